Context: an optimization exercise on an open-source flow, tuned for a short achievable clock period and few clock cycles. The choices shown serve that exercise and are no tape-out recipe. In this exercise RTL edits were held to simulation tests only and were not proved equivalent to the original. The runs stand in the order in which they began. Some may have run side by side, so a run need not build on the results above it, and the first need not be the original design. Some runs may be left out. An edit can pass the tests and still lose a function that they never use. Power and IR drop assume default switching activity.

`design.v`:
```
	localparam logic [3:0] OP_ADD = 4'h0;
	localparam logic [3:0] OP_SUB = 4'h1;
	localparam logic [3:0] OP_XOR = 4'h2;
	localparam logic [3:0] OP_LW  = 4'h8;
	localparam logic [3:0] OP_SW  = 4'h9;
	localparam logic [3:0] OP_LLB = 4'hA;
	localparam logic [3:0] OP_LHB = 4'hB;
	localparam logic [3:0] OP_B   = 4'hC;
	localparam logic [3:0] OP_HLT = 4'hF;
	localparam logic [2:0] COND_NE = 3'b000;
	localparam logic [2:0] COND_EQ = 3'b001;
	localparam logic [2:0] COND_GT = 3'b010;
	localparam logic [2:0] COND_LT = 3'b011;
	localparam logic [2:0] COND_AL = 3'b111;
	localparam int MEM_WORDS = 64;
	localparam int MEM_AW    = 6;
module fetch_stage (
	input  logic      clk,
	input  logic      arst_n,
	input  logic      stall,
	input  logic      branch_taken,
	input  logic [15:0]     branch_target,
	input  logic      imem_we,
	input  logic [7:0] imem_addr,
	input  logic [15:0]     imem_wdata,
	output logic      fd_valid,
	output logic [15:0]     fd_instr,
	output logic [15:0]     fd_pc,
	output logic [15:0]     fd_pc_next
);
	localparam logic [3:0] OP_ADD = 4'h0;
	localparam logic [3:0] OP_SUB = 4'h1;
	localparam logic [3:0] OP_XOR = 4'h2;
	localparam logic [3:0] OP_LW  = 4'h8;
	localparam logic [3:0] OP_SW  = 4'h9;
	localparam logic [3:0] OP_LLB = 4'hA;
	localparam logic [3:0] OP_LHB = 4'hB;
	localparam logic [3:0] OP_B   = 4'hC;
	localparam logic [3:0] OP_HLT = 4'hF;
	localparam logic [2:0] COND_NE = 3'b000;
	localparam logic [2:0] COND_EQ = 3'b001;
	localparam logic [2:0] COND_GT = 3'b010;
	localparam logic [2:0] COND_LT = 3'b011;
	localparam logic [2:0] COND_AL = 3'b111;
	localparam int MEM_WORDS = 64;
	localparam int MEM_AW    = 6;
	logic [15:0]     pc_q;
	logic [15:0]     pc_d;
	logic [15:0]     pc_plus2;
	logic [15:0]     imem_rd;
	logic [MEM_AW-1:0] fetch_idx;
	logic      fetch_hlt;
	logic [15:0] imem [MEM_WORDS];
	always_ff @(posedge clk) begin
		if (imem_we) begin
			imem[imem_addr[MEM_AW-1:0]] <= imem_wdata;
		end
	end
	assign fetch_idx = pc_q[MEM_AW:1];
	assign imem_rd   = imem[fetch_idx];
	assign pc_plus2  = pc_q + 16'd2;
	assign fetch_hlt = (imem_rd[15:12] == OP_HLT);
	always_comb begin
		if (branch_taken) begin
			pc_d = branch_target;
		end else if (stall || fetch_hlt) begin
			pc_d = pc_q;
		end else begin
			pc_d = pc_plus2;
		end
	end
	always_ff @(posedge clk or negedge arst_n) begin
		if (!arst_n) begin
			pc_q <= '0;
		end else begin
			pc_q <= pc_d;
		end
	end
	always_ff @(posedge clk or negedge arst_n) begin
		if (!arst_n) begin
			fd_valid <= 1'b0;
		end else if (branch_taken) begin
			fd_valid <= 1'b0;
		end else if (!stall) begin
			fd_valid <= 1'b1;
		end
	end
	always_ff @(posedge clk) begin
		if (!stall) begin
			fd_instr   <= imem_rd;
			fd_pc      <= pc_q;
			fd_pc_next <= pc_plus2;
		end
	end
endmodule
module decode_stage (
	input  logic     clk,
	input  logic     arst_n,
	input  logic     fd_valid,
	input  logic [15:0]    fd_instr,
	input  logic [15:0]    fd_pc,
	input  logic [15:0]    fd_pc_next,
	input  logic     stall,
	input  logic     branch_taken,
	input  logic     wb_en,
	input  logic [3:0] wb_dest,
	input  logic [15:0]    wb_data,
	input  logic [3:0] dbg_sel,
	output logic [15:0]    dbg_data,
	output logic [3:0] src1,
	output logic [3:0] src2,
	output logic     dx_valid,
	output logic     dx_reg_we,
	output logic     dx_mem_rd,
	output logic     dx_mem_wr,
	output logic     dx_branch,
	output logic     dx_load_byte,
	output logic     dx_halt,
	output logic [3:0] dx_src1,
	output logic [3:0] dx_src2,
	output logic [3:0] dx_dest,
	output logic [15:0]    dx_a,
	output logic [15:0]    dx_b,
	output logic [15:0]    dx_imm,
	output logic [15:0]    dx_instr,
	output logic [15:0]    dx_pc,
	output logic [15:0]    dx_pc_next
);
	localparam logic [3:0] OP_ADD = 4'h0;
	localparam logic [3:0] OP_SUB = 4'h1;
	localparam logic [3:0] OP_XOR = 4'h2;
	localparam logic [3:0] OP_LW  = 4'h8;
	localparam logic [3:0] OP_SW  = 4'h9;
	localparam logic [3:0] OP_LLB = 4'hA;
	localparam logic [3:0] OP_LHB = 4'hB;
	localparam logic [3:0] OP_B   = 4'hC;
	localparam logic [3:0] OP_HLT = 4'hF;
	localparam logic [2:0] COND_NE = 3'b000;
	localparam logic [2:0] COND_EQ = 3'b001;
	localparam logic [2:0] COND_GT = 3'b010;
	localparam logic [2:0] COND_LT = 3'b011;
	localparam logic [2:0] COND_AL = 3'b111;
	localparam int MEM_WORDS = 64;
	localparam int MEM_AW    = 6;
	logic [3:0]      op;
	logic [3:0] rs_idx;
	logic [3:0] rt_idx;
	logic [3:0] rd_idx;
	logic     reg_we;
	logic     mem_rd;
	logic     mem_wr;
	logic     is_branch;
	logic     load_byte;
	logic     is_hlt;
	logic     issue;
	logic [15:0]    imm;
	logic [15:0]    rd1;
	logic [15:0]    rd2;
	logic [15:0] rf [16];
	assign op     = fd_instr[15:12];
	assign rd_idx = fd_instr[11:8];
	always_comb begin
		reg_we    = 1'b0;
		mem_rd    = 1'b0;
		mem_wr    = 1'b0;
		is_branch = 1'b0;
		load_byte = 1'b0;
		is_hlt    = 1'b0;
		case (op)
			OP_ADD, OP_SUB, OP_XOR: reg_we = 1'b1;
			OP_LW: begin
				reg_we = 1'b1;
				mem_rd = 1'b1;
			end
			OP_SW: mem_wr = 1'b1;
			OP_LLB, OP_LHB: begin
				reg_we    = 1'b1;
				load_byte = 1'b1;
			end
			OP_B:   is_branch = 1'b1;
			OP_HLT: is_hlt = 1'b1;
			default: reg_we = 1'b0;
		endcase
	end
	assign rs_idx = load_byte ? fd_instr[11:8] : fd_instr[7:4];
	assign rt_idx = (mem_rd || mem_wr) ? fd_instr[11:8] : fd_instr[3:0];
	assign src1 = rs_idx;
	assign src2 = (mem_rd || mem_wr || load_byte) ? rs_idx : rt_idx;
	always_comb begin
		if (mem_rd || mem_wr) begin
			imm = {{11{fd_instr[3]}}, fd_instr[3:0], 1'b0};
		end else if (load_byte) begin
			imm = (op == OP_LHB) ? {fd_instr[7:0], 8'h00} : {8'h00, fd_instr[7:0]};
		end else if (is_branch) begin
			imm = {{6{fd_instr[8]}}, fd_instr[8:0], 1'b0};
		end else begin
			imm = '0;
		end
	end
	always_ff @(posedge clk or negedge arst_n) begin
		if (!arst_n) begin
			for (int i = 0; i < 16; i++) begin
				rf[i] <= '0;
			end
		end else if (wb_en) begin
			rf[wb_dest] <= wb_data;
		end
	end
	assign rd1 = (wb_en && wb_dest == rs_idx) ? wb_data : rf[rs_idx];
	assign rd2 = (wb_en && wb_dest == rt_idx) ? wb_data : rf[rt_idx];
	assign dbg_data = rf[dbg_sel];
	assign issue = fd_valid && !stall && !branch_taken;
	always_ff @(posedge clk or negedge arst_n) begin
		if (!arst_n) begin
			dx_valid     <= 1'b0;
			dx_reg_we    <= 1'b0;
			dx_mem_rd    <= 1'b0;
			dx_mem_wr    <= 1'b0;
			dx_branch    <= 1'b0;
			dx_load_byte <= 1'b0;
			dx_halt      <= 1'b0;
		end else begin
			dx_valid     <= issue;
			dx_reg_we    <= issue && reg_we;
			dx_mem_rd    <= issue && mem_rd;
			dx_mem_wr    <= issue && mem_wr;
			dx_branch    <= issue && is_branch;
			dx_load_byte <= issue && load_byte;
			dx_halt      <= issue && is_hlt;
		end
	end
	always_ff @(posedge clk) begin
		dx_src1    <= rs_idx;
		dx_src2    <= rt_idx;
		dx_dest    <= rd_idx;
		dx_a       <= rd1;
		dx_b       <= rd2;
		dx_imm     <= imm;
		dx_instr   <= fd_instr;
		dx_pc      <= fd_pc;
		dx_pc_next <= fd_pc_next;
	end
endmodule
module hazard_unit (
	input  logic [3:0]         src1,
	input  logic [3:0]         src2,
	input  logic             dx_valid,
	input  logic             dx_mem_rd,
	input  logic [3:0]         dx_dest,
	input  logic [3:0]         dx_src1,
	input  logic [3:0]         dx_src2,
	input  logic             xm_valid,
	input  logic             xm_reg_we,
	input  logic             xm_mem_rd,
	input  logic [3:0]         xm_dest,
	input  logic [3:0]         xm_src2,
	input  logic             wb_en,
	input  logic [3:0]         wb_dest,
	output logic             stall,
	output logic       [1:0] fwd_a_sel,
	output logic       [1:0] fwd_b_sel,
	output logic             fwd_st
);
	localparam logic [3:0] OP_ADD = 4'h0;
	localparam logic [3:0] OP_SUB = 4'h1;
	localparam logic [3:0] OP_XOR = 4'h2;
	localparam logic [3:0] OP_LW  = 4'h8;
	localparam logic [3:0] OP_SW  = 4'h9;
	localparam logic [3:0] OP_LLB = 4'hA;
	localparam logic [3:0] OP_LHB = 4'hB;
	localparam logic [3:0] OP_B   = 4'hC;
	localparam logic [3:0] OP_HLT = 4'hF;
	localparam logic [2:0] COND_NE = 3'b000;
	localparam logic [2:0] COND_EQ = 3'b001;
	localparam logic [2:0] COND_GT = 3'b010;
	localparam logic [2:0] COND_LT = 3'b011;
	localparam logic [2:0] COND_AL = 3'b111;
	localparam int MEM_WORDS = 64;
	localparam int MEM_AW    = 6;
	logic load_in_ex;
	logic xm_fwd_ok;
	assign load_in_ex = dx_valid && dx_mem_rd;
	assign stall      = load_in_ex && (dx_dest == src1 || dx_dest == src2);
	assign xm_fwd_ok = xm_valid && xm_reg_we && !xm_mem_rd;
	always_comb begin
		fwd_a_sel = 2'b00;
		if (xm_fwd_ok && xm_dest == dx_src1) begin
			fwd_a_sel = 2'b01;
		end else if (wb_en && wb_dest == dx_src1) begin
			fwd_a_sel = 2'b10;
		end
	end
	always_comb begin
		fwd_b_sel = 2'b00;
		if (xm_fwd_ok && xm_dest == dx_src2) begin
			fwd_b_sel = 2'b01;
		end else if (wb_en && wb_dest == dx_src2) begin
			fwd_b_sel = 2'b10;
		end
	end
	assign fwd_st = xm_valid && wb_en && (wb_dest == xm_src2);
endmodule
module execute_stage (
	input  logic       clk,
	input  logic       arst_n,
	input  logic       dx_valid,
	input  logic       dx_reg_we,
	input  logic       dx_mem_rd,
	input  logic       dx_mem_wr,
	input  logic       dx_branch,
	input  logic       dx_load_byte,
	input  logic       dx_halt,
	input  logic [3:0]   dx_src2,
	input  logic [3:0]   dx_dest,
	input  logic [15:0]      dx_a,
	input  logic [15:0]      dx_b,
	input  logic [15:0]      dx_imm,
	input  logic [15:0]      dx_instr,
	input  logic [15:0]      dx_pc,
	input  logic [15:0]      dx_pc_next,
	input  logic [1:0] fwd_a_sel,
	input  logic [1:0] fwd_b_sel,
	input  logic [15:0]      wb_data,
	output logic       branch_taken,
	output logic [15:0]      branch_target,
	output logic       xm_valid,
	output logic       xm_reg_we,
	output logic       xm_mem_rd,
	output logic       xm_mem_wr,
	output logic       xm_halt,
	output logic [3:0]   xm_dest,
	output logic [3:0]   xm_src2,
	output logic [15:0]      xm_result,
	output logic [15:0]      xm_store,
	output logic [15:0]      xm_pc
);
	localparam logic [3:0] OP_ADD = 4'h0;
	localparam logic [3:0] OP_SUB = 4'h1;
	localparam logic [3:0] OP_XOR = 4'h2;
	localparam logic [3:0] OP_LW  = 4'h8;
	localparam logic [3:0] OP_SW  = 4'h9;
	localparam logic [3:0] OP_LLB = 4'hA;
	localparam logic [3:0] OP_LHB = 4'hB;
	localparam logic [3:0] OP_B   = 4'hC;
	localparam logic [3:0] OP_HLT = 4'hF;
	localparam logic [2:0] COND_NE = 3'b000;
	localparam logic [2:0] COND_EQ = 3'b001;
	localparam logic [2:0] COND_GT = 3'b010;
	localparam logic [2:0] COND_LT = 3'b011;
	localparam logic [2:0] COND_AL = 3'b111;
	localparam int MEM_WORDS = 64;
	localparam int MEM_AW    = 6;
	logic [15:0] a_fwd;
	logic [15:0] b_fwd;
	logic [15:0] op_a;
	logic [15:0] op_b;
	logic [15:0] alu_res;
	logic [3:0]   ex_op;
	logic [3:0]   alu_op;
	logic  use_imm;
	logic  add_ovf;
	logic  sub_ovf;
	logic  res_zero;
	logic [2:0]  flags;
	logic [2:0] cond;
	logic  cond_met;
	always_comb begin
		case (fwd_a_sel)
			2'b01:   a_fwd = xm_result;
			2'b10:   a_fwd = wb_data;
			default: a_fwd = dx_a;
		endcase
	end
	always_comb begin
		case (fwd_b_sel)
			2'b01:   b_fwd = xm_result;
			2'b10:   b_fwd = wb_data;
			default: b_fwd = dx_b;
		endcase
	end
	assign ex_op   = dx_instr[15:12];
	assign use_imm = dx_mem_rd || dx_mem_wr || dx_load_byte;
	always_comb begin
		if (dx_mem_rd || dx_mem_wr) begin
			op_a = a_fwd & 16'hFFFE;
		end else if (dx_load_byte) begin
			op_a = (ex_op == OP_LHB) ? (a_fwd & 16'h00FF) : (a_fwd & 16'hFF00);
		end else begin
			op_a = a_fwd;
		end
	end
	assign op_b   = use_imm ? dx_imm : b_fwd;
	assign alu_op = use_imm ? OP_ADD : ex_op;
	always_comb begin
		case (alu_op)
			OP_SUB:  alu_res = op_a - op_b;
			OP_XOR:  alu_res = op_a ^ op_b;
			default: alu_res = op_a + op_b;
		endcase
	end
	assign add_ovf  = (op_a[15] == op_b[15]) && (alu_res[15] != op_a[15]);
	assign sub_ovf  = (op_a[15] != op_b[15]) && (alu_res[15] != op_a[15]);
	assign res_zero = (alu_res == 16'h0000);
	always_ff @(posedge clk or negedge arst_n) begin
		if (!arst_n) begin
			flags <= '0;
		end else if (dx_valid) begin
			case (ex_op)
				OP_ADD:  flags <= {alu_res[15], add_ovf, res_zero};
				OP_SUB:  flags <= {alu_res[15], sub_ovf, res_zero};
				OP_XOR:  flags[0] <= res_zero;
				default: flags <= flags;
			endcase
		end
	end
	assign cond = dx_instr[11:9];
	always_comb begin
		case (cond)
			COND_NE: cond_met = !flags[0];
			COND_EQ: cond_met = flags[0];
			COND_GT: cond_met = !flags[0] && !flags[2];
			COND_LT: cond_met = flags[2];
			COND_AL: cond_met = 1'b1;
			default: cond_met = 1'b0;
		endcase
	end
	assign branch_taken  = dx_valid && dx_branch && cond_met;
	assign branch_target = dx_pc_next + dx_imm;
	always_ff @(posedge clk or negedge arst_n) begin
		if (!arst_n) begin
			xm_valid  <= 1'b0;
			xm_reg_we <= 1'b0;
			xm_mem_rd <= 1'b0;
			xm_mem_wr <= 1'b0;
			xm_halt   <= 1'b0;
		end else begin
			xm_valid  <= dx_valid;
			xm_reg_we <= dx_valid && dx_reg_we;
			xm_mem_rd <= dx_valid && dx_mem_rd;
			xm_mem_wr <= dx_valid && dx_mem_wr;
			xm_halt   <= dx_valid && dx_halt;
		end
	end
	always_ff @(posedge clk) begin
		xm_dest   <= dx_dest;
		xm_src2   <= dx_src2;
		xm_result <= alu_res;
		xm_store  <= b_fwd;
		xm_pc     <= dx_pc;
	end
endmodule
module memory_stage (
	input  logic     clk,
	input  logic     arst_n,
	input  logic     xm_valid,
	input  logic     xm_reg_we,
	input  logic     xm_mem_rd,
	input  logic     xm_mem_wr,
	input  logic     xm_halt,
	input  logic [3:0] xm_dest,
	input  logic [15:0]    xm_result,
	input  logic [15:0]    xm_store,
	input  logic [15:0]    xm_pc,
	input  logic     fwd_st,
	output logic     mw_valid,
	output logic     wb_en,
	output logic [3:0] wb_dest,
	output logic [15:0]    wb_data,
	output logic [15:0]    mw_pc,
	output logic     mw_halt
);
	localparam logic [3:0] OP_ADD = 4'h0;
	localparam logic [3:0] OP_SUB = 4'h1;
	localparam logic [3:0] OP_XOR = 4'h2;
	localparam logic [3:0] OP_LW  = 4'h8;
	localparam logic [3:0] OP_SW  = 4'h9;
	localparam logic [3:0] OP_LLB = 4'hA;
	localparam logic [3:0] OP_LHB = 4'hB;
	localparam logic [3:0] OP_B   = 4'hC;
	localparam logic [3:0] OP_HLT = 4'hF;
	localparam logic [2:0] COND_NE = 3'b000;
	localparam logic [2:0] COND_EQ = 3'b001;
	localparam logic [2:0] COND_GT = 3'b010;
	localparam logic [2:0] COND_LT = 3'b011;
	localparam logic [2:0] COND_AL = 3'b111;
	localparam int MEM_WORDS = 64;
	localparam int MEM_AW    = 6;
	logic [MEM_AW-1:0] dmem_idx;
	logic [15:0]     st_data;
	logic [15:0]     dmem_rd;
	logic [15:0] dmem [MEM_WORDS];
	assign dmem_idx = xm_result[MEM_AW:1];
	assign dmem_rd  = dmem[dmem_idx];
	assign st_data = fwd_st ? wb_data : xm_store;
	always_ff @(posedge clk) begin
		if (xm_valid && xm_mem_wr) begin
			dmem[dmem_idx] <= st_data;
		end
	end
	always_ff @(posedge clk or negedge arst_n) begin
		if (!arst_n) begin
			mw_valid <= 1'b0;
			wb_en    <= 1'b0;
			mw_halt  <= 1'b0;
			mw_pc    <= '0;
		end else begin
			mw_valid <= xm_valid;
			wb_en    <= xm_valid && xm_reg_we;
			mw_halt  <= mw_halt || (xm_valid && xm_halt);
			if (xm_valid && !mw_halt) begin
				mw_pc <= xm_pc;
			end
		end
	end
	always_ff @(posedge clk) begin
		wb_dest <= xm_dest;
		wb_data <= xm_mem_rd ? dmem_rd : xm_result;
	end
endmodule
module cpu_top (
	input  logic      clk,
	input  logic      arst_n,
	input  logic      imem_we,
	input  logic [7:0] imem_addr,
	input  logic [15:0]     imem_wdata,
	input  logic [3:0]  dbg_sel,
	output logic [15:0]     dbg_data,
	output logic      hlt,
	output logic [15:0]     pc
);
	localparam logic [3:0] OP_ADD = 4'h0;
	localparam logic [3:0] OP_SUB = 4'h1;
	localparam logic [3:0] OP_XOR = 4'h2;
	localparam logic [3:0] OP_LW  = 4'h8;
	localparam logic [3:0] OP_SW  = 4'h9;
	localparam logic [3:0] OP_LLB = 4'hA;
	localparam logic [3:0] OP_LHB = 4'hB;
	localparam logic [3:0] OP_B   = 4'hC;
	localparam logic [3:0] OP_HLT = 4'hF;
	localparam logic [2:0] COND_NE = 3'b000;
	localparam logic [2:0] COND_EQ = 3'b001;
	localparam logic [2:0] COND_GT = 3'b010;
	localparam logic [2:0] COND_LT = 3'b011;
	localparam logic [2:0] COND_AL = 3'b111;
	localparam int MEM_WORDS = 64;
	localparam int MEM_AW    = 6;
	logic     fd_valid;
	logic [15:0]    fd_instr;
	logic [15:0]    fd_pc;
	logic [15:0]    fd_pc_next;
	logic [3:0] src1;
	logic [3:0] src2;
	logic     dx_valid;
	logic     dx_reg_we;
	logic     dx_mem_rd;
	logic     dx_mem_wr;
	logic     dx_branch;
	logic     dx_load_byte;
	logic     dx_halt;
	logic [3:0] dx_src1;
	logic [3:0] dx_src2;
	logic [3:0] dx_dest;
	logic [15:0]    dx_a;
	logic [15:0]    dx_b;
	logic [15:0]    dx_imm;
	logic [15:0]    dx_instr;
	logic [15:0]    dx_pc;
	logic [15:0]    dx_pc_next;
	logic       stall;
	logic [1:0] fwd_a_sel;
	logic [1:0] fwd_b_sel;
	logic       fwd_st;
	logic       branch_taken;
	logic [15:0]      branch_target;
	logic     xm_valid;
	logic     xm_reg_we;
	logic     xm_mem_rd;
	logic     xm_mem_wr;
	logic     xm_halt;
	logic [3:0] xm_dest;
	logic [3:0] xm_src2;
	logic [15:0]    xm_result;
	logic [15:0]    xm_store;
	logic [15:0]    xm_pc;
	logic     wb_en;
	logic [3:0] wb_dest;
	logic [15:0]    wb_data;
	fetch_stage u_fetch (.*);
	decode_stage u_decode (.*);
	hazard_unit u_hazard (.*);
	execute_stage u_execute (.*);
	memory_stage u_memory (
		.mw_valid (),
		.mw_halt  (hlt),
		.mw_pc    (pc),
		.*
	);
endmodule
```
`constraint.sdc`:
```
create_clock -name core_clock -period 6.0 [get_ports {clk}]
set_input_delay 1.2000 -clock core_clock [delete_from_list [all_inputs] [get_ports {clk}]]
set_output_delay 1.2000 -clock core_clock [all_outputs]
set_load 0.01 [all_outputs]
```
`run.sh`:
```
#!/bin/bash
# synth_recipe.tcl (not shown) runs the flow's synth.tcl, then flattens the netlist and writes it again
# the make line also repeats each setting of config.mk as NAME=value (left out here)
make -C /OpenROAD-flow-scripts/flow DESIGN_CONFIG=/design/flow/config.mk WORK_HOME=/design/flow/orfs CLKGATE_MAP_FILE= SYNTH_SCRIPT=/design/flow/synth_recipe.tcl finish
```
`config.mk`:
```
export PLATFORM = sky130hd
export DESIGN_NAME = cpu_top
export DESIGN_NICKNAME = cpu_top
export VERILOG_FILES = /design/flow/design.v
export SDC_FILE = /design/flow/constraint.sdc
export NUM_CORES = 4
export LEC_CHECK = 0
export CAP_MARGIN = 20
export CORE_MARGIN = 2
export CORE_UTILIZATION = 40
export PLACE_DENSITY = 0.6
export SLEW_MARGIN = 20
```
==> flow_summary.json, run 1 <==
{
  "dp_hpwl_microns": 171000,
  "drc": 0,
  "n_fill_cell": 21616,
  "cpMostUsedCell": "o21a_1",
  "seq_area_sq_mm": 0.0741,
  "slew_viol_final": 0,
  "areaGrowthSynthToFinish_pct": 14.5,
  "postCtsSetupBuffers": 0,
  "status": "no timing/DRC/antenna violations",
  "layout-drive-gt1-share": 0.209,
  "multiInputGateArea_sq_mm": 0.0267,
  "path_clk_slew_ns": 0.06,
  "antenna_found_initial": 6,
  "grt_pass1_wl_microns": 426000,
  "clockBufferDepth": 4,
  "wl_microns": 296000,
  "hp-class": "in2async",
  "hold_violations": 0,
  "dieHeight_microns": 510,
  "rsz0062_at_grt": "false",
  "yosysSeqAreaShare": 0.724,
  "reg2reg_slack_ns": 0.47,
  "period_needed_ns": 5.53,
  "crit_chain": "xnor2_1, nand3_2, or2_1, buf_4, a31oi_4, mux2i_1, ha_1, a41oi_1, xor2_1, ha_1, o21a_1, o21a_1, o21a_1, a2111oi_2, nor2_1, a221o_1, and2_1, a2111o_1, a211oi_2, mux2_1",
  "synth_top_area_frac": 0.615,
  "arrival_ns": 6.37,
  "critPathLaunchType": "flop",
  "met3_usage": 0.0523,
  "timing.final.ws_setup_ns": 0.466,
  "critPathMaxStageDelay_ns": 0.46,
  "globalRouteMet2Util": 0.348,
  "synth_area_sq_mm": 0.102,
  "drt-pass1-iter-count": 12,
  "synth_cell_types": 91,
  "busiest_layer": "met2",
  "cap_violations": 0,
  "hold_buffers": 0,
  "place.gp.congestion": 0.925,
  "grt_overflow": 0,
  "p_per_area_mw_per_mm2": 525,
  "leakage_nw": 39.2,
  "synth_area_leaders": "edfxtp_1, dfrtp_1, mux4_2",
  "grt_pass1_vias": 59615,
  "cts_root_buf": "clkbuf_16",
  "reg2reg_depth": 20,
  "cts_resized": 0,
  "worstReg2RegStart": "u_decode.dx_src2[2]",
  "synth_edf_count": 2095,
  "setup_viol": 0,
  "core.rowCount": 185,
  "worst-setup-path-type": "reg2reg",
  "nets": 6432,
  "yosysTopAreaCell": "edfxtp_1",
  "first_iter_violations": 8449,
  "grt_max_degree": 131,
  "async_flop_share": 0.118,
  "viasPerCell": 6.12,
  "cts_buffers": 285,
  "ys_warn_count": 6,
  "synth-seq-cells": 2577,
  "grt_usage": 0.224,
  "insertion_delay_ns": 0.95,
  "worst_pin_slew_ns": 1.25,
  "max_slew_margin": 0.164,
  "ys.flop_type": "edfxtp_1",
  "grt.met1_usage": 0.309,
  "cts.sinks": 2577,
  "synth.avg_cell_area_sq_um": 16.8,
  "fin_setup_tns_ns": 0,
  "h-tree-depth": 5,
  "pre_cts_slack_ns": 0.565,
  "worstReg2RegEnd": "u_execute.flags[2]",
  "skew_ns": 0.0924,
  "core-area_sq_mm": 0.254,
  "worst_setup_path_end_kind": "flop",
  "num_io_pins": 64,
  "critPathMaxFanout": 15,
  "tritoncts": "done",
  "initial_utilization": 0.403,
  "dieArea_sq_mm": 0.260,
  "fmax_ghz": 0.181,
  "crit_path_top_delay_cell": "a2111oi_2",
  "cp.required_ns": 6.84,
  "port_buffers": 61,
  "via_count": 60830,
  "die_w_microns": 510,
  "drt-wirelength-per-cell_microns": 29.8,
  "syn_inst": 6090,
  "fin_crit_sh": 0.922,
  "irDropWorstVdd_mv": 0.351,
  "ant_nets": 0
}
area by class of cell:
cell class / count / area share
clock inverter: 132 / 0.0102
tap: 3366 / 0.0359
timing repair buffer: 382 / 0.0270
multi-input combinational: 3083 / 0.228
clock buffer: 358 / 0.0658
antenna: 1 / 0.0000214
sequential: 2577 / 0.632
inverter: 38 / 0.00122
worst max-delay path: cells and delay by family (launching register included):
family          cells  cell delay, ns
xor+xnor            2            0.40
flops               1            0.40
compound gates      9            2.58
simple gates        4            1.01
buf+inv             1            0.19
mux                 2            0.33
fa+ha+maj           2            0.56
how the worst max path moves through the flow:
stage / startpoint / to / slack, ns
finish: u_decode.dx_src2[2] / u_execute.flags[2] / 0.47
global route: u_memory.wb_dest[2] / u_execute.flags[2] / 0.11
CTS: u_execute.xm_valid / u_execute.flags[2] / 0.56
detailed placement: u_memory.wb_dest[2] / u_execute.flags[2] / 0.56
global placement: u_memory.wb_dest[2] / u_execute.flags[2] / 0.62
floorplan: u_decode.dx_load_byte / u_execute.flags[2] / 1.26
routing by layer:
layer | vias to the layer above | share of wire
li1 | 25418 | -
met1 | 31253 | 0.41
met2 | 3370 | 0.46
met3 | 783 | 0.093
met4 | 6 | 0.037
met5 | - | 0.00011
logic make-up after synthesis:
kind of cell	share of synthesized area
flops	0.724
compound gates	0.105
simple gates	0.0393
mux	0.100
buf+inv	0.0179
xor+xnor	0.00948
fa+ha+maj	0.00430
cell usage in the layout, fill, tap and decap left out, drive strengths merged, types with 64 or more instances in the layout:
master | synthesis | routed
clkinv | 0 | 103
nand2 | 186 | 186
dfrtp | 305 | 305
mux2 | 283 | 283
dfxtp | 177 | 177
xnor2 | 77 | 77
o21ai | 91 | 91
a221oi | 168 | 168
o22ai | 64 | 64
buf | 130 | 338
nand3 | 84 | 84
clkbuf | 262 | 358
nand4 | 79 | 79
mux4 | 242 | 242
a21oi | 132 | 132
a22o | 173 | 173
mux2i | 154 | 154
edfxtp | 2095 | 2095
a31oi | 144 | 144
a22oi | 515 | 515
nor2 | 281 | 281
power by group:
part           total (W)  switching (W)  internal, W  leakage (nW)
logic             0.0204         0.0129      0.00749          10.4
registers         0.0244        0.00207       0.0223          24.4
clock network     0.0168        0.00687      0.00993          4.39
total             0.0616         0.0219       0.0397          39.2
Yosys cell counts (all sizes together), types with 45 or more instances:
library cell / n
xnor2: 77
mux4: 242
a221oi: 168
nand2: 186
nor2: 281
mux2i: 154
a22oi: 515
o21ai: 91
a21oi: 132
nand3: 84
dfrtp: 305
clkbuf: 262
nand4: 79
edfxtp: 2095
dfxtp: 177
nor3: 45
o22ai: 64
buf: 130
a22o: 173
a31oi: 144
mux2: 283
o221ai: 58
metrics by stage:
| step | utilization | instances | power [W] | cell area (sq um) | hold WS, ns |
|---|---|---|---|---|---|
| 4_1_cts | 0.461 | 9935 | 0.0615 | 117000 | 0.243 |
| 5_1_grt | 0.461 | 9936 | 0.0638 | 117000 | 0.287 |
| 6_report | 0.461 | 9937 | 0.0616 | 117000 | 0.247 |
| 2_1_floorplan | - | 6090 | 0.0365 | 102000 | 0.310 |
| 3_5_place_dp | 0.426 | 9445 | 0.0447 | 108000 | 0.313 |
| 3_3_place_gp | 0.426 | 9444 | 0.0445 | 108000 | 0.316 |
registers in the layout (all words and copies together) (netlist names), 16 cells and up:
register,cells
u_decode.dx_b,16
u_execute.xm_result,16
u_fetch.fd_instr,16
u_decode.dx_imm,16
u_memory.mw_pc,16
u_fetch.imem,1024
u_decode.rf,256
u_execute.xm_store,16
u_execute.xm_pc,16
u_decode.dx_a,16
u_decode.dx_pc,16
u_fetch.pc_q,16
u_memory.dmem,1024
u_fetch.fd_pc_next,16
u_memory.wb_data,16
Testbench counts, summed over its fixed seeds: cycles 26,241.
==> inputs of run 2 (changes only) <==
==> design.v (replaced) <==
	localparam logic [3:0] OP_ADD = 4'h0;
	localparam logic [3:0] OP_SUB = 4'h1;
	localparam logic [3:0] OP_XOR = 4'h2;
	localparam logic [3:0] OP_LW  = 4'h8;
	localparam logic [3:0] OP_SW  = 4'h9;
	localparam logic [3:0] OP_LLB = 4'hA;
	localparam logic [3:0] OP_LHB = 4'hB;
	localparam logic [3:0] OP_B   = 4'hC;
	localparam logic [3:0] OP_HLT = 4'hF;
	localparam logic [2:0] COND_NE = 3'b000;
	localparam logic [2:0] COND_EQ = 3'b001;
	localparam logic [2:0] COND_GT = 3'b010;
	localparam logic [2:0] COND_LT = 3'b011;
	localparam logic [2:0] COND_AL = 3'b111;
	localparam int MEM_WORDS = 64;
	localparam int MEM_AW    = 6;
module cpu_top (
	input  logic      clk,
	input  logic      arst_n,
	input  logic      imem_we,
	input  logic [7:0] imem_addr,
	input  logic [15:0]     imem_wdata,
	input  logic [3:0]  dbg_sel,
	output logic [15:0]     dbg_data,
	output logic      hlt,
	output logic [15:0]     pc
);
	localparam logic [3:0] OP_ADD = 4'h0;
	localparam logic [3:0] OP_SUB = 4'h1;
	localparam logic [3:0] OP_XOR = 4'h2;
	localparam logic [3:0] OP_LW  = 4'h8;
	localparam logic [3:0] OP_SW  = 4'h9;
	localparam logic [3:0] OP_LLB = 4'hA;
	localparam logic [3:0] OP_LHB = 4'hB;
	localparam logic [3:0] OP_B   = 4'hC;
	localparam logic [3:0] OP_HLT = 4'hF;
	localparam logic [2:0] COND_NE = 3'b000;
	localparam logic [2:0] COND_EQ = 3'b001;
	localparam logic [2:0] COND_GT = 3'b010;
	localparam logic [2:0] COND_LT = 3'b011;
	localparam logic [2:0] COND_AL = 3'b111;
	localparam int MEM_WORDS = 64;
	localparam int MEM_AW    = 6;
	localparam int P_BR  = 16;   
	localparam int P_HLT = 17;
	localparam int P_RA  = 18;   
	localparam int P_RB  = 22;   
	localparam int P_UA  = 26;   
	localparam int P_UB  = 27;   
	localparam int P_WE  = 28;   
	localparam int P_SET = 29;   
	localparam int P_MEM = 30;   
	localparam int P_SW  = 31;
	localparam int P_AS  = 32;   
	localparam int PW    = 33;
	localparam int I_BR  = 16;
	localparam int I_HLT = 17;
	localparam int I_SET = 18;
	localparam int I_TGT = 19;
	localparam int I_SP  = 25;
	localparam int IW    = 26;
	localparam int S_PT = PW;
	localparam int S_EX = PW + 1;
	localparam int SW   = PW + 2;
	function automatic logic [PW-1:0] predecode(input logic [15:0] ins);
		logic [3:0] op;
		logic [PW-1:0] p;
		op = ins[15:12];
		p = '0;
		p[15:0]  = ins;
		p[P_BR]  = (op == OP_B) && (ins[8:0] != 9'd0);
		p[P_HLT] = (op == OP_HLT);
		p[P_RA +: 4] = ins[7:4];
		p[P_RB +: 4] = ins[3:0];
		p[P_UA]  = (op == OP_ADD) || (op == OP_SUB) || (op == OP_XOR) || (op == OP_LW) || (op == OP_SW);
		p[P_UB]  = (op == OP_ADD) || (op == OP_SUB) || (op == OP_XOR) || (op == OP_SW);
		if (op == OP_LLB || op == OP_LHB) begin
			p[P_RA +: 4] = ins[11:8];
			p[P_UA] = 1'b1;
		end
		if (op == OP_SW) p[P_RB +: 4] = ins[11:8];
		p[P_WE]  = (op == OP_ADD) || (op == OP_SUB) || (op == OP_XOR) || (op == OP_LW) ||
		           (op == OP_LLB) || (op == OP_LHB);
		p[P_SET] = (op == OP_ADD) || (op == OP_SUB) || (op == OP_XOR);
		p[P_MEM] = (op == OP_LW) || (op == OP_SW);
		p[P_SW]  = (op == OP_SW);
		p[P_AS]  = (op == OP_ADD) || (op == OP_SUB);
		predecode = p;
	endfunction
	function automatic logic [15:0] add16(input logic [15:0] a, input logic [15:0] b, input logic cin);
		logic [15:0] p, g, gn, pn, pp;
		p  = a ^ b;
		g  = a & b;
		g[0] = g[0] | (p[0] & cin);
		pp = p;
		for (int d = 1; d < 16; d = d * 2) begin
			gn = g;
			pn = pp;
			for (int i = d; i < 16; i++) begin
				gn[i] = g[i] | (pp[i] & g[i - d]);
				pn[i] = pp[i] & pp[i - d];
			end
			g  = gn;
			pp = pn;
		end
		add16 = p ^ {g[14:0], cin};
	endfunction
	logic          wq_we;
	logic [5:0]    wq_addr;
	logic [63:0]   wq_oh;
	logic [15:0]   wq_data;
	logic          first_q;
	always_ff @(posedge clk) begin
		wq_we   <= imem_we;
		wq_addr <= imem_addr[MEM_AW-1:0];
		wq_oh   <= 64'd1 << imem_addr[MEM_AW-1:0];
		wq_data <= imem_wdata;
	end
	logic [IW-1:0] imem [MEM_WORDS];
	logic [IW-1:0] wr_word;
	logic [5:0]    wr_tgt;
	logic          wr_sp;
	logic [PW-1:0] wr_pd;
	assign wr_pd  = predecode(wq_data);
	assign wr_tgt = wq_addr + 6'd1 + wq_data[5:0];
	always_comb begin
		case (wq_data[11:9])
			COND_NE: wr_sp = 1'b1;
			COND_GT: wr_sp = wq_data[8];
			COND_AL: wr_sp = 1'b1;
			default: wr_sp = 1'b0;
		endcase
	end
	assign wr_word = {wr_pd[P_BR] && wr_sp, wr_tgt, wr_pd[P_SET], wr_pd[P_HLT], wr_pd[P_BR], wq_data};
	always_ff @(posedge clk) begin
		for (int i = 0; i < MEM_WORDS; i++) begin
			if (wq_we && wq_oh[i]) imem[i] <= wr_word;
		end
	end
	logic          f_run;
	logic [63:0]   fp;
	logic          s0v;
	logic          s1v;
	logic [SW-1:0] s0;
	logic [SW-1:0] s1;
	logic [14:0]   d_w;      
	logic [14:0]   nwb_q;
	logic [14:0]   nwo_q;
	logic [15:0]   nw_sum;
	assign nw_sum = add16({1'b0, nwb_q}, {1'b0, nwo_q}, 1'b0);
	logic        eav, ebv;
	logic [3:0]  ea_op, eb_op;
	logic [3:0]  ea_dst, eb_dst;
	logic        ea_we, eb_we;
	logic        ea_set, eb_set;
	logic        ea_as, eb_as;
	logic        ea_sw, eb_sw;
	logic        e_same;
	logic        e_za;
	logic        e_chain;
	logic        e_bra;
	logic [7:0]  ea_mhi, ea_mlo, eb_mhi, eb_mlo;
	logic [15:0] ea_a, ea_b, eb_a, eb_b;
	logic [1:0]  ea_fa, ea_fb, eb_fa, eb_fb;   
	logic [7:0]  ea_imm, eb_imm;
	logic        e_br;
	logic        e_pt;
	logic        e_ex;
	logic [2:0]  e_cond;
	logic [14:0] e_walt;
	logic [63:0] e_walt_oh;
	logic        x_br;
	logic [2:0]  x_cond;
	logic        x_pt;
	logic [14:0] x_walt;
	logic [63:0] x_walt_oh;
	logic        sba_v, sbb_v;
	logic [7:0]  sba_hi, sba_lo, sbb_hi, sbb_lo;
	logic [15:0] sba_d, sbb_d;
	logic [5:0]  ea_midx, eb_midx;
	logic [1:0]  e_fwa, e_fwb;
	logic [15:0] resa_q;
	logic [15:0] resb_q;
	logic [2:0]  flags;    
	logic        hlt_q;
	logic [15:0] pc_q;
	logic [15:0] dbg_q;
	logic [15:0] rf [16];
	logic        wa_v, wb_v;
	logic [3:0]  wa_dst, wb_dst;
	logic [15:0] wa_d, wb_d;
	logic [15:0] dmem [MEM_WORDS];
	logic [7:0] ctab;
	assign ctab = {1'b1, 3'b000, flags[2], !flags[0] && !flags[2], flags[0], !flags[0]};
	logic [IW-1:0] fw0, fw1;
	logic [63:0]   fp_n1;
	logic [63:0]   fp_n2;
	assign fp_n1 = {fp[62:0], fp[63]};
	assign fp_n2 = {fp[61:0], fp[63:62]};
	always_comb begin
		fw0 = '0;
		fw1 = '0;
		for (int i = 0; i < MEM_WORDS; i++) begin
			fw0 = fw0 | ({IW{fp[i]}} & imem[i]);
			fw1 = fw1 | ({IW{fp_n1[i]}} & imem[i]);
		end
	end
	logic br0, br1, hl0, hl1, pt0, pt1, fk, fk1, w1v;
	assign br0 = fw0[I_BR];
	assign br1 = fw1[I_BR];
	assign hl0 = fw0[I_HLT];
	assign hl1 = fw1[I_HLT];
	assign fk  = 1'b0;
	assign fk1 = 1'b0;
	assign pt0 = fw0[I_SP];
	assign pt1 = fw1[I_SP];
	assign w1v = !pt0 && !hl0;
	logic [SW-1:0] fs0, fs1;
	assign fs0 = {fk, pt0, predecode(fw0[15:0])};
	assign fs1 = {fk1, pt1, predecode(fw1[15:0])};
	logic [63:0] tgt0_oh, tgt1_oh;
	assign tgt0_oh = 64'd1 << fw0[I_TGT +: 6];
	assign tgt1_oh = 64'd1 << fw1[I_TGT +: 6];
	logic [3:0] op0, op1, dst0, dst1;
	logic [3:0] ra0, rb0, ra1, rb1;
	assign op0  = s0[15:12];
	assign op1  = s1[15:12];
	assign dst0 = s0[11:8];
	assign dst1 = s1[11:8];
	assign ra0  = s0[P_RA +: 4];
	assign rb0  = s0[P_RB +: 4];
	assign ra1  = s1[P_RA +: 4];
	assign rb1  = s1[P_RB +: 4];
	function automatic logic e_writes(input logic [3:0] r);
		e_writes = (eav && ea_we && ea_dst == r) || (ebv && eb_we && eb_dst == r);
	endfunction
	logic replay;
	logic pair;
	logic x_next;
	assign replay = s0v && (s0[P_MEM] && e_writes(ra0) || s0[P_HLT] && x_next);
	logic lb0, lb1, chain;
	assign lb0   = (op0 == OP_LLB) || (op0 == OP_LHB);
	assign lb1   = (op1 == OP_LLB) || (op1 == OP_LHB);
	assign chain = lb0 && lb1 && (ra1 == dst0);
	assign pair = s0v && s1v && !s0[P_HLT] && !s1[P_HLT] &&
	              !(s0[P_BR] && s1[P_BR]) &&
	              (chain || !(s0[P_WE] && ((s1[P_UA] && ra1 == dst0) || (s1[P_UB] && rb1 == dst0)))) &&
	              !(s1[P_MEM] && e_writes(ra1));
	function automatic logic [15:0] rdreg(input logic [3:0] r);
		if (wb_v && wb_dst == r) rdreg = wb_d;
		else if (wa_v && wa_dst == r) rdreg = wa_d;
		else rdreg = rf[r];
	endfunction
	logic [15:0] rva0, rvb0, rva1, rvb1;
	assign rva0 = rdreg(ra0);
	assign rvb0 = rdreg(rb0);
	assign rva1 = rdreg(ra1);
	assign rvb1 = rdreg(rb1);
	logic [5:0] midx0, midx1;
	logic [5:0] off0, off1;
	assign off0 = {{2{s0[3]}}, s0[3:0]};
	assign off1 = {{2{s1[3]}}, s1[3:0]};
	logic [15:0] madd0, madd1;
	assign madd0 = add16({10'd0, rva0[6:1]}, {10'd0, {2{s0[3]}}, s0[3:0]}, 1'b0);
	assign madd1 = add16({10'd0, rva1[6:1]}, {10'd0, {2{s1[3]}}, s1[3:0]}, 1'b0);
	assign midx0 = madd0[5:0];
	assign midx1 = madd1[5:0];
	function automatic logic [1:0] fwd(input logic [3:0] r);
		if (ebv && eb_we && eb_dst == r) fwd = 2'b10;
		else if (eav && ea_we && ea_dst == r) fwd = 2'b01;
		else fwd = 2'b00;
	endfunction
	logic [14:0] succ0;
	logic [14:0] succ1;
	logic [14:0] w_nt0, w_tk0, w_nt1, w_tk1;
	logic [15:0] a_nt0, a_tk0, a_nt1, a_tk1, a_s1;
	assign a_nt0 = add16({1'b0, d_w}, 16'd1, 1'b0);
	assign a_tk0 = add16({1'b0, d_w}, {{7{s0[8]}}, s0[8:0]}, 1'b1);
	assign a_nt1 = add16({1'b0, d_w}, 16'd2, 1'b0);
	assign a_tk1 = add16({1'b0, d_w}, {{7{s1[8]}}, s1[8:0]} + 16'd1, 1'b1);
	assign a_s1  = add16({1'b0, d_w}, (s0[S_PT] ? {{7{s0[8]}}, s0[8:0]} : (s1[S_PT] ? {{7{s1[8]}}, s1[8:0]} : 16'd0)) + 16'd1, 1'b1);
	assign w_nt0 = a_nt0[14:0];
	assign w_tk0 = a_tk0[14:0];
	assign w_nt1 = a_nt1[14:0];
	assign w_tk1 = a_tk1[14:0];
	assign succ0 = s0[S_PT] ? w_tk0 : w_nt0;
	assign succ1 = a_s1[14:0];
	logic        gb;
	logic        bsel1;
	logic [2:0]  b_cond;
	logic        b_pt;
	logic        b_ex;
	logic [14:0] b_nt;
	logic [14:0] b_tk;
	assign bsel1  = !s0[P_BR];
	assign gb     = !replay && (s0v && s0[P_BR] || pair && s1[P_BR]);
	assign b_cond = bsel1 ? s1[11:9] : s0[11:9];
	assign b_pt   = bsel1 ? s1[S_PT] : s0[S_PT];
	assign b_ex   = bsel1 ? s1[S_EX] : s0[S_EX];
	assign b_nt   = bsel1 ? w_nt1 : w_nt0;
	assign b_tk   = bsel1 ? w_tk1 : w_tk0;
	logic [14:0] nwo_tk, nwo_nt;
	logic [14:0] b_off;
	assign b_off  = bsel1 ? {{6{s1[8]}}, s1[8:0]} : {{6{s0[8]}}, s0[8:0]};
	assign nwo_nt = bsel1 ? 15'd2 : 15'd1;
	assign nwo_tk = b_off + nwo_nt;
	logic [15:0] xaa, xab, xba, xbb;
	logic        za, zb;
	logic        d_known;
	logic        d_act;
	logic        d_redir;
	logic        e_redir;
	logic        x_redir;
	function automatic logic [15:0] opnd(input logic [1:0] f, input logic [15:0] v);
		opnd = f[1] ? resb_q : (f[0] ? resa_q : v);
	endfunction
	assign xaa = opnd(ea_fa, ea_a);
	assign xab = opnd(ea_fb, ea_b);
	assign xba = opnd(eb_fa, eb_a);
	assign xbb = opnd(eb_fb, eb_b);
	function automatic logic zfast(input logic [3:0] op, input logic [15:0] a, input logic [15:0] b);
		if (op == OP_ADD) zfast = ((a ^ b) == {a[14:0] | b[14:0], 1'b0});
		else zfast = (a == b);
	endfunction
	assign za = zfast(ea_op, xaa, xab);
	assign zb = zfast(eb_op, xba, xbb);
	logic eas, ebs;
	assign eas = eav && ea_set && !x_redir;
	assign ebs = ebx && eb_set;
	assign d_act   = ctab[b_cond];
	assign d_known = !(eav && ea_set) && !(ebv && eb_set) ||
	                 (b_cond == COND_AL) || (b_cond[2] && b_cond != COND_AL);
	logic g_set;
	assign g_set = bsel1 && s0[P_SET];
	assign d_redir = gb && !b_ex && !g_set && d_known && (d_act != b_pt) && !e_redir && !x_redir;
	logic [14:0] d_rw;
	assign d_rw = d_act ? b_tk : b_nt;
	logic [63:0] tk_oh, nt_oh;
	assign tk_oh = 64'd1 << b_tk[5:0];
	assign nt_oh = 64'd1 << b_nt[5:0];
	logic [15:0] e_lda, e_ldb, e_rdb;
	always_comb begin
		e_lda = '0;
		e_rdb = '0;
		for (int i = 0; i < MEM_WORDS; i++) begin
			e_lda = e_lda | ({16{ea_mhi[i / 8] && ea_mlo[i % 8]}} & dmem[i]);
			e_rdb = e_rdb | ({16{eb_mhi[i / 8] && eb_mlo[i % 8]}} & dmem[i]);
		end
	end
	logic [15:0] e_lda_m, e_rdb_m;
	assign e_lda_m = e_fwa[1] ? sbb_d : (e_fwa[0] ? sba_d : e_lda);
	assign e_rdb_m = e_fwb[1] ? sbb_d : (e_fwb[0] ? sba_d : e_rdb);
	assign e_same  = (ea_midx == eb_midx);
	assign e_ldb   = (ea_sw && e_same) ? xab : e_rdb_m;
	function automatic logic [15:0] alu(input logic [3:0] op, input logic [15:0] a,
	                                    input logic [15:0] b, input logic [7:0] imm,
	                                    input logic [15:0] ld);
		case (op)
			OP_SUB:  alu = add16(a, ~b, 1'b1);
			OP_XOR:  alu = a ^ b;
			OP_LW:   alu = ld;
			OP_LLB:  alu = {a[15:8], imm};
			OP_LHB:  alu = {imm, a[7:0]};
			default: alu = add16(a, b, 1'b0);
		endcase
	endfunction
	function automatic logic vflag(input logic [3:0] op, input logic [15:0] a,
	                               input logic [15:0] b, input logic [15:0] r);
		if (op == OP_SUB) vflag = (a[15] != b[15]) && (r[15] != a[15]);
		else vflag = (a[15] == b[15]) && (r[15] != a[15]);
	endfunction
	logic [15:0] resa, resb, resa_lb, resb_ch;
	assign resa = alu(ea_op, xaa, xab, ea_imm, e_lda_m);
	assign resa_lb = {(ea_op == OP_LHB) ? ea_imm : xaa[15:8], (ea_op == OP_LLB) ? ea_imm : xaa[7:0]};
	assign resb_ch = {(eb_op == OP_LHB) ? eb_imm : resa_lb[15:8], (eb_op == OP_LLB) ? eb_imm : resa_lb[7:0]};
	assign resb = e_chain ? resb_ch : alu(eb_op, xba, xbb, eb_imm, e_ldb);
	logic e_redir_a;
	logic e_redir_b;
	logic ebx;
	assign e_redir_a = eav && e_br && e_bra && !e_ex && (ctab[e_cond] != e_pt) && !x_redir;
	assign e_redir_b = eav && e_br && !e_bra && !e_za && !e_ex && (ctab[e_cond] != e_pt) && !x_redir;
	assign e_redir   = e_redir_a || e_redir_b;
	assign x_next    = eav && e_br && !e_bra && e_za && !e_ex && !x_redir;
	assign x_redir   = x_br && (ctab[x_cond] != x_pt);
	assign ebx = ebv && !e_redir_a && !x_redir;
	logic hlt_set;
	assign hlt_set = s0v && s0[P_HLT] && !e_redir && !x_redir && !x_next && !hlt_q;
	logic keep1;
	assign keep1 = s0v && s1v && !pair;
	logic f_go;
	assign f_go = f_run && !(first_q && wq_we && (wq_oh[0] || wq_oh[1]));
	logic [63:0] fp_seq;
	logic        go, go2;
	assign go  = f_go && !hlt_q;
	assign go2 = go && !keep1;
	always_comb begin
		fp_seq = ({64{!go}} & fp) |
		         ({64{go && pt0}} & tgt0_oh) |
		         ({64{go && !pt0 && (!go2 || hl0)}} & fp_n1) |
		         ({64{go2 && !pt0 && !hl0 && pt1}} & tgt1_oh) |
		         ({64{go2 && !pt0 && !hl0 && !pt1}} & fp_n2);
	end
	logic        redir;
	logic [63:0] redir_oh;
	assign redir    = x_redir || e_redir || replay || d_redir;
	assign redir_oh = x_redir ? x_walt_oh : (e_redir ? e_walt_oh : (replay ? (64'd1 << d_w[5:0]) : (d_act ? tk_oh : nt_oh)));
	always_ff @(posedge clk or negedge arst_n) begin
		if (!arst_n) begin
			f_run <= 1'b1;
			first_q <= 1'b1;
			fp    <= 64'd1;
			s0v   <= 1'b0;
			s1v   <= 1'b0;
			eav   <= 1'b0;
			ebv   <= 1'b0;
			x_br  <= 1'b0;
			nwb_q <= '0;
			nwo_q <= '0;
			flags <= '0;
			hlt_q <= 1'b0;
			pc_q  <= '0;
		end else begin
			first_q <= 1'b0;
			fp <= redir ? redir_oh : fp_seq;
			if (redir) begin
				nwb_q <= x_redir ? x_walt : (e_redir ? e_walt : d_w);
				nwo_q <= (x_redir || e_redir || replay) ? 15'd0 : (d_act ? nwo_tk : nwo_nt);
				f_run <= 1'b1;
				s0v   <= 1'b0;
				s1v   <= 1'b0;
			end else if (hlt_q) begin
				s0v <= 1'b0;
				s1v <= 1'b0;
			end else if (keep1) begin
				s0v <= 1'b1;
				s1v <= f_go;
				if (f_go) f_run <= !hl0;
			end else begin
				s0v <= f_go;
				s1v <= f_go && w1v;
				if (f_go) f_run <= w1v ? !hl1 : !hl0;
			end
			eav <= s0v && !x_redir && !e_redir && !hlt_q && !replay;
			ebv <= pair && !x_redir && !e_redir && !hlt_q && !replay && !(d_redir && !bsel1);
			x_br <= x_next;
			sba_v <= eav && ea_sw && !x_redir;
			sbb_v <= ebx && eb_sw;
			if (ebs) flags[0] <= zb;
			else if (eas) flags[0] <= za;
			if (ebx && eb_as) begin
				flags[2] <= resb[15];
				flags[1] <= vflag(eb_op, xba, xbb, resb);
			end else if (eas && ea_as) begin
				flags[2] <= resa[15];
				flags[1] <= vflag(ea_op, xaa, xab, resa);
			end
			if (hlt_set) begin
				hlt_q <= 1'b1;
				pc_q  <= {d_w, 1'b0};
			end
		end
	end
	logic wa_set, wb_set;
	assign wa_set = eav && !x_redir && ea_we;
	assign wb_set = ebx && eb_we;
	always_ff @(posedge clk or negedge arst_n) begin
		if (!arst_n) begin
			wa_v <= 1'b0;
			wb_v <= 1'b0;
		end else begin
			wa_v <= wa_set;
			wb_v <= wb_set;
		end
	end
	always_ff @(posedge clk) begin
		wa_dst <= ea_dst;
		wb_dst <= eb_dst;
		wa_d <= resa;
		wb_d <= resb;
	end
	always_ff @(posedge clk or negedge arst_n) begin
		if (!arst_n) begin
			for (int i = 0; i < 16; i++) rf[i] <= '0;
		end else begin
			for (int i = 0; i < 16; i++) begin
				if (wb_v && wb_dst == 4'(i)) rf[i] <= wb_d;
				else if (wa_v && wa_dst == 4'(i)) rf[i] <= wa_d;
			end
		end
	end
	always_ff @(posedge clk) begin
		for (int i = 0; i < MEM_WORDS; i++) begin
			if (sbb_v && sbb_hi[i / 8] && sbb_lo[i % 8]) dmem[i] <= sbb_d;
			else if (sba_v && sba_hi[i / 8] && sba_lo[i % 8]) dmem[i] <= sba_d;
		end
	end
	always_ff @(posedge clk) begin
		if (keep1) begin
			s0 <= s1;
			s1 <= fs0;
			d_w <= succ0;
		end else begin
			s0 <= fs0;
			s1 <= fs1;
			d_w <= !s0v ? nw_sum[14:0] : (pair ? succ1 : succ0);
		end
		resa_q <= resa;
		resb_q <= resb;
		ea_op  <= op0;
		eb_op  <= op1;
		ea_dst <= dst0;
		eb_dst <= dst1;
		ea_we  <= s0[P_WE];
		eb_we  <= s1[P_WE];
		ea_set <= s0[P_SET];
		eb_set <= s1[P_SET];
		ea_as  <= s0[P_AS];
		eb_as  <= s1[P_AS];
		ea_sw  <= s0[P_SW];
		eb_sw  <= s1[P_SW];
		e_za   <= g_set;
		e_chain <= chain;
		e_bra  <= !bsel1;
		ea_a   <= rva0;
		ea_b   <= rvb0;
		eb_a   <= rva1;
		eb_b   <= rvb1;
		ea_fa  <= fwd(ra0);
		ea_fb  <= fwd(rb0);
		eb_fa  <= fwd(ra1);
		eb_fb  <= fwd(rb1);
		ea_imm <= s0[7:0];
		eb_imm <= s1[7:0];
		ea_mhi <= 8'd1 << midx0[5:3];
		ea_mlo <= 8'd1 << midx0[2:0];
		eb_mhi <= 8'd1 << midx1[5:3];
		eb_mlo <= 8'd1 << midx1[2:0];
		e_br   <= gb;
		e_pt   <= (d_known && !g_set) ? d_act : b_pt;
		e_ex   <= b_ex || (d_known && !g_set);
		e_cond <= b_cond;
		e_walt <= ((d_known && !g_set) ? d_act : b_pt) ? b_nt : b_tk;
		e_walt_oh <= ((d_known && !g_set) ? d_act : b_pt) ? nt_oh : tk_oh;
		x_cond    <= e_cond;
		x_pt      <= e_pt;
		x_walt    <= e_walt;
		x_walt_oh <= e_walt_oh;
		sba_hi <= ea_mhi;
		sba_lo <= ea_mlo;
		sba_d  <= xab;
		sbb_hi <= eb_mhi;
		sbb_lo <= eb_mlo;
		sbb_d  <= xbb;
		ea_midx <= midx0;
		eb_midx <= midx1;
		e_fwa <= {eb_sw && ebv && (eb_midx - off0) == rva0[6:1], ea_sw && eav && (ea_midx - off0) == rva0[6:1]};
		e_fwb <= {eb_sw && ebv && (eb_midx - off1) == rva1[6:1], ea_sw && eav && (ea_midx - off1) == rva1[6:1]};
		dbg_q  <= rdreg(dbg_sel);
	end
	assign hlt      = hlt_q;
	assign pc       = pc_q;
	assign dbg_data = dbg_q;
endmodule
--- a/config.mk
+++ b/config.mk
@@ -6,7 +6,10 @@
 export NUM_CORES = 4
 export LEC_CHECK = 0
+export ABC_CLOCK_PERIOD_IN_PS = 1500
 export CAP_MARGIN = 20
 export CORE_MARGIN = 2
-export CORE_UTILIZATION = 40
-export PLACE_DENSITY = 0.6
+export CORE_UTILIZATION = 35
+export PLACE_DENSITY = 0.5
+export SETUP_SLACK_MARGIN = 2.8
 export SLEW_MARGIN = 20
+export TNS_END_PERCENT = 20
==> run 2 against run 1 <==
Largest cell class unchanged. Routed wire length rose to 4.2 times the previous value. Die area rose by 100%. Via count grew to 3.0 times the previous value. Fmax rose by 49%. First-iteration DRC count rose to 4.9 times the previous value. Cell count up 140%. Critical path depth down 10.
==> flow_summary.json, run 2 <==
{
  "synth.avg_cell_area_sq_um": 11.6,
  "worstReg2RegStart": "ea_mlo[1]",
  "path_clk_slew_ns": 0.06,
  "via_count": 183077,
  "critPathMaxStageDelay_ns": 0.70,
  "clockBufferDepth": 4,
  "num_io_pins": 64,
  "rsz0062_at_grt": "true",
  "h-tree-depth": 5,
  "core.rowCount": 264,
  "crit_chain": "buf_4, and2_1, buf_4, a222oi_1, o221ai_1, nor4_1, a221oi_1, buf_4, a21oi_1, o211ai_1",
  "synth_top_area_frac": 0.424,
  "critical_path_buf_inv_count": 3,
  "fin_crit_sh": 0.620,
  "dp_hpwl_microns": 728000,
  "ys_warn_count": 4,
  "largest_reg_flops": 1536,
  "startpoint": "ea_mlo[1]",
  "crit_path_top_delay_cell": "a222oi_1",
  "synth_edf_count": 2562,
  "dieArea_sq_mm": 0.525,
  "drc": 0,
  "final_cell_mix": "edfxtp_1, buf_4, mux2_2",
  "cts_buffers": 405,
  "wl_microns": 1260000,
  "yosysTopAreaCell": "edfxtp_1",
  "ys.flop_type": "edfxtp_1",
  "cap_violations": 0,
  "initial_utilization": 0.351,
  "grt_pass1_wl_microns": 1590000,
  "first_iter_violations": 41775,
  "final_util": 0.434,
  "grt_overflow": 0,
  "port_buffers": 60,
  "path_delay_family": "compound AO/OA/AOI/OAI gates",
  "layout-drive-gt1-share": 0.294,
  "cp.required_ns": 6.83,
  "arrival_ns": 4.55,
  "placed_cell_area_sq_mm": 0.193,
  "async_flop_share": 0.106,
  "areaGrowthSynthToFinish_pct": 23.7,
  "synth.most_common_cell": "edfxtp_1",
  "cts.sinks": 3558,
  "seq_area_sq_mm": 0.0993,
  "synth_area_sq_mm": 0.182,
  "skew_ns": 0.167,
  "fmax_ghz": 0.269,
  "hold_violations": 0,
  "hp-class": "in2async",
  "drt-wirelength-per-cell_microns": 52.7,
  "final_common_cell": "edfxtp_1",
  "viasPerCell": 7.68,
  "cpMostUsedCell": "buf_4",
  "synth_common_cells": "edfxtp_1, clkbuf_1, mux2_2",
  "synth_cell_types": 114,
  "finish.instance_area_sq_mm": 0.225,
  "core-area_sq_mm": 0.517,
  "synth_area_leaders": "edfxtp_1, mux2_2, dfxtp_1",
  "cts_root_buf": "clkbuf_16",
  "yosysSeqAreaShare": 0.544,
  "worst_pin_slew_ns": 1.42,
  "slew_viol_final": 0,
  "worst-setup-path-type": "reg2reg",
  "grt_pass1_vias": 159200,
  "hold_buffers": 0,
  "antenna_found_initial": 135,
  "insertion_delay_ns": 1.16,
  "drt-pass1-iter-count": 14,
  "top_register": "imem",
  "status": "no timing/DRC/antenna violations",
  "place.gp.congestion": 1.06,
  "ant_nets": 0,
  "grt_max_degree": 139,
  "worst_setup_path_end_kind": "flop",
  "critPathMaxFanout": 8,
  "fin_setup_tns_ns": 0,
  "grt_usage": 0.454,
  "max_slew_margin": 0.0517,
  "dieHeight_microns": 724,
  "tritoncts": "done",
  "multiInputGateArea_sq_mm": 0.0821,
  "n_fill_cell": 48012,
  "period_needed_ns": 3.72,
  "synth-seq-cells": 3558,
  "syn_inst": 15611,
  "nets": 16625,
  "critPathLaunchType": "flop",
  "setup_viol": 0,
  "die_w_microns": 724
}
-- run 2: cell count changes after synthesis, moves of 493 or more --
cell | before | now
mux2_2 | 282 | 1102
a221oi_1 | 168 | 955
nand2_1 | 186 | 938
clkbuf_1 | 262 | 1116
a22oi_1 | 515 | 1081
a21oi_1 | 132 | 625
a22o_1 | 173 | 937
-- run 2: kinds of logic (layout without fill, tap and decap cells) --
kind of cell,Yosys count,after routing,share of synthesized area
flops,3558,3558,0.544
mux,1457,1457,0.0879
buf+inv,1746,2876,0.0391
other cells,1,194,0.0000207
simple gates,3405,3406,0.0929
compound gates,4964,4966,0.208
xor+xnor,274,274,0.0133
fa+ha+maj,206,206,0.0148
-- run 2: final cells by class --
type	count	share of cell area
repair inverters	1	0.0000223
flip-flops and latches	3558	0.442
diodes	192	0.00214
repair buffers	1912	0.0859
multi-input cells	10311	0.366
inverters	199	0.00359
clock buffers	519	0.0490
clock inverters	245	0.0132
well taps	6916	0.0385
-- run 2: worst reg2reg max path: cells and delay by family (launching register included) --
| kind | cells | cell delay [ns] |
|---|---|---|
| compound gates | 5 | 1.80 |
| buf+inv | 3 | 0.72 |
| flops | 1 | 0.41 |
| simple gates | 2 | 0.63 |
-- run 2: path summary, 6_finish.rpt --
kind	to	slack, ns	cells after the start
max	resa_q[9]	2.28	10
min	wa_v	0.10	1
max reg2reg	resa_q[9]	2.28	10
min reg2reg	eb_as	0.27	0
max in group asynchronous	rf[8][11]	4.41	2
min in group core_clock	eb_as	0.27	0
-- run 2: routing by layer --
layer	GRT usage	part of all wire	up-vias
li1	-	-	64287
met1	0.547	0.35	90563
met4	0.359	0.11	71
met3	0.240	0.17	6781
met5	0.0278	0.0014	-
met2	0.595	0.38	21375
-- run 2: per-stage QoR --
step / instances / setup WS [ns] / hold slack [ns]
finish: 23853 / 2.28 / 0.102
global route: 23691 / 2.27 / 0.115
CTS: 23284 / 2.42 / 0.0948
detailed placement: 21954 / 1.18 / 0.312
global placement: 21951 / 0.740 / 0.313
floorplan: 15612 / 2.21 / 0.310
-- run 2: what timing repair did --
item | 4_1_cts | 5_1_grt
setup buffers | 550 | 360
resized for setup | 1033 | 729
setup endpoints to repair | 478 | 466
gates cloned | 16 | 17
pin swaps | 202 | 281
Testbench counts for the RTL of run 2, summed over its fixed seeds: cycles 13,730.
Power of run 2 is not shown: the default activity estimate is doubtful for this run.
==> inputs of run 3 (changes only) <==
--- a/config.mk
+++ b/config.mk
@@ -10,4 +10,5 @@
 export CORE_MARGIN = 2
 export CORE_UTILIZATION = 35
+export MIN_ROUTING_LAYER = met2
 export PLACE_DENSITY = 0.5
 export SETUP_SLACK_MARGIN = 2.8
==> run 3 against run 2 <==
The run now fails in global routing. Synthesized cell count unchanged. Synthesized area did not move.
==> flow_summary.json, run 3 <==
{
  "grt_pass1_vias": 279051,
  "async_flop_share": 0.106,
  "first-error": "[ERROR GRT-0116] Global routing finished with congestion. Check the congestion regions in the DRC Viewer.",
  "yosysTopAreaCell": "edfxtp_1",
  "place.gp.congestion": 1.20,
  "grt_max_degree": 127,
  "hold_buffers": 0,
  "initial_utilization": 0.351,
  "yosysSeqAreaShare": 0.544,
  "dp_hpwl_microns": 888000,
  "synth.avg_cell_area_sq_um": 11.6,
  "synth_cell_types": 114,
  "dieHeight_microns": 724,
  "synth_area_leaders": "edfxtp_1, mux2_2, dfxtp_1",
  "port_buffers": 60,
  "cts_root_buf": "clkbuf_16",
  "clockBufferDepth": 4,
  "grt_usage": 0.950,
  "synth-seq-cells": 3558,
  "grt_pass1_wl_microns": 2300000,
  "core.rowCount": 264,
  "h-tree-depth": 5,
  "cts.sinks": 3558,
  "lastStage": "global routing",
  "synth.most_common_cell": "edfxtp_1",
  "synth_top_area_frac": 0.424,
  "num_io_pins": 64,
  "ys.flop_type": "edfxtp_1",
  "cts_buffers": 414,
  "synth_edf_count": 2562,
  "grt_overflow": 9866,
  "synth_common_cells": "edfxtp_1, clkbuf_1, mux2_2",
  "synth_area_sq_mm": 0.182,
  "ys_warn_count": 4,
  "syn_inst": 15611,
  "status": "aborted with a tool error",
  "die_w_microns": 724
}
run 3: repair_timing:
item / 4_1_cts
pin swaps: 376
cloned: 16
gates resized for setup: 1580
setup buffers: 865
endpoints found under the hold margin: 0
endpoints found under the setup margin: 835
run 3: power by group through the flow:
stage	Combinational [W]	Clock, W	Sequential, W
after floorplan	0.000164	0	0.0270
after global placement	0.000570	0	0.0270
after detailed placement	0.000580	0	0.0270
after CTS	0.000582	0.0266	0.0265
run 3: kinds of logic after synthesis:
group                    count (synthesis)  share of synthesized area
AO/OA/AOI/OAI                         4964                      0.208
XOR/XNOR                               274                     0.0133
adder cells (fa/ha/maj)                206                     0.0148
buffers and inverters                 1746                     0.0391
flip-flops                            3558                      0.544
multiplexers                          1457                     0.0879
other                                    1                  0.0000207
AND/OR/NAND/NOR                       3405                     0.0929
run 3: worst max path at each step:
stage,from,end,cells past startpoint
2_1_floorplan,ea_fb[0],resa_q[14],16
3_3_place_gp,s0[19],ea_mhi[5],16
3_5_place_dp,s0[19],ea_mhi[5],16
4_1_cts,fp[5],s1[16],12
run 3: metrics by stage:
stage	cell area [sq um]	instances	power [W]	setup slack [ns]	util
4_1_cts	224000	23705	0.0536	2.44	0.433
3_5_place_dp	194000	22046	0.0276	0.899	0.375
2_1_floorplan	182000	15612	0.0272	2.21	-
3_3_place_gp	194000	22042	0.0276	0.872	0.375
run 3: per-layer routing:
layer | global-route usage | overflow
met5 | 0.936 | 967
met4 | 0.856 | 1192
met3 | 1.01 | 5961
met2 | 0.946 | 1746
met1 | - | -
==> inputs of run 4 (changes only) <==
==> config.mk (replaced) <==
export PLATFORM = sky130hd
export DESIGN_NAME = cpu_top
export DESIGN_NICKNAME = cpu_top
export VERILOG_FILES = /design/flow/design.v
export SDC_FILE = /design/flow/constraint.sdc
export NUM_CORES = 4
export LEC_CHECK = 0
export ABC_CLOCK_PERIOD_IN_PS = 1000
export CAP_MARGIN = 20
export CORE_MARGIN = 2
export CORE_UTILIZATION = 40
export PLACE_DENSITY = 0.55
export SETUP_SLACK_MARGIN = 2.9
export SLEW_MARGIN = 20
export TNS_END_PERCENT = 20
==> run 4 against run 3 <==
Synthesized cell count unchanged. Synthesized area unchanged. Now clean on timing, DRC and antenna.
==> flow_summary.json, run 4 <==
{
  "cts.sinks": 3558,
  "critPathLaunchType": "flop",
  "ys_warn_count": 4,
  "top_register": "imem",
  "synth_common_cells": "edfxtp_1, clkbuf_1, mux2_2",
  "ys.flop_type": "edfxtp_1",
  "cts_buffers": 397,
  "synth_area_sq_mm": 0.182,
  "arrival_ns": 4.56,
  "synth_area_leaders": "edfxtp_1, mux2_2, dfxtp_1",
  "worst-setup-path-type": "reg2reg",
  "synth_edf_count": 2562,
  "fmax_ghz": 0.268,
  "largest_reg_flops": 1536,
  "crit_path_top_delay_cell": "a221oi_1",
  "whs_ns": 0.239,
  "fin_setup_tns_ns": 0,
  "grt_pass1_vias": 159959,
  "final_util": 0.492,
  "timing.final.ws_setup_ns": 2.28,
  "hold_violations": 0,
  "yosysTopAreaCell": "edfxtp_1",
  "grt_max_degree": 103,
  "dieArea_sq_mm": 0.459,
  "grt_usage": 0.512,
  "critical_path_buf_inv_count": 2,
  "h-tree-depth": 5,
  "viasPerCell": 8.10,
  "synth_cell_types": 114,
  "first_iter_violations": 42322,
  "via_count": 185197,
  "hold_buffers": 0,
  "insertion_delay_ns": 1.15,
  "nets": 16576,
  "status": "no timing/DRC/antenna violations",
  "critPathMaxStageDelay_ns": 0.59,
  "port_buffers": 60,
  "slew_viol_final": 0,
  "skew_ns": 0.199,
  "fin_crit_sh": 0.621,
  "cts_root_buf": "clkbuf_16",
  "wl_microns": 1240000,
  "final_cell_mix": "edfxtp_1, buf_4, mux2_2",
  "layout-drive-gt1-share": 0.293,
  "worst_pin_slew_ns": 1.44,
  "place.gp.congestion": 1.09,
  "grt_overflow": 0,
  "clockBufferDepth": 4,
  "worst_setup_path_end_kind": "flop",
  "drt-pass1-iter-count": 14,
  "synth-seq-cells": 3558,
  "antenna_found_initial": 152,
  "period_needed_ns": 3.72,
  "critPathMaxFanout": 12,
  "tritoncts": "done",
  "rsz0062_at_grt": "true",
  "core.rowCount": 247,
  "path_delay_family": "compound AO/OA/AOI/OAI gates",
  "async_flop_share": 0.106,
  "synth.avg_cell_area_sq_um": 11.6,
  "setup_viol": 0,
  "synth.most_common_cell": "edfxtp_1",
  "initial_utilization": 0.401,
  "crit_chain": "and2_1, buf_4, a22o_1, a221oi_1, nand3_1, nor4_2, a221oi_1, a21oi_1, buf_4, o221ai_1",
  "synth_top_area_frac": 0.424,
  "yosysSeqAreaShare": 0.544,
  "dp_hpwl_microns": 739000,
  "final_common_cell": "edfxtp_1",
  "core-area_sq_mm": 0.452,
  "num_io_pins": 64,
  "syn_inst": 15611,
  "n_fill_cell": 40212,
  "die_w_microns": 678,
  "cp.required_ns": 6.84,
  "dieHeight_microns": 678,
  "grt_pass1_wl_microns": 1580000,
  "ant_nets": 0,
  "cap_violations": 0,
  "pre_cts_slack_ns": 1.08,
  "path_clk_slew_ns": 0.06,
  "drt-wirelength-per-cell_microns": 54.4,
  "drc": 0,
  "max_slew_margin": 0.0391,
  "hp-class": "in2async",
  "areaGrowthSynthToFinish_pct": 22.5
}
[run 4: cell counts after synthesis]
Identical to the previous run, type by type.
[run 4: repair_timing]
item                                     CTS  global route
cloned                                    16            19
setup buffers                            573           293
hold endpoints to repair                   0             0
pin swaps                                230           258
endpoints found under the setup margin   504           649
gates resized for setup                 1260           700
[run 4: kinds of logic after synthesis]
logic type	Yosys count	share of synthesized area
AO/OA/AOI/OAI	4964	0.208
XOR/XNOR	274	0.0133
adder cells (fa/ha/maj)	206	0.0148
buffers and inverters	1746	0.0391
flip-flops	3558	0.544
multiplexers	1457	0.0879
other	1	0.0000207
AND/OR/NAND/NOR	3405	0.0929
[run 4: stage by stage]
stage	area (sq um)	std cells
2_1_floorplan	182000	15612
3_3_place_gp	192000	21012
3_5_place_dp	192000	21013
4_1_cts	216000	22342
5_1_grt	222000	22701
6_report	222000	22872
[run 4: metal layers]
metal  share of wire  global-route usage
met5          0.0029              0.0426
met4            0.11               0.392
met3            0.18               0.305
met2            0.36               0.649
met1            0.34               0.617
[run 4: layout make-up]
cell class                 instances  area, sq um  share of cell area
antenna                          216          541             0.00243
clock inverter                   223         2250              0.0101
tap                             5976         7480              0.0336
sequential                      3558        99300               0.446
multi-input combinational      10315        82300               0.370
inverter                         199          817             0.00367
timing repair buffer            1868        18900              0.0850
clock buffer                     517        10900              0.0488
[run 4: worst paths after layout]
kind / startpoint / endpoint / slack [ns] / cells past startpoint
max: ea_mlo[4] / resa_q[2] / 2.28 / 10
max in group asynchronous: arst_n / flags[2] / 4.51 / 2
min reg2reg: s0[31] / ea_sw / 0.33 / 0
min in group core_clock: s0[31] / ea_sw / 0.33 / 0
min: arst_n / rf[8][0] / 0.24 / 1
max reg2reg: ea_mlo[4] / resa_q[2] / 2.28 / 10
Power of run 4 is not shown: the default activity estimate is doubtful for this run.

-- separate check: timing with driven ports --
The results above use ideal ports. As a check the final layouts listed here were re-extracted and re-timed, cells and wires unchanged.
Step 1 (the two cells are an assumption about what drives the block):
set clk [get_ports {clk}]
set_driving_cell -lib_cell sky130_fd_sc_hd__clkbuf_16 $clk
set_driving_cell -lib_cell sky130_fd_sc_hd__buf_2 [delete_from_list [all_inputs] $clk]
Step 2 times the ports against the registers' clock, not the clock port: input delays grow and output delays shrink by t, the midpoint of the rising clock arrivals with the driver on.
a / b / c = ideal / step 1 / step 2; a / b = the first two.
run | t, ns | slack for setup (ns) | worst register clock-pin slew, ns
run 1 | 0.992 | 0.466 / 0.466 / 0.466 | 0.07 / 0.07
run 2 | 1.212 | 2.279 / 2.279 / 1.792 | 0.08 / 0.08
run 4 | 1.181 | 2.275 / 2.275 / 1.696 | 0.08 / 0.08
After both steps setup and hold are still met in every run listed. The setup slack of run 4, which loses most, moves by 0.000 ns with the drivers and by -0.579 ns with both steps.
